What follows belongs to an exercise in optimizing a design on an open flow for small area and a short achievable clock period; a production flow would make more cautious choices. At most, simulation tests tie the RTL to the original design; equivalence was not proved. The runs stand in the order in which they began. Some may have run side by side, so a run need not build on the results above it, and the first need not be the original design. The series may have gaps, and a smaller design here may also do less where the tests do not look. The RTL of run 1 was laid out without a check of its function. Power and IR drop assume default switching activity.

File: flow/config.mk
export PLATFORM = sky130hd
export DESIGN_NAME = fetch_dispatch
export DESIGN_NICKNAME = fetch_dispatch
export VERILOG_FILES = /design/flow/design.v
export SDC_FILE = /design/flow/constraint.sdc
export NUM_CORES = 4
export LEC_CHECK = 0
export CAP_MARGIN = 20
export CORE_MARGIN = 2
export CORE_UTILIZATION = 40
export SLEW_MARGIN = 20
File: flow/constraint.sdc
create_clock -name core_clock -period 4.4 [get_ports {clk1}]
set_input_delay 0.8800 -clock core_clock [delete_from_list [all_inputs] [get_ports {clk1}]]
set_output_delay 0.8800 -clock core_clock [all_outputs]
set_load 0.01 [all_outputs]
File: flow/design.v
package fetch_dispatch_pkg;
    localparam int ROB_DEPTH  = 8;
    localparam int TAG_W      = 3;
    localparam int PC_W       = 7;
    localparam int IMEM_DEPTH = 128;
    localparam int CNT_W      = 4;
    localparam logic [6:0] OP_R    = 7'b0110011;
    localparam logic [6:0] OP_LOAD = 7'b0000011;
    localparam logic [6:0] F7_ADD = 7'b0000000;
    localparam logic [6:0] F7_SUB = 7'b0100000;
    localparam logic [6:0] F7_MUL = 7'b0000001;
endpackage
module fetch_unit
(
    input  logic            clk1,
    input  logic            rst_n,
    input  logic            hold,
    input  logic            imem_we,
    input  logic [fetch_dispatch_pkg::PC_W-1:0] imem_waddr,
    input  logic [31:0]     imem_wdata,
    output logic [fetch_dispatch_pkg::PC_W-1:0] pc,
    output logic [31:0]     inst,
    output logic            r_add,
    output logic            r_mul,
    output logic            r_load
);
    localparam int N = fetch_dispatch_pkg::IMEM_DEPTH;
    logic [N-1:0][31:0] imem;
    logic [N-1:0]       wsel;
    logic [N-1:0]       rsel;
    logic [31:0]        rdata;
    logic [7:0]  pc_lo;
    logic [15:0] pc_hi;
    always_comb begin
        for (int i = 0; i < N; i++) begin
            wsel[i] = imem_we && (imem_waddr == fetch_dispatch_pkg::PC_W'(i));
            rsel[i] = pc_lo[i % 8] && pc_hi[i / 8];
        end
    end
    always_ff @(posedge clk1) begin
        for (int i = 0; i < N; i++) begin
            if (wsel[i]) imem[i] <= imem_wdata;
        end
    end
    always_comb begin
        rdata = '0;
        for (int i = 0; i < N; i++) begin
            rdata = rdata | ({32{rsel[i]}} & imem[i]);
        end
    end
    logic r_op;
    assign r_op   = rdata[6:0] == fetch_dispatch_pkg::OP_R;
    assign r_add  = r_op && (rdata[31:25] == fetch_dispatch_pkg::F7_ADD || rdata[31:25] == fetch_dispatch_pkg::F7_SUB);
    assign r_mul  = r_op && (rdata[31:25] == fetch_dispatch_pkg::F7_MUL);
    assign r_load = rdata[6:0] == fetch_dispatch_pkg::OP_LOAD;
    always_ff @(posedge clk1) begin
        if (!rst_n) begin
            pc    <= '0;
            pc_lo <= 8'd1;
            pc_hi <= 16'd1;
            inst  <= '0;
        end else if (!hold) begin
            inst  <= rdata;
            pc    <= pc + 1'b1;
            pc_lo <= {pc_lo[6:0], pc_lo[7]};
            if (pc_lo[7]) pc_hi <= {pc_hi[14:0], pc_hi[15]};
        end
    end
endmodule
module fetch_dispatch
(
    input  logic              clk1,
    input  logic              rst_n,
    input  logic              imem_we,
    input  logic [fetch_dispatch_pkg::PC_W-1:0]   imem_waddr,
    input  logic [31:0]       imem_wdata,
    input  logic              rs_add_free,
    input  logic              rs_mul_free,
    input  logic              rs_load_free,
    input  logic              rob_commit,
    input  logic [4:0]        rob_commit_dest,
    input  logic [fetch_dispatch_pkg::TAG_W-1:0]  rob_commit_tag,
    output logic [fetch_dispatch_pkg::PC_W-1:0]   pc,
    output logic [31:0]       inst,
    output logic              stall,
    output logic              disp_add_v,
    output logic              disp_mul_v,
    output logic              disp_load_v,
    output logic [6:0]        disp_fun7,
    output logic [2:0]        disp_fun3,
    output logic [4:0]        disp_rd,
    output logic [4:0]        disp_rs1,
    output logic [4:0]        disp_rs2,
    output logic [11:0]       disp_offset,
    output logic [fetch_dispatch_pkg::TAG_W-1:0]  disp_rob_tag,
    output logic              disp_src1_busy,
    output logic [fetch_dispatch_pkg::TAG_W-1:0]  disp_src1_tag,
    output logic              disp_src2_busy,
    output logic [fetch_dispatch_pkg::TAG_W-1:0]  disp_src2_tag
);
    localparam int TW = fetch_dispatch_pkg::TAG_W;
    logic r_add, r_mul, r_load;
    fetch_unit u_fetch (
        .clk1       (clk1),
        .rst_n      (rst_n),
        .hold       (stall),
        .imem_we    (imem_we),
        .imem_waddr (imem_waddr),
        .imem_wdata (imem_wdata),
        .pc         (pc),
        .inst       (inst),
        .r_add      (r_add),
        .r_mul      (r_mul),
        .r_load     (r_load)
    );
    logic [4:0] rs2, rs1, rd;
    assign rs2 = inst[24:20];
    assign rs1 = inst[19:15];
    assign rd  = inst[11:7];
    logic [fetch_dispatch_pkg::CNT_W-1:0] rob_count, rob_count_nx;
    logic [TW-1:0] rob_tail;
    logic          commit_ok;
    logic          issue;
    logic          is_add, is_mul, is_load;
    logic          k_add, k_mul, k_load, k_full;
    assign commit_ok = rob_commit && (rob_count != '0);
    assign issue     = (k_add && rs_add_free) || (k_mul && rs_mul_free) || (k_load && rs_load_free);
    assign stall     = k_full || (k_add && !rs_add_free) || (k_mul && !rs_mul_free) || (k_load && !rs_load_free);
    always_comb begin
        case ({issue, commit_ok})
            2'b10:   rob_count_nx = rob_count + 1'b1;
            2'b01:   rob_count_nx = rob_count - 1'b1;
            default: rob_count_nx = rob_count;
        endcase
    end
    logic n_add, n_mul, n_load, n_room;
    always_comb begin
        if (stall) begin
            n_add  = is_add;
            n_mul  = is_mul;
            n_load = is_load;
        end else begin
            n_add  = r_add;
            n_mul  = r_mul;
            n_load = r_load;
        end
        n_room = !rob_count_nx[3];
    end
    always_ff @(posedge clk1) begin
        if (!rst_n) begin
            rob_tail  <= '0;
            rob_count <= '0;
            is_add    <= 1'b0;
            is_mul    <= 1'b0;
            is_load   <= 1'b0;
            k_add     <= 1'b0;
            k_mul     <= 1'b0;
            k_load    <= 1'b0;
            k_full    <= 1'b0;
        end else begin
            if (issue) begin
                rob_tail <= rob_tail + 1'b1;
            end
            rob_count <= rob_count_nx;
            is_add    <= n_add;
            is_mul    <= n_mul;
            is_load   <= n_load;
            k_add     <= n_add && n_room;
            k_mul     <= n_mul && n_room;
            k_load    <= n_load && n_room;
            k_full    <= (n_add || n_mul || n_load) && !n_room;
        end
    end
    logic [31:1]   busy_q;
    logic [TW-1:0] tag_q [1:31];
    logic [31:0]   busy;
    logic [TW-1:0] tag_tbl [32];
    logic [31:1]   set_r, clr_r;
    always_comb begin
        busy[0]    = 1'b0;
        tag_tbl[0] = '0;
        for (int r = 1; r < 32; r++) begin
            busy[r]    = busy_q[r];
            tag_tbl[r] = tag_q[r];
        end
        for (int r = 1; r < 32; r++) begin
            set_r[r] = issue && (rd == 5'(r));
            clr_r[r] = commit_ok && (rob_commit_dest == 5'(r)) && (tag_tbl[r] == rob_commit_tag);
        end
    end
    always_ff @(posedge clk1) begin
        for (int r = 1; r < 32; r++) begin
            if (!rst_n)        busy_q[r] <= 1'b0;
            else if (set_r[r]) busy_q[r] <= 1'b1;
            else if (clr_r[r]) busy_q[r] <= 1'b0;
        end
    end
    always_ff @(posedge clk1) begin
        for (int r = 1; r < 32; r++) begin
            if (set_r[r]) tag_q[r] <= rob_tail;
        end
    end
    logic [TW-1:0] src1_tag, src2_tag;
    logic          src1_busy, src2_busy;
    always_comb begin
        src1_tag  = tag_tbl[rs1];
        src1_busy = (rs1 != '0) && busy[rs1]
                    && !(commit_ok && rob_commit_dest == rs1 && rob_commit_tag == src1_tag);
        src2_tag  = tag_tbl[rs2];
        src2_busy = (rs2 != '0) && busy[rs2]
                    && !(commit_ok && rob_commit_dest == rs2 && rob_commit_tag == src2_tag);
        if (is_load) begin
            src2_tag  = '0;
            src2_busy = 1'b0;
        end
    end
    always_ff @(posedge clk1) begin
        if (!rst_n) begin
            rob_tail  <= '0;
            rob_count <= '0;
        end else begin
            if (issue) begin
                rob_tail <= rob_tail + 1'b1;
            end
            case ({issue, commit_ok})
                2'b10:   rob_count <= rob_count + 1'b1;
                2'b01:   rob_count <= rob_count - 1'b1;
                default: rob_count <= rob_count;
            endcase
        end
    end
    always_ff @(posedge clk1) begin
        if (!rst_n) begin
            disp_add_v  <= 1'b0;
            disp_mul_v  <= 1'b0;
            disp_load_v <= 1'b0;
        end else begin
            disp_add_v  <= k_add && rs_add_free;
            disp_mul_v  <= k_mul && rs_mul_free;
            disp_load_v <= k_load && rs_load_free;
        end
    end
    always_ff @(posedge clk1) begin
        disp_fun7      <= inst[31:25];
        disp_rs2       <= rs2;
        disp_rs1       <= rs1;
        disp_fun3      <= inst[14:12];
        disp_rd        <= rd;
        disp_rob_tag   <= rob_tail;
        disp_src1_busy <= src1_busy;
        disp_src1_tag  <= src1_tag;
        disp_src2_busy <= src2_busy;
        disp_src2_tag  <= src2_tag;
    end
    assign disp_offset = {disp_fun7, disp_rs2};
endmodule
File: flow/run.sh
#!/bin/bash
# synth_recipe.tcl (not shown) runs the flow's synth.tcl, then flattens the netlist and writes it again
# the make line also repeats each setting of config.mk as NAME=value (left out here)
make -C /OpenROAD-flow-scripts/flow DESIGN_CONFIG=/design/flow/config.mk WORK_HOME=/design/flow/orfs CLKGATE_MAP_FILE= SYNTH_SCRIPT=/design/flow/synth_recipe.tcl finish
==> results.json, run 1 <==
{
  "placed_cell_area_mm2": 0.174,
  "grt_antenna_before_repair": 109,
  "ant_nets": 5,
  "htree_num_levels": 5,
  "clock-sinks": 4336,
  "synth_comb_area_leader": "compound AO/OA/AOI/OAI gates",
  "synth_mux_area_share_pct": 0.617,
  "hold_start": "rst_n",
  "drt_iter0_drc": 33000,
  "avgRoutedWirePerCell_um": 52.5,
  "grt_usage_pct": 38.7,
  "arrival_ns": 5.37,
  "timing.max_cap.violations": 0,
  "start_util_pct": 40.2,
  "syn_to_final_growth_pct": 18.0,
  "clk_pin_slew_ns": 0.06,
  "syn_inst": 8948,
  "crit_family": "simple AND/OR/NAND/NOR gates",
  "avgViaCountPerCell": 7.69,
  "setup_ws_ns": -0.0534,
  "synth_cell_types": 79,
  "ys_warn_count": 11,
  "crit_type": "reg -> reg",
  "so.violations": "antenna rules, setup timing",
  "cpPeakStageDelay_ns": 0.82,
  "grt_pass1_vias": 101000,
  "hold_viol_final": 0,
  "synth_adder_area_share_pct": 0.0518,
  "synth_ff_type": "edfxtp_1",
  "slew_headroom_pct": 8.05,
  "cts_buffer_depth": 4,
  "netSwitchingFraction_pct": 21.4,
  "skew_ns": 0.129,
  "port_buffers": 144,
  "finalCritPeriodShare_pct": 101,
  "drt-total-wl_um": 813000,
  "layout.nets": 9772,
  "cts_root_buf": "clkbuf_16",
  "path_max_fanout": 14,
  "path_cells": "buf_4 -> buf_4 -> and3_1 -> a2111oi_1 -> nand3_1 -> or4_1 -> nor4_2 -> buf_4 -> nand3_1 -> o31ai_1 -> and2_1",
  "cts_tree": "built",
  "pwr-share-clk_pct": 43.5,
  "cpMaxStageDelayCell": "a2111oi_1",
  "first_pass_iters": 13,
  "max_freq_ghz": 0.225,
  "num_vias": 119000,
  "ios": 145,
  "fp.dieH_um": 635,
  "r2r_start": "u_fetch.pc_hi[12]",
  "hold-path-cell-count": 2,
  "synth_compound_area_share_pct": 11.6,
  "dpl_worst_slack_ns": 0.120,
  "path_common_cell": "buf_4",
  "fin_util_pct": 47.5,
  "layout_min_cycle_time_ns": 4.45,
  "worstSetupEndpointType": "register",
  "drc_errors": 0,
  "netlist.area_leader.share_pct": 78.9,
  "yosysSeqAreaShare_pct": 80.8,
  "cts_buffers": 418,
  "core_mm2": 0.396,
  "fin_hold_ws_ns": 0.200,
  "finalMaxSlewViolations": 0,
  "dp_hpwl_um": 479000,
  "worstSetupStartpointType": "register",
  "worstRegToRegCells": 11,
  "p_per_area_mw_per_mm2": 447,
  "synth.largest_area_cell": "edfxtp_1",
  "stdcell_count": 15500,
  "ir_drop_mv": 0.408,
  "rows": 231,
  "synthTopCellsByArea": "edfxtp_1 (79%), a22oi_1 (5.8%), dfxtp_1 (1.8%), a22o_1 (1.8%), a221oi_1 (1.5%)",
  "r2r-end": "is_load",
  "drive_gt1_share_pct": 17.7,
  "dp_cells": 14500,
  "synth-seq-cells": 4336,
  "required_ns": 5.32,
  "synthSimpleGateAreaFrac_pct": 4.67,
  "netlist_area_mm2": 0.159,
  "seq_power_share_pct": 54.1,
  "clock_latency_ns": 1.09,
  "rsz0062_at_grt": "no",
  "setup_viol": 2,
  "p_sw_mw": 18.0,
  "setup_tns_ns": -0.0851,
  "p_leak_nw": 58.7,
  "outcome": "complete, but fails checks",
  "stdcell_area_mm2": 0.188,
  "p_total_mw": 84.2,
  "synthXorXnorAreaFrac_pct": 0.659,
  "dieArea_mm2": 0.404,
  "die_x_um": 635,
  "synth-edff-count": 4189,
  "holdCritPathClass": "in -> reg",
  "tightestPinTransition_ns": 1.36,
  "hold_path_end": "busy_q[26]",
  "place_congestion": 0.991,
  "syn_area_per_cell_um2": 17.8,
  "grt_pass1_wl_um": 1020000,
  "path_buf_inv": 3,
  "synthArstFlopShare_pct": 0,
  "grt_start_max_net_pins": 129,
  "grt.overflow.total": 0,
  "cts_hold_buffers": 0,
  "r2r_setup_slack_ns": -0.05,
  "p_comb_share_pct": 2.4,
  "internal-power_mw": 66.2
}
[worst register-to-register path: cells and delay by family, from the launching register on]
kind / cells / cell delay (ns)
buffers and inverters: 3 / 0.76
flip-flops: 1 / 0.54
AND/OR/NAND/NOR: 6 / 1.82
AO/OA/AOI/OAI: 2 / 1.27
[cells in the final DEF, fill, tap and decap left out, types with 26 or more instances in the layout]
| cell | n |
|---|---|
| a211oi_1 | 26 |
| a21oi_1 | 125 |
| a221oi_1 | 273 |
| a222oi_1 | 111 |
| a22o_1 | 319 |
| a22oi_1 | 1238 |
| a31oi_1 | 35 |
| and2_2 | 123 |
| and3_1 | 79 |
| buf_12 | 155 |
| buf_4 | 668 |
| bufinv_16 | 40 |
| clkbuf_1 | 99 |
| clkbuf_16 | 425 |
| clkdlybuf4s50_1 | 108 |
| clkinv_1 | 90 |
| clkinv_2 | 66 |
| dfxtp_1 | 115 |
| diode_2 | 178 |
| edfxtp_1 | 4189 |
| inv_1 | 36 |
| mux2_2 | 30 |
| nand2_1 | 134 |
| nand3_1 | 253 |
| nand4_1 | 307 |
| nor2_1 | 136 |
| nor2_4 | 128 |
| nor2b_1 | 28 |
| nor3_1 | 40 |
| nor4_1 | 66 |
| o21a_1 | 31 |
| o21ai_0 | 67 |
| o22ai_1 | 61 |
| xnor2_1 | 107 |
[power by group through the flow]
stage / registers, mW / clock network (mW) / logic, mW
global placement: 46.4 / 0 / 1.82
global route: 45.5 / 37.7 / 1.98
finish: 45.6 / 36.6 / 1.99
CTS: 45.6 / 36.2 / 1.87
floorplan: 46.4 / 0 / 0.519
detailed placement: 46.4 / 0 / 1.87
[worst max-delay path by stage]
stage	from	depth (start not counted)	endpoint	slack [ns]
detailed placement	u_fetch.pc_hi[12]	11	is_load	0.12
floorplan	imem_waddr[4]	5	u_fetch.imem[640]	0.70
global route	u_fetch.pc_lo[6]	12	is_load	0.02
finish	u_fetch.pc_hi[12]	11	is_load	-0.05
global placement	u_fetch.pc_hi[2]	9	k_full	0.07
CTS	u_fetch.pc_lo[6]	11	is_load	0.11
[area by class of cell]
| type | instances | area, µm² |
|---|---|---|
| multi-input cells | 3967 | 29200 |
| flip-flops and latches | 4336 | 129000 |
| clock inverters | 233 | 2430 |
| repair buffers | 944 | 9330 |
| diodes | 178 | 445 |
| inverters | 45 | 169 |
| clock buffers | 536 | 11200 |
| well taps | 5242 | 6560 |
| fillers | 32700 | 208000 |
[layer usage]
layer | part of all wire, % | wire length, µm | track usage [%] | up-vias
li1 | - | - | - | 39300
met2 | 39 | 318000 | 52.1 | 16600
met3 | 20 | 162000 | 21.2 | 4604
met5 | 0.28 | 2290 | 3.73 | -
met1 | 30 | 247000 | 45.6 | 58500
met4 | 10 | 83400 | 29.4 | 63
[cells by family (layout without fill, tap and decap cells)]
kind of cell               count (synthesis)  in the layout
AOI/OAI and AO/OA                       2384           2384
xor gates and xnor gates                 120            120
adders and majority gates                  6              6
buffers and inverters                    645           1758
DFF                                     4336           4336
muxes                                     67             67
other                                      0            178
and+or+nand+nor                         1390           1390
[state kept, by name, summed over array words and instances, names as in the netlist, 3 cells and up]
signal,count
u_fetch.imem,4096
tag_q,93
u_fetch.inst,32
busy_q,31
u_fetch.pc_hi,16
u_fetch.pc_lo,8
disp_fun7,7
u_fetch.pc,7
disp_rd,5
disp_rs1,5
disp_rs2,5
rob_count,4
disp_fun3,3
disp_rob_tag,3
disp_src1_tag,3
disp_src2_tag,3
rob_tail,3
[cells in the mapped netlist, types with 23 or more instances]
master	number
buf_2	69
a21oi_1	125
nand3_1	254
and2_1	126
a31oi_1	35
nand2_1	134
dfxtp_1	147
a22oi_1	1238
nor3_1	44
buf_1	92
a2111oi_0	23
nor2b_1	28
inv_1	37
edfxtp_1	4189
o22ai_1	61
and3_1	79
nor2_1	264
xnor2_1	107
nand4_1	307
nor4_1	77
a221oi_1	273
o21ai_0	67
mux2_2	30
o21a_1	31
a222oi_1	111
clkbuf_1	411
a211oi_1	26
a22o_1	319
[repair_timing]
action	CTS	global route
gates resized for setup	0	1
setup buffers	0	0
setup endpoints to repair	0	2
==> run 2: changes to the inputs <==
--- a/flow/design.v
+++ b/flow/design.v
@@ -22,7 +22,8 @@
     output logic [31:0]     inst,
-    output logic            r_add,
-    output logic            r_mul,
-    output logic            r_load
+    output logic            n_add,
+    output logic            n_mul,
+    output logic            n_load
 );
-    localparam int N = fetch_dispatch_pkg::IMEM_DEPTH;
+    localparam int N  = fetch_dispatch_pkg::IMEM_DEPTH;
+    localparam int AW = fetch_dispatch_pkg::PC_W;
     logic [N-1:0][31:0] imem;
@@ -30,9 +31,12 @@
     logic [N-1:0]       rsel;
-    logic [31:0]        rdata;
-    logic [7:0]  pc_lo;
-    logic [15:0] pc_hi;
+    localparam int Q  = 4;
+    localparam int NQ = N / Q;
+    logic [Q-1:0][31:0] part;
+    logic [Q-1:0][31:0] nxt_q;
+    logic [31:0]        nxt;
+    logic [AW-1:0]      pc_inc;
+    assign pc_inc = pc + 1'b1;
     always_comb begin
         for (int i = 0; i < N; i++) begin
-            wsel[i] = imem_we && (imem_waddr == fetch_dispatch_pkg::PC_W'(i));
-            rsel[i] = pc_lo[i % 8] && pc_hi[i / 8];
+            wsel[i] = imem_we && (imem_waddr == AW'(i));
         end
@@ -44,13 +48,53 @@
     end
-    always_comb begin
-        rdata = '0;
-        for (int i = 0; i < N; i++) begin
-            rdata = rdata | ({32{rsel[i]}} & imem[i]);
-        end
-    end
-    logic r_op;
-    assign r_op   = rdata[6:0] == fetch_dispatch_pkg::OP_R;
-    assign r_add  = r_op && (rdata[31:25] == fetch_dispatch_pkg::F7_ADD || rdata[31:25] == fetch_dispatch_pkg::F7_SUB);
-    assign r_mul  = r_op && (rdata[31:25] == fetch_dispatch_pkg::F7_MUL);
-    assign r_load = rdata[6:0] == fetch_dispatch_pkg::OP_LOAD;
+    localparam int NL = (NQ + 2) / 3;
+    logic [Q-1:0][NL-1:0][31:0] leaf_n;
+    for (genvar q = 0; q < Q; q++) begin : g_q
+        for (genvar l = 0; l < NL; l++) begin : g_l
+            localparam int W0 = q * NQ + 3 * l;
+            localparam int NW = (3 * l + 3 <= NQ) ? 3 : NQ - 3 * l;
+            for (genvar b = 0; b < 32; b++) begin : g_b
+                logic [2:0] s3, d3;
+                for (genvar k = 0; k < 3; k++) begin : g_k
+                    if (k < NW) begin : g_w
+                        assign s3[k] = rsel[W0 + k];
+                        assign d3[k] = imem[W0 + k][b];
+                    end else begin : g_z
+                        assign s3[k] = 1'b0;
+                        assign d3[k] = 1'b0;
+                    end
+                end
+                fetch_rd_aoi3 u_aoi (.s(s3), .d(d3), .y_n(leaf_n[q][l][b]));
+            end
+        end
+    end
+    always_comb begin
+        for (int q = 0; q < Q; q++) begin
+            part[q] = '1;
+            for (int l = 0; l < NL; l++) part[q] = part[q] & leaf_n[q][l];
+            part[q] = ~part[q];
+        end
+    end
+    always_comb begin
+        nxt = '0;
+        for (int q = 0; q < Q; q++) nxt = nxt | nxt_q[q];
+    end
+    logic op_r;
+    assign op_r   = nxt[6:0] == fetch_dispatch_pkg::OP_R;
+    assign n_add  = op_r && (nxt[31:25] == fetch_dispatch_pkg::F7_ADD || nxt[31:25] == fetch_dispatch_pkg::F7_SUB);
+    assign n_mul  = op_r && (nxt[31:25] == fetch_dispatch_pkg::F7_MUL);
+    assign n_load = nxt[6:0] == fetch_dispatch_pkg::OP_LOAD;
+    logic byp_pc, byp_inc;
+    assign byp_pc  = imem_we && imem_waddr == pc;
+    assign byp_inc = imem_we && imem_waddr == pc_inc;
+    always_ff @(posedge clk1) begin
+        if (!rst_n) begin
+            nxt_q[0] <= wsel[0] ? imem_wdata : imem[0];
+            for (int q = 1; q < Q; q++) nxt_q[q] <= '0;
+        end else if ((!hold && byp_inc) || (hold && byp_pc)) begin
+            nxt_q[0] <= imem_wdata;
+            for (int q = 1; q < Q; q++) nxt_q[q] <= '0;
+        end else if (!hold) begin
+            nxt_q <= part;
+        end
+    end
     always_ff @(posedge clk1) begin
@@ -58,12 +102,18 @@
             pc    <= '0;
-            pc_lo <= 8'd1;
-            pc_hi <= 16'd1;
+            rsel  <= N'(2);
             inst  <= '0;
         end else if (!hold) begin
-            inst  <= rdata;
-            pc    <= pc + 1'b1;
-            pc_lo <= {pc_lo[6:0], pc_lo[7]};
-            if (pc_lo[7]) pc_hi <= {pc_hi[14:0], pc_hi[15]};
-        end
-    end
+            inst  <= nxt;
+            pc    <= pc_inc;
+            rsel  <= {rsel[N-2:0], rsel[N-1]};
+        end
+    end
+endmodule
+module fetch_rd_aoi3
+(
+    input  logic [2:0] s,
+    input  logic [2:0] d,
+    output logic       y_n
+);
+    assign y_n = !((s[0] && d[0]) || (s[1] && d[1]) || (s[2] && d[2]));
 endmodule
@@ -101,3 +151,3 @@
     localparam int TW = fetch_dispatch_pkg::TAG_W;
-    logic r_add, r_mul, r_load;
+    logic f_add, f_mul, f_load;
     fetch_unit u_fetch (
@@ -105,3 +155,3 @@
         .rst_n      (rst_n),
-        .hold       (stall),
+        .hold       (hold),
         .imem_we    (imem_we),
@@ -111,5 +161,5 @@
         .inst       (inst),
-        .r_add      (r_add),
-        .r_mul      (r_mul),
-        .r_load     (r_load)
+        .n_add      (f_add),
+        .n_mul      (f_mul),
+        .n_load     (f_load)
     );
@@ -125,4 +175,8 @@
     logic          k_add, k_mul, k_load, k_full;
+    logic          room;
+    logic          hold;
+    assign room      = !rob_count[3];
     assign commit_ok = rob_commit && (rob_count != '0);
-    assign issue     = (k_add && rs_add_free) || (k_mul && rs_mul_free) || (k_load && rs_load_free);
+    assign issue     = room && ((is_add && rs_add_free) || (is_mul && rs_mul_free) || (is_load && rs_load_free));
+    assign hold      = (is_add || is_mul || is_load) && !issue;
     assign stall     = k_full || (k_add && !rs_add_free) || (k_mul && !rs_mul_free) || (k_load && !rs_load_free);
@@ -137,3 +191,3 @@
     always_comb begin
-        if (stall) begin
+        if (hold) begin
             n_add  = is_add;
@@ -142,5 +196,5 @@
         end else begin
-            n_add  = r_add;
-            n_mul  = r_mul;
-            n_load = r_load;
+            n_add  = f_add;
+            n_mul  = f_mul;
+            n_load = f_load;
         end
@@ -218,17 +272,2 @@
         if (!rst_n) begin
-            rob_tail  <= '0;
-            rob_count <= '0;
-        end else begin
-            if (issue) begin
-                rob_tail <= rob_tail + 1'b1;
-            end
-            case ({issue, commit_ok})
-                2'b10:   rob_count <= rob_count + 1'b1;
-                2'b01:   rob_count <= rob_count - 1'b1;
-                default: rob_count <= rob_count;
-            endcase
-        end
-    end
-    always_ff @(posedge clk1) begin
-        if (!rst_n) begin
             disp_add_v  <= 1'b0;
==> flow/flow/run.sh (new file) <==
#!/bin/bash
# The standard ORFS layout (standard.sh, standard synthesis unchanged) with these
# changes to how the layout is made:
#  - MATCH_CELL_FOOTPRINT=0: the platform sets 1, which lets timing repair swap a
#    cell only for one of the same width, so it can hardly upsize anything;
#  - the port buffers that buffer_ports inserts are buf_4 instead of the platform's
#    default pick, a slow delay cell (clkdlybuf4s50_1);
#  - the floorplan step's timing repair (before placement, on wire-load estimates)
#    runs with no setup margin; the repairs after CTS and global routing use
#    config.mk's SETUP_SLACK_MARGIN.
# Each make run's whole output goes to its own log here; ORFS keeps each step's log
# under orfs/logs.
set -euo pipefail
V=(MATCH_CELL_FOOTPRINT=0 "BUFFER_PORTS_ARGS=-buffer_cell sky130_fd_sc_hd__buf_4")
bash standard.sh "${V[@]}" SETUP_SLACK_MARGIN=0 synth floorplan > flow_make_floorplan.log 2>&1
bash standard.sh "${V[@]}" finish > flow_make_finish.log 2>&1
==> flow/standard.sh (new file) <==
#!/bin/bash
# synth_recipe.tcl (not shown) runs the flow's synth.tcl, then flattens the netlist and writes it again
# the make line also repeats each setting of config.mk as NAME=value (left out here)
make -C /OpenROAD-flow-scripts/flow DESIGN_CONFIG=/design/flow/config.mk WORK_HOME=/design/flow/orfs CLKGATE_MAP_FILE= SYNTH_SCRIPT=/design/flow/synth_recipe.tcl "${@:-finish}"
--- a/flow/config.mk
+++ b/flow/config.mk
@@ -9,3 +9,8 @@
 export CORE_MARGIN = 2
-export CORE_UTILIZATION = 40
+export CORE_UTILIZATION = 45
+export CTS_CLUSTER_DIAMETER = 120
+export CTS_CLUSTER_SIZE = 25
+export SETUP_SLACK_MARGIN = 1.9
 export SLEW_MARGIN = 20
+export SYNTH_HIERARCHICAL = 1
+export SYNTH_MINIMUM_KEEP_SIZE = 0
removed: flow/run.sh
==> run 2 against run 1 <==
Now clean on timing, DRC and antenna. Clock power down 39%. Worst hold slack better by 0.014 ns. Critical path type unchanged. Synthesized cell count down 9.2%. Critical endpoint is now u_fetch.nxt_q[37]. Register-to-register slack better by 1.7 ns. Highest routed layer unchanged. Combinational power up 58%.
==> results.json, run 2 <==
{
  "grt_pass1_wl_um": 710000,
  "layout_min_cycle_time_ns": 2.72,
  "holdCritPathClass": "in -> reg",
  "rows": 220,
  "ir_drop_mv": 0.336,
  "drt-total-wl_um": 524000,
  "pwr-share-clk_pct": 30.4,
  "synth.largest_area_cell": "edfxtp_1",
  "dp_cells": 13600,
  "syn_area_per_cell_um2": 19.9,
  "drive_gt1_share_pct": 16.2,
  "fp.dieH_um": 604,
  "netSwitchingFraction_pct": 21.3,
  "grtUsageMet2_pct": 43.0,
  "synth-seq-cells": 4568,
  "skew_ns": 0.0469,
  "worstSetupStartpointType": "register",
  "layout_commonest_cell": "edfxtp_1",
  "dieArea_mm2": 0.364,
  "use_met3_pct": 5.55,
  "start_util_pct": 45.1,
  "port_buffers": 144,
  "clock_latency_ns": 0.97,
  "internal-power_mw": 57.7,
  "final_cell_mix": "edfxtp_1 (4189), a222oi_1 (1408), buf_4 (609)",
  "p_total_mw": 73.4,
  "p_sw_mw": 15.6,
  "dpl_worst_slack_ns": 0.698,
  "avgRoutedWirePerCell_um": 37.0,
  "path_max_fanout": 20,
  "drc_errors": 0,
  "grt.overflow.total": 0,
  "p_per_area_mw_per_mm2": 398,
  "fin_util_pct": 51.4,
  "grt_antenna_before_repair": 49,
  "timing.max_cap.violations": 0,
  "core_mm2": 0.358,
  "clock-sinks": 4568,
  "reg.largest.list": "u_fetch.imem (4096), u_fetch.nxt_q (128), u_fetch.rsel (128)",
  "grt_util_met1_pct": 38.3,
  "ys_warn_count": 10,
  "grt_start_max_net_pins": 105,
  "tightestPinTransition_ns": 1.17,
  "cts_tree": "built",
  "drt_iter0_drc": 20800,
  "stdcell_count": 14200,
  "finalMaxSlewViolations": 0,
  "outcome": "timing/DRC/antenna clean",
  "fillers": 28400,
  "first_pass_iters": 13,
  "ant_nets": 0,
  "syn_to_final_growth_pct": 13.9,
  "num_vias": 95400,
  "p_comb_share_pct": 4.3,
  "setup_viol": 0,
  "layout.nets": 9249,
  "finalCritPeriodShare_pct": 61.8,
  "yosysSeqAreaShare_pct": 82.4,
  "yosys-top-cells-count": "edfxtp_1 (4189), a222oi_1 (1408), nand4_1 (399)",
  "hold_viol_final": 0,
  "die_x_um": 604,
  "cts_hold_buffers": 0,
  "slew_headroom_pct": 22.0,
  "p_leak_nw": 56.7,
  "ios": 145,
  "worstSetupEndpointType": "register",
  "synth-edff-count": 4189,
  "arrival_ns": 3.57,
  "cts_buffers": 205,
  "cts_buffer_depth": 4,
  "htree_num_levels": 4,
  "required_ns": 5.25,
  "synth_ff_type": "edfxtp_1",
  "synth_most_common_cell": "edfxtp_1",
  "busiest_layer": "met2",
  "synth_cell_types": 85,
  "rsz0062_at_grt": "yes",
  "netlist_area_mm2": 0.162,
  "top_register": "u_fetch.imem",
  "place_congestion": 0.911,
  "setup_tns_ns": 0,
  "grt_usage_pct": 27.6,
  "setup_ws_ns": 1.68,
  "synthTopCellsByArea": "edfxtp_1 (78%), a222oi_1 (8.7%), dfxtp_1 (4.7%), nand4_1 (1.5%), mux2i_1 (0.96%)",
  "largest_register_ffs": 4096,
  "avgViaCountPerCell": 6.74,
  "seq_power_share_pct": 65.3,
  "netlist.area_leader.share_pct": 77.8,
  "clk_pin_slew_ns": 0.10,
  "max_freq_ghz": 0.368,
  "grt_pass1_vias": 89100,
  "synthArstFlopShare_pct": 0,
  "cts_root_buf": "clkbuf_16",
  "dp_hpwl_um": 306000,
  "crit_type": "reg -> reg",
  "syn_inst": 8128
}
## run 2: cell types whose count changed after synthesis, moves of 135 or more
cell / previous run / this run
dfxtp_1: 147 / 379
a221oi_1: 273 / 2
a22oi_1: 1238 / 14
a222oi_1: 111 / 1408
mux2i_1: 15 / 155
a22o_1: 319 / 5
clkbuf_1: 411 / 100
nand3_1: 254 / 110
nor2b_1: 28 / 163
## run 2: metal layers
metal,up-vias,share of wire (%)
met4,36,4.7
met1,49800,38
met5,-,0.049
met3,788,12
li1,38500,-
met2,6356,46
## run 2: what timing repair did
| action | in CTS | in global routing |
|---|---|---|
| pin swaps | 56 | 139 |
| gates cloned | 12 | 21 |
| endpoints found under the setup margin | 234 | 277 |
| resized for setup | 246 | 294 |
| setup buffers | 107 | 42 |
## run 2: path summary, 6_finish.rpt
path	cells past startpoint	from	slack (ns)	endpoint
min	2	rs_load_free	0.21	disp_load_v
min reg2reg	0	u_fetch.inst[29]	0.38	disp_fun7[4]
max	5	u_fetch.rsel[47]	1.68	u_fetch.nxt_q[37]
max reg2reg	5	u_fetch.rsel[47]	1.68	u_fetch.nxt_q[37]
## run 2: power by group through the flow
stage / Clock, mW / Combinational [mW] / Sequential [mW]
6_report: 22.3 / 3.15 / 47.9
5_1_grt: 24.0 / 3.25 / 47.9
4_1_cts: 22.6 / 2.85 / 47.9
3_5_place_dp: 0 / 2.48 / 48.9
3_3_place_gp: 0 / 2.42 / 48.9
2_1_floorplan: 0 / 0.867 / 48.7
## run 2: area by class of cell
cell class              count  area (µm²)  area share, %
inverters                  14        81.3         0.0441
repair buffers            780        7640           4.15
multi-input cells        3620       31000           16.8
clock inverters            10         166         0.0903
flip-flops and latches   4568      134000           72.5
clock buffers             372        5840           3.17
diodes                     24        60.1         0.0326
well taps                4773        5970           3.24
## run 2: modules after synthesis (local to each module, per instance)
| module | cells inside | flops+latches | area, µm² |
|---|---|---|---|
| fetch_dispatch | 910 | 177 | 9730 |
| fetch_rd_aoi3 | 1 | 0 | 10.0 |
| fetch_unit | 5810 | 4391 | 138000 |
## run 2: metrics by stage
step | cell area [µm²] | hold WS, ns
detailed placement | 174000 | 0.380
global route | 184000 | 0.180
floorplan | 163000 | 0.393
CTS | 182000 | 0.133
global placement | 174000 | 0.377
finish | 184000 | 0.214
## run 2: critical path, stage by stage (launching register included)
cell and delay [ns]:
dfxtp_1 0.32, buf_4 0.24, a222oi_1 0.53, nand4_1 0.71, o32ai_1 0.74, nor2_4 0.07
## run 2: kinds of logic after synthesis
logic type,synth area share (%)
compound gates,10.5
xor+xnor,0.708
fa+ha+maj,0.0510
buf+inv,0.549
flops,82.4
mux,1.50
other cells,0.00232
simple gates,4.19
==> run 3: changes to the inputs <==
--- a/flow/design.v
+++ b/flow/design.v
@@ -48,3 +48,3 @@
     end
-    localparam int NL = (NQ + 2) / 3;
+    localparam int NL = NQ / 3 + 1;
     logic [Q-1:0][NL-1:0][31:0] leaf_n;
@@ -53,15 +53,16 @@
             localparam int W0 = q * NQ + 3 * l;
-            localparam int NW = (3 * l + 3 <= NQ) ? 3 : NQ - 3 * l;
             for (genvar b = 0; b < 32; b++) begin : g_b
-                logic [2:0] s3, d3;
-                for (genvar k = 0; k < 3; k++) begin : g_k
-                    if (k < NW) begin : g_w
-                        assign s3[k] = rsel[W0 + k];
-                        assign d3[k] = imem[W0 + k][b];
-                    end else begin : g_z
-                        assign s3[k] = 1'b0;
-                        assign d3[k] = 1'b0;
-                    end
+                if (3 * l + 3 <= NQ) begin : g_3
+                    fetch_rd_aoi3 u_aoi (
+                        .s   (rsel[W0 +: 3]),
+                        .d   ({imem[W0 + 2][b], imem[W0 + 1][b], imem[W0][b]}),
+                        .y_n (leaf_n[q][l][b])
+                    );
+                end else begin : g_2
+                    fetch_rd_aoi2 u_aoi (
+                        .s   (rsel[W0 +: 2]),
+                        .d   ({imem[W0 + 1][b], imem[W0][b]}),
+                        .y_n (leaf_n[q][l][b])
+                    );
                 end
-                fetch_rd_aoi3 u_aoi (.s(s3), .d(d3), .y_n(leaf_n[q][l][b]));
             end
@@ -88,2 +89,11 @@
     assign byp_inc = imem_we && imem_waddr == pc_inc;
+    logic [Q-1:0][31:0] nq_hold, nq_adv;
+    always_comb begin
+        for (int q = 0; q < Q; q++) begin
+            if (byp_pc)  nq_hold[q] = (q == 0) ? imem_wdata : '0;
+            else         nq_hold[q] = nxt_q[q];
+            if (byp_inc) nq_adv[q]  = (q == 0) ? imem_wdata : '0;
+            else         nq_adv[q]  = part[q];
+        end
+    end
     always_ff @(posedge clk1) begin
@@ -92,7 +102,6 @@
             for (int q = 1; q < Q; q++) nxt_q[q] <= '0;
-        end else if ((!hold && byp_inc) || (hold && byp_pc)) begin
-            nxt_q[0] <= imem_wdata;
-            for (int q = 1; q < Q; q++) nxt_q[q] <= '0;
-        end else if (!hold) begin
-            nxt_q <= part;
+        end else if (hold) begin
+            nxt_q <= nq_hold;
+        end else begin
+            nxt_q <= nq_adv;
         end
@@ -111,2 +120,10 @@
 endmodule
+module fetch_rd_aoi2
+(
+    input  logic [1:0] s,
+    input  logic [1:0] d,
+    output logic       y_n
+);
+    assign y_n = !((s[0] && d[0]) || (s[1] && d[1]));
+endmodule
 module fetch_rd_aoi3
@@ -175,9 +192,8 @@
     logic          k_add, k_mul, k_load, k_full;
-    logic          room;
+    logic          j_add, j_mul, j_load, j_full;
     logic          hold;
-    assign room      = !rob_count[3];
     assign commit_ok = rob_commit && (rob_count != '0);
-    assign issue     = room && ((is_add && rs_add_free) || (is_mul && rs_mul_free) || (is_load && rs_load_free));
-    assign hold      = (is_add || is_mul || is_load) && !issue;
     assign stall     = k_full || (k_add && !rs_add_free) || (k_mul && !rs_mul_free) || (k_load && !rs_load_free);
+    assign issue     = (j_add && rs_add_free) || (j_mul && rs_mul_free) || (j_load && rs_load_free);
+    assign hold      = j_full || (j_add && !rs_add_free) || (j_mul && !rs_mul_free) || (j_load && !rs_load_free);
     always_comb begin
@@ -202,2 +218,9 @@
     end
+    logic m_add, m_mul, m_load, m_any;
+    always_comb begin
+        m_add  = hold ? (is_add && n_room)  : (f_add && n_room);
+        m_mul  = hold ? (is_mul && n_room)  : (f_mul && n_room);
+        m_load = hold ? (is_load && n_room) : (f_load && n_room);
+        m_any  = hold ? (is_add || is_mul || is_load) : (f_add || f_mul || f_load);
+    end
     always_ff @(posedge clk1) begin
@@ -213,2 +236,6 @@
             k_full    <= 1'b0;
+            j_add     <= 1'b0;
+            j_mul     <= 1'b0;
+            j_load    <= 1'b0;
+            j_full    <= 1'b0;
         end else begin
@@ -225,2 +252,6 @@
             k_full    <= (n_add || n_mul || n_load) && !n_room;
+            j_add     <= m_add;
+            j_mul     <= m_mul;
+            j_load    <= m_load;
+            j_full    <= m_any && !n_room;
         end
@@ -276,5 +307,5 @@
         end else begin
-            disp_add_v  <= k_add && rs_add_free;
-            disp_mul_v  <= k_mul && rs_mul_free;
-            disp_load_v <= k_load && rs_load_free;
+            disp_add_v  <= j_add && rs_add_free;
+            disp_mul_v  <= j_mul && rs_mul_free;
+            disp_load_v <= j_load && rs_load_free;
         end
==> run 3 against run 2 <==
Sequential power hardly changed. Non-clock buffer count fell by 71. Combinational power is about 30% lower. Count of clock-buffer cells in the layout down 5. Synthesized cell count up 1.4%. Cell count fell by 1.5%. Largest power group unchanged.
==> results.json, run 3 <==
{
  "syn_inst": 8241,
  "ir_drop_mv": 0.316,
  "slew_headroom_pct": 20.2,
  "rsz0062_at_grt": "yes",
  "setup_tns_ns": 0,
  "synth.largest_area_cell": "edfxtp_1",
  "path_max_fanout": 2,
  "cts_buffers": 208,
  "netlist.area_leader.share_pct": 77.6,
  "synthTopCellsByArea": "edfxtp_1 (78%), a222oi_1 (7.9%), dfxtp_1 (4.7%), nand4_1 (1.2%), a22oi_2 (0.99%)",
  "required_ns": 3.52,
  "syn_area_per_cell_um2": 19.7,
  "largest_register_ffs": 4096,
  "grt_antenna_before_repair": 26,
  "yosys-top-cells-count": "edfxtp_1 (4189), a222oi_1 (1282), dfxtp_1 (380)",
  "clock-sinks": 4569,
  "rows": 220,
  "holdCritPathClass": "in -> reg",
  "die_x_um": 604,
  "dieArea_mm2": 0.365,
  "finalCritPeriodShare_pct": 64.3,
  "grt_usage_pct": 26.8,
  "clk_pin_slew_ns": 0.10,
  "worstSetupEndpointType": "primary output",
  "reg.largest.list": "u_fetch.imem (4096), u_fetch.nxt_q (128), u_fetch.rsel (128)",
  "setup_viol": 0,
  "synthArstFlopShare_pct": 0,
  "yosysSeqAreaShare_pct": 82.3,
  "max_freq_ghz": 0.354,
  "drive_gt1_share_pct": 17.4,
  "avgViaCountPerCell": 6.67,
  "skew_ns": 0.0713,
  "dp_hpwl_um": 296000,
  "ios": 145,
  "hold_viol_final": 0,
  "top_register": "u_fetch.imem",
  "arrival_ns": 1.95,
  "avgRoutedWirePerCell_um": 36.4,
  "ant_nets": 0,
  "grt_pass1_wl_um": 692000,
  "grt.overflow.total": 0,
  "r2r_setup_slack_ns": 1.77,
  "timing.max_cap.violations": 0,
  "fillers": 28600,
  "clock_latency_ns": 1.00,
  "drt-total-wl_um": 508000,
  "synth_cell_types": 88,
  "core_mm2": 0.359,
  "cts_root_buf": "clkbuf_16",
  "grt_pass1_vias": 87100,
  "finalMaxSlewViolations": 0,
  "place_congestion": 0.950,
  "cts_buffer_depth": 4,
  "synth-seq-cells": 4569,
  "ys_warn_count": 10,
  "stdcell_count": 14000,
  "tightestPinTransition_ns": 1.20,
  "worstSetupStartpointType": "register",
  "drc_errors": 0,
  "fp.dieH_um": 604,
  "grt_start_max_net_pins": 112,
  "port_buffers": 144,
  "dp_cells": 13400,
  "layout.nets": 9053,
  "netlist_area_mm2": 0.162,
  "synth-edff-count": 4189,
  "start_util_pct": 45.2,
  "p_per_area_mw_per_mm2": 395,
  "synth_ff_type": "edfxtp_1",
  "num_vias": 93000,
  "layout_min_cycle_time_ns": 2.83,
  "outcome": "timing/DRC/antenna clean",
  "layout_commonest_cell": "edfxtp_1",
  "final_cell_mix": "edfxtp_1 (4189), a222oi_1 (1282), buf_4 (570)",
  "synth_most_common_cell": "edfxtp_1",
  "cts_tree": "built",
  "drt_iter0_drc": 18800,
  "syn_to_final_growth_pct": 12.8,
  "p_leak_nw": 55.7,
  "first_pass_iters": 9,
  "crit_type": "reg -> out",
  "htree_num_levels": 4
}
==> run 3: power breakdown <==
part	switching, mW	internal (mW)	leakage (nW)
logic	1.65	0.569	11.7
registers	0.196	47.5	41.1
clock network	13.1	9.20	2.88
total	15.0	57.3	55.7
==> run 3: through the flow <==
| stage | cell area [µm²] | worst slack, ns | hold WS [ns] | util, % | total power [mW] |
|---|---|---|---|---|---|
| floorplan | 162000 | 0.00218 | 0.389 | - | 49.1 |
| global placement | 173000 | 0.832 | 0.443 | 48.2 | 50.5 |
| detailed placement | 173000 | 0.871 | 0.441 | 48.2 | 50.6 |
| CTS | 181000 | 1.54 | 0.126 | 50.4 | 72.4 |
| global route | 183000 | 1.47 | 0.151 | 50.9 | 74.1 |
| finish | 183000 | 1.57 | 0.188 | 50.9 | 72.3 |
==> run 3: what timing repair did <==
| item | in CTS | in global routing |
|---|---|---|
| gates resized for setup | 311 | 229 |
| setup endpoints to repair | 213 | 287 |
| pin swaps | 56 | 89 |
| hold buffers | 0 | 0 |
| setup buffers | 71 | 43 |
| cloned | 7 | 17 |
==> run 3: final cells by class <==
type / instances / area [µm²] / share of cell area, %
clock inverter: 17 / 275 / 0.151
inverter: 29 / 123 / 0.0671
multi-input combinational: 3476 / 30300 / 16.6
sequential: 4569 / 134000 / 73.1
clock buffer: 367 / 5800 / 3.17
timing repair buffer: 709 / 6670 / 3.65
antenna: 15 / 37.5 / 0.0205
tap: 4773 / 5970 / 3.27
==> run 3: final timing paths <==
check                     endpoint             start  cells past startpoint
setup / recovery             stall             j_add                      3
setup reg to reg  u_fetch.nxt_q[0]  u_fetch.rsel[18]                      6
hold reg to reg       disp_fun7[4]  u_fetch.inst[29]                      0
hold / removal          disp_add_v       rs_add_free                      2
==> run 3: cell families after synthesis <==
family	count (synthesis)	synth area share, %
flops	4569	82.3
compound gates	1765	10.4
simple gates	1349	4.44
mux	220	1.52
buf+inv	203	0.594
xor+xnor	129	0.711
fa+ha+maj	6	0.0509
==> run 3: metal layers <==
| layer | global-route usage, % | wire, µm |
|---|---|---|
| met5 | 0 | 42 |
| met3 | 5.28 | 56800 |
| met2 | 42.3 | 235000 |
| met1 | 37.2 | 195000 |
| met4 | 9.62 | 21200 |
==> run 3: worst max-delay path: stages (launching register included) <==
cell	delay, ns
dfxtp_2	0.33
a222oi_1	0.37
nand2b_1	0.15
buf_6	0.15
==> run 3: Yosys stat by module, one instance, submodules excluded <==
module          flops+latches  copies in the design
fetch_dispatch            178                     1
fetch_unit               4391                     1
fetch_rd_aoi2               0                   128
fetch_rd_aoi3               0                  1280
==> run 4: changes to the inputs <==
--- a/flow/design.v
+++ b/flow/design.v
@@ -22,2 +22,3 @@
     output logic [31:0]     inst,
+    output logic [31:7]     inst_i,
     output logic            n_add,
@@ -37,3 +38,12 @@
     logic [AW-1:0]      pc_inc;
-    assign pc_inc = pc + 1'b1;
+    always_ff @(posedge clk1) begin
+        if (!rst_n) begin
+            pc_inc <= AW'(1);
+        end else if (!hold) begin
+            pc_inc <= pc_inc + 1'b1;
+        end
+    end
+    always_ff @(posedge clk1) begin
+        if (!hold) inst_i <= nxt[31:7];
+    end
     always_comb begin
@@ -169,2 +179,3 @@
     logic f_add, f_mul, f_load;
+    logic [31:7] inst_i;
     fetch_unit u_fetch (
@@ -178,2 +189,3 @@
         .inst       (inst),
+        .inst_i     (inst_i),
         .n_add      (f_add),
@@ -183,5 +195,5 @@
     logic [4:0] rs2, rs1, rd;
-    assign rs2 = inst[24:20];
-    assign rs1 = inst[19:15];
-    assign rd  = inst[11:7];
+    assign rs2 = inst_i[24:20];
+    assign rs1 = inst_i[19:15];
+    assign rd  = inst_i[11:7];
     logic [fetch_dispatch_pkg::CNT_W-1:0] rob_count, rob_count_nx;
@@ -192,3 +204,3 @@
     logic          k_add, k_mul, k_load, k_full;
-    logic          j_add, j_mul, j_load, j_full;
+    logic          jn_add, jn_mul, jn_load, jn_full;
     logic          hold;
@@ -196,4 +208,4 @@
     assign stall     = k_full || (k_add && !rs_add_free) || (k_mul && !rs_mul_free) || (k_load && !rs_load_free);
-    assign issue     = (j_add && rs_add_free) || (j_mul && rs_mul_free) || (j_load && rs_load_free);
-    assign hold      = j_full || (j_add && !rs_add_free) || (j_mul && !rs_mul_free) || (j_load && !rs_load_free);
+    assign issue     = (!jn_add && rs_add_free) || (!jn_mul && rs_mul_free) || (!jn_load && rs_load_free);
+    assign hold      = !jn_full || (!jn_add && !rs_add_free) || (!jn_mul && !rs_mul_free) || (!jn_load && !rs_load_free);
     always_comb begin
@@ -236,6 +248,6 @@
             k_full    <= 1'b0;
-            j_add     <= 1'b0;
-            j_mul     <= 1'b0;
-            j_load    <= 1'b0;
-            j_full    <= 1'b0;
+            jn_add    <= 1'b1;
+            jn_mul    <= 1'b1;
+            jn_load   <= 1'b1;
+            jn_full   <= 1'b1;
         end else begin
@@ -252,6 +264,6 @@
             k_full    <= (n_add || n_mul || n_load) && !n_room;
-            j_add     <= m_add;
-            j_mul     <= m_mul;
-            j_load    <= m_load;
-            j_full    <= m_any && !n_room;
+            jn_add    <= !m_add;
+            jn_mul    <= !m_mul;
+            jn_load   <= !m_load;
+            jn_full   <= !(m_any && !n_room);
         end
@@ -307,5 +319,5 @@
         end else begin
-            disp_add_v  <= j_add && rs_add_free;
-            disp_mul_v  <= j_mul && rs_mul_free;
-            disp_load_v <= j_load && rs_load_free;
+            disp_add_v  <= !jn_add && rs_add_free;
+            disp_mul_v  <= !jn_mul && rs_mul_free;
+            disp_load_v <= !jn_load && rs_load_free;
         end
@@ -313,6 +325,6 @@
     always_ff @(posedge clk1) begin
-        disp_fun7      <= inst[31:25];
+        disp_fun7      <= inst_i[31:25];
         disp_rs2       <= rs2;
         disp_rs1       <= rs1;
-        disp_fun3      <= inst[14:12];
+        disp_fun3      <= inst_i[14:12];
         disp_rd        <= rd;
==> run 4 against run 3 <==
Total power is 0.65% higher. Setup slack better by 0.26 ns. Cell count hardly changed. Global-route usage is 0.58 points lower. Clock skew is 0.035 ns higher. Maximum frequency is 10% higher. Critical path type is now reg -> reg. Largest cell class unchanged.
==> results.json, run 4 <==
{
  "max_freq_ghz": 0.390,
  "clock_latency_ns": 1.00,
  "syn_to_final_growth_pct": 11.8,
  "cts_buffers": 208,
  "largest_register_ffs": 4096,
  "clock-sinks": 4604,
  "synth_ff_type": "edfxtp_1",
  "drive_gt1_share_pct": 16.1,
  "synth.largest_area_cell": "edfxtp_1",
  "slew_headroom_pct": 10.7,
  "cts_tree": "built",
  "rsz0062_at_grt": "yes",
  "synthTopCellsByArea": "edfxtp_1 (78%), a222oi_1 (7.9%), dfxtp_1 (4.8%), nand4_1 (1.2%), mux2i_1 (1.0%)",
  "internal-power_mw": 57.7,
  "reg.largest.list": "u_fetch.imem (4096), u_fetch.nxt_q (128), u_fetch.rsel (128)",
  "grt_util_met1_pct": 35.2,
  "tightestPinTransition_ns": 1.34,
  "cts_buffer_depth": 4,
  "skew_ns": 0.106,
  "syn_inst": 8240,
  "rows": 220,
  "synth_most_common_cell": "edfxtp_1",
  "netSwitchingFraction_pct": 20.7,
  "yosysSeqAreaShare_pct": 82.5,
  "synth_cell_types": 86,
  "top_register": "u_fetch.imem",
  "dp_hpwl_um": 306000,
  "place_congestion": 0.933,
  "p_comb_share_pct": 3.0,
  "grt_pass1_wl_um": 682000,
  "busiest_layer": "met2",
  "grtUsageMet2_pct": 42.7,
  "yosys-top-cells-count": "edfxtp_1 (4214), a222oi_1 (1280), dfxtp_1 (390)",
  "grt_pass1_vias": 87700,
  "timing.max_cap.violations": 0,
  "num_vias": 92300,
  "p_sw_mw": 15.1,
  "synthArstFlopShare_pct": 0,
  "setup_viol": 0,
  "fp.dieH_um": 605,
  "path_max_fanout": 9,
  "layout_commonest_cell": "edfxtp_1",
  "p_total_mw": 72.7,
  "dieArea_mm2": 0.367,
  "setup_tns_ns": 0,
  "ys_warn_count": 10,
  "grt_start_max_net_pins": 133,
  "drc_errors": 0,
  "stdcell_area_mm2": 0.182,
  "synth-edff-count": 4214,
  "finalCritPeriodShare_pct": 58.3,
  "finalMaxSlewViolations": 0,
  "crit_type": "reg -> reg",
  "avgViaCountPerCell": 6.61,
  "port_buffers": 144,
  "grt.overflow.total": 0,
  "p_per_area_mw_per_mm2": 400,
  "htree_num_levels": 4,
  "ant_nets": 0,
  "netlist_area_mm2": 0.163,
  "start_util_pct": 45.3,
  "drt_iter0_drc": 18000,
  "p_leak_nw": 55.5,
  "ios": 145,
  "arrival_ns": 3.32,
  "netlist.area_leader.share_pct": 77.7,
  "hold_viol_final": 0,
  "seq_power_share_pct": 66.1,
  "clk_pin_slew_ns": 0.10,
  "avgRoutedWirePerCell_um": 35.4,
  "outcome": "timing/DRC/antenna clean",
  "ir_drop_mv": 0.347,
  "grt_antenna_before_repair": 47,
  "layout.nets": 9043,
  "die_x_um": 605,
  "worstSetupEndpointType": "register",
  "holdCritPathClass": "in -> reg",
  "cts_root_buf": "clkbuf_16",
  "syn_area_per_cell_um2": 19.8,
  "placed_cell_area_mm2": 0.174,
  "pwr-share-clk_pct": 30.9,
  "first_pass_iters": 10,
  "grt_usage_pct": 26.2,
  "worstSetupStartpointType": "register",
  "core_mm2": 0.359,
  "required_ns": 5.16,
  "use_met3_pct": 3.94,
  "drt-total-wl_um": 495000,
  "layout_min_cycle_time_ns": 2.56,
  "final_cell_mix": "edfxtp_1 (4214), a222oi_1 (1280), buf_4 (628)",
  "fin_util_pct": 50.6,
  "synth-seq-cells": 4604
}
-- run 4: cell types whose count changed after synthesis, moves of 26 or more --
cell	before	now
o221a_2	0	30
nor2_1	182	344
nor2b_1	158	37
a221o_1	31	0
a21oi_1	27	62
o2bb2ai_1	3	90
or4_1	8	56
o21ai_0	110	18
buf_2	34	60
nor3_1	177	111
o21a_1	36	62
and2_1	41	13
mux2_2	55	8
o21ai_1	40	0
-- run 4: timing repair --
item | CTS | global route
pin swaps | 73 | 53
cloned | 3 | 1
setup buffers | 80 | 9
gates resized for setup | 217 | 63
hold buffers | 0 | 0
setup endpoints to repair | 137 | 117
-- run 4: kinds of logic after synthesis --
| family | after synthesis | synth area share (%) |
|---|---|---|
| flip-flops | 4604 | 82.5 |
| AO/OA/AOI/OAI | 1751 | 10.5 |
| AND/OR/NAND/NOR | 1356 | 4.28 |
| buffers and inverters | 198 | 0.626 |
| multiplexers | 191 | 1.31 |
| XOR/XNOR | 134 | 0.721 |
| adder cells (fa/ha/maj) | 6 | 0.0507 |
-- run 4: per-module statistics from Yosys (local to each module, per instance) --
module	copies in the design	flip-flops and latches
fetch_rd_aoi2	128	0
fetch_unit	1	4423
fetch_rd_aoi3	1280	0
fetch_dispatch	1	181
-- run 4: power by group through the flow --
stage                     clock, mW  combinational, mW  sequential (mW)
after floorplan                   0              0.582             49.0
after global placement            0               1.91             49.1
after detailed placement          0               1.97             49.1
after CTS                      22.8               2.13             48.1
after global routing           24.2               2.25             48.1
final                          22.5               2.15             48.1
-- run 4: final cells by class --
type                            count  area (µm²)
Fill cell                       28900      178000
Sequential cell                  4604      134000
Multi-Input combinational cell   3439       29200
Timing Repair Buffer              708        5970
Tap cell                         4773        5970
Clock buffer                      372        5890
Clock inverter                     15         244
Inverter                           22         101
Antenna cell                       33        82.6
-- run 4: per-layer routing --
layer	vias up	routed length [µm]	part of all wire [%]
li1	38000	-	-
met1	48400	188000	38
met2	5194	237000	48
met3	749	45800	9.3
met4	16	23700	4.8
met5	-	106	0.021
-- run 4: through the flow --
| stage | hold slack [ns] | setup WS [ns] | cells |
|---|---|---|---|
| finish | 0.234 | 1.84 | 14000 |
| global placement | 0.328 | 0.232 | 13500 |
| global route | 0.221 | 1.72 | 14000 |
| floorplan | 0.323 | 0.138 | 8240 |
| detailed placement | 0.327 | 0.385 | 13500 |
| CTS | 0.168 | 1.80 | 13900 |
-- run 4: worst paths after layout --
kind | start | endpoint | slack, ns | depth (start not counted)
max | u_fetch.rsel[18] | u_fetch.nxt_q[24] | 1.84 | 5
min | imem_wdata[2] | u_fetch.imem[2] | 0.23 | 3
max reg2reg | u_fetch.rsel[18] | u_fetch.nxt_q[24] | 1.84 | 5
min reg2reg | u_fetch.inst_i[28] | disp_fun7[3] | 0.36 | 0
-- run 4: worst max-delay path: stages (launching register included) --
cell	delay [ns]
dfxtp_4	0.40
buf_4	0.19
a222oi_1	0.45
nand4_1	0.50
or4_1	0.65
o221a_2	0.14
==> run 5: changes to the inputs <==
--- a/flow/config.mk
+++ b/flow/config.mk
@@ -9,3 +9,3 @@
 export CORE_MARGIN = 2
-export CORE_UTILIZATION = 45
+export CORE_UTILIZATION = 50
 export CTS_CLUSTER_DIAMETER = 120
==> run 5 against run 4 <==
Clock power is essentially flat. Flip-flop and latch count unchanged. Worst hold slack improved by 0.11 ns. Largest cell class unchanged. Critical path depth up 1. Area after synthesis stayed put. Global-route usage is 4.2 points higher. Sequential share of layout area down 0.33 points. Non-clock buffer count grew 134. Setup slack got worse by 0.15 ns. Routed wire length grew 4.4%.
==> results.json, run 5 <==
{
  "tightestPinTransition_ns": 1.18,
  "synth_ff_type": "edfxtp_1",
  "grtUsageMet2_pct": 47.9,
  "rows": 209,
  "setup_viol": 0,
  "grt_usage_pct": 30.4,
  "timing.max_cap.violations": 0,
  "fin_util_pct": 56.5,
  "place_congestion": 0.953,
  "dp_hpwl_um": 322000,
  "outcome": "timing/DRC/antenna clean",
  "ios": 145,
  "num_vias": 94700,
  "drc_errors": 0,
  "path_max_fanout": 4,
  "cts_buffer_depth": 4,
  "htree_num_levels": 4,
  "dieArea_mm2": 0.330,
  "worstSetupEndpointType": "register",
  "seq_power_share_pct": 66.3,
  "crit_type": "reg -> reg",
  "grt_antenna_before_repair": 55,
  "avgViaCountPerCell": 6.93,
  "syn_to_final_growth_pct": 12.4,
  "clock_latency_ns": 0.95,
  "avgRoutedWirePerCell_um": 37.8,
  "seq_area_mm2": 0.135,
  "top_register": "u_fetch.imem",
  "finalMaxSlewViolations": 0,
  "grt_start_max_net_pins": 90,
  "final_cell_mix": "edfxtp_1 (4214), a222oi_1 (1280), buf_4 (720)",
  "reg.largest.list": "u_fetch.imem (4096), u_fetch.nxt_q (128), u_fetch.rsel (128)",
  "fillers": 24400,
  "slew_headroom_pct": 21.1,
  "cts_root_buf": "clkbuf_16",
  "synthTopCellsByArea": "edfxtp_1 (78%), a222oi_1 (7.9%), dfxtp_1 (4.8%), nand4_1 (1.2%), mux2i_1 (1.0%)",
  "cts_tree": "built",
  "core_mm2": 0.324,
  "layout_min_cycle_time_ns": 2.71,
  "use_met3_pct": 4.35,
  "pwr-share-clk_pct": 30.7,
  "port_buffers": 144,
  "drt-total-wl_um": 516000,
  "grt_pass1_vias": 88600,
  "p_sw_mw": 15.0,
  "skew_ns": 0.0589,
  "cts_buffers": 207,
  "worstSetupStartpointType": "register",
  "layout_commonest_cell": "edfxtp_1",
  "dp_cells": 13100,
  "fin_hold_ws_ns": 0.341,
  "required_ns": 5.08,
  "netlist_area_mm2": 0.163,
  "p_comb_share_pct": 3.0,
  "start_util_pct": 50.2,
  "clock-sinks": 4604,
  "synthArstFlopShare_pct": 0,
  "yosysSeqAreaShare_pct": 82.5,
  "setup_tns_ns": 0,
  "rsz0062_at_grt": "yes",
  "netlist.area_leader.share_pct": 77.7,
  "internal-power_mw": 57.6,
  "arrival_ns": 3.40,
  "grt_util_met1_pct": 43.3,
  "netSwitchingFraction_pct": 20.6,
  "fp.dieH_um": 575,
  "hold_viol_final": 0,
  "die_x_um": 575,
  "max_freq_ghz": 0.368,
  "synth-edff-count": 4214,
  "ir_drop_mv": 0.378,
  "ys_warn_count": 10,
  "synth-seq-cells": 4604,
  "layout.nets": 9176,
  "stdcell_count": 13700,
  "multi_input_area_mm2": 0.0293,
  "ant_nets": 0,
  "syn_area_per_cell_um2": 19.8,
  "grt_pass1_wl_um": 707000,
  "synth_most_common_cell": "edfxtp_1",
  "grt.overflow.total": 0,
  "finalCritPeriodShare_pct": 61.7,
  "synth.largest_area_cell": "edfxtp_1",
  "drive_gt1_share_pct": 17.7,
  "largest_register_ffs": 4096,
  "p_leak_nw": 56.4,
  "busiest_layer": "met2",
  "yosys-top-cells-count": "edfxtp_1 (4214), a222oi_1 (1280), dfxtp_1 (390)",
  "p_per_area_mw_per_mm2": 397,
  "drt_iter0_drc": 19700,
  "syn_inst": 8240,
  "first_pass_iters": 11,
  "synth_cell_types": 86,
  "holdCritPathClass": "in -> reg",
  "clk_pin_slew_ns": 0.11
}
[run 5: cell count changes in the layout (fill, tap and decap cells not counted), sizes merged]
cell and delta:
inv -1, buf +130, clkbuf +4, bufinv +1, diode +24, clkinv -4
[run 5: metrics by stage]
step | cell area [µm²] | total power, mW | worst slack [ns]
global route | 183000 | 74.3 | 1.68
CTS | 182000 | 72.7 | 1.77
finish | 183000 | 72.6 | 1.69
global placement | 174000 | 51.0 | 0.495
floorplan | 163000 | 49.6 | 0.138
detailed placement | 174000 | 51.1 | 0.606
[run 5: timing repair]
item	4_1_cts	5_1_grt
gates cloned	3	2
endpoints found under the hold margin	0	0
hold buffers	0	0
pin swaps	127	122
gates resized for setup	282	107
setup buffers	104	59
setup endpoints to repair	257	225
[run 5: final timing paths]
path                      startpoint               end  slack [ns]  cells after the start
setup / recovery    u_fetch.rsel[18]  u_fetch.nxt_q[1]        1.69                      6
hold / removal    rob_commit_dest[4]    disp_src2_busy        0.34                      4
hold reg to reg   u_fetch.inst_i[13]      disp_fun3[1]        0.35                      0
setup reg to reg    u_fetch.rsel[18]  u_fetch.nxt_q[1]        1.69                      6
[run 5: cell type report]
cell class	instances	area share (%)
Inverter	22	0.0547
Tap cell	4325	2.96
Sequential cell	4604	73.6
Clock buffer	372	3.20
Multi-Input combinational cell	3439	16.0
Antenna cell	57	0.0780
Timing Repair Buffer	842	4.04
Clock inverter	11	0.0862
[run 5: power groups by stage]
stage | combinational [mW] | sequential, mW | clock (mW)
2_1_floorplan | 0.582 | 49.0 | 0
5_1_grt | 2.23 | 48.1 | 23.9
3_3_place_gp | 1.89 | 49.1 | 0
4_1_cts | 2.07 | 48.1 | 22.5
3_5_place_dp | 1.95 | 49.2 | 0
6_report | 2.15 | 48.1 | 22.3
[run 5: cells by family after synthesis]
kind of cell,synth area share [%]
compound gates,10.5
flops,82.5
fa+ha+maj,0.0507
xor+xnor,0.721
simple gates,4.28
mux,1.31
buf+inv,0.626
[run 5: Yosys stat by module, one instance, submodules excluded]
module / flops+latches / times used / cells inside / cell area [µm²]
fetch_rd_aoi2: 0 / 128 / 1 / 12.5
fetch_dispatch: 181 / 1 / 932 / 9860
fetch_rd_aoi3: 0 / 1280 / 1 / 10.0
fetch_unit: 4423 / 1 / 5900 / 139000
[run 5: routing by layer]
layer  share of wire [%]  vias up
li1                    -    38400
met1                  39    49600
met2                  46     6032
met3                  10      724
met4                 4.5       22
met5               0.028        -
[run 5: critical path, cell delays in order (launching register included)]
cell and delay [ns]:
dfxtp_4 0.39, buf_4 0.16, clkbuf_16 0.16, a222oi_1 0.39
nand4_1 0.59, or4_1 0.67, o221a_2 0.13
==> run 6: changes to the inputs <==
--- a/flow/config.mk
+++ b/flow/config.mk
@@ -9,6 +9,6 @@
 export CORE_MARGIN = 2
-export CORE_UTILIZATION = 50
+export CORE_UTILIZATION = 45
 export CTS_CLUSTER_DIAMETER = 120
 export CTS_CLUSTER_SIZE = 25
-export SETUP_SLACK_MARGIN = 1.9
+export SETUP_SLACK_MARGIN = 2.1
 export SLEW_MARGIN = 20
==> run 6 against run 5 <==
Still clean. Area after synthesis unchanged. Sequential share of layout area down 0.64 points. Total power up 0.37%. Core utilization down 5.1 points. Sequential power about the same. Synthesized cell count unchanged. Flip-flop and latch count unchanged. Global-route usage down 3.8 points. Largest cell class unchanged.
==> results.json, run 6 <==
{
  "hold_viol_final": 0,
  "first_pass_iters": 9,
  "synth.largest_area_cell": "edfxtp_1",
  "cts_tree": "built",
  "ys_warn_count": 10,
  "grt_pass1_wl_um": 691000,
  "layout.nets": 9185,
  "htree_num_levels": 4,
  "synthTopCellsByArea": "edfxtp_1 (78%), a222oi_1 (7.9%), dfxtp_1 (4.8%), nand4_1 (1.2%), mux2i_1 (1.0%)",
  "p_leak_nw": 56.7,
  "arrival_ns": 3.47,
  "path_buf_inv": 2,
  "dp_cells": 13500,
  "worstRegToRegCells": 9,
  "top_register": "u_fetch.imem",
  "path_cells": "or4_4 -> nor4_4 -> nand3_2 -> buf_8 -> nor3b_4 -> mux2i_1 -> nor2b_1 -> nor2b_4 -> inv_1",
  "netlist_area_mm2": 0.163,
  "timing.max_cap.violations": 0,
  "ant_nets": 0,
  "cts_buffer_depth": 4,
  "skew_ns": 0.100,
  "cts_buffers": 208,
  "grt_pass1_vias": 88400,
  "yosysSeqAreaShare_pct": 82.5,
  "stdcell_count": 14100,
  "final_cell_mix": "edfxtp_1 (4214), a222oi_1 (1280), buf_4 (595)",
  "drc_errors": 0,
  "top_layer_used": "met5",
  "fp.dieH_um": 605,
  "required_ns": 5.22,
  "dp_hpwl_um": 306000,
  "finalMaxSlewViolations": 0,
  "rows": 220,
  "tightestPinTransition_ns": 1.43,
  "setup_tns_ns": 0,
  "slew_headroom_pct": 4.76,
  "die_x_um": 605,
  "worstSetupEndpointType": "register",
  "place_congestion": 0.933,
  "synth-edff-count": 4214,
  "synth-seq-cells": 4604,
  "synthArstFlopShare_pct": 0,
  "clk_pin_slew_ns": 0.11,
  "worstSetupStartpointType": "register",
  "cpPeakStageDelay_ns": 0.71,
  "avgRoutedWirePerCell_um": 35.6,
  "synth_most_common_cell": "edfxtp_1",
  "holdCritPathClass": "in -> reg",
  "ir_drop_mv": 0.345,
  "syn_inst": 8240,
  "cts_root_buf": "clkbuf_16",
  "cts_hold_buffers": 0,
  "avgViaCountPerCell": 6.61,
  "finalCritPeriodShare_pct": 60.1,
  "layout_min_cycle_time_ns": 2.65,
  "largest_register_ffs": 4096,
  "ios": 145,
  "outcome": "timing/DRC/antenna clean",
  "hold-path-cell-count": 3,
  "fillers": 28700,
  "grt_usage_pct": 26.6,
  "path_depth": 9,
  "clock-sinks": 4604,
  "wl_met3_um": 48400,
  "grt_antenna_before_repair": 43,
  "crit_family": "simple AND/OR/NAND/NOR gates",
  "drive_gt1_share_pct": 18.8,
  "grt.overflow.total": 0,
  "layout_commonest_cell": "edfxtp_1",
  "syn_to_final_growth_pct": 13.5,
  "crit_type": "reg -> reg",
  "cpMaxStageDelayCell": "or4_4",
  "netlist.area_leader.share_pct": 77.7,
  "grt_start_max_net_pins": 133,
  "wl_met2_um": 239000,
  "start_util_pct": 45.3,
  "max_freq_ghz": 0.378,
  "synth_ff_type": "edfxtp_1",
  "clock_latency_ns": 1.00,
  "drt-total-wl_um": 502000,
  "core_mm2": 0.359,
  "synth_cell_types": 86,
  "dieArea_mm2": 0.367,
  "num_vias": 93300,
  "drt_iter0_drc": 18000,
  "p_per_area_mw_per_mm2": 394,
  "met1_length_um": 190000,
  "rsz0062_at_grt": "yes",
  "yosys-top-cells-count": "edfxtp_1 (4214), a222oi_1 (1280), dfxtp_1 (390)",
  "p_total_mw": 72.8,
  "path_max_fanout": 2,
  "syn_area_per_cell_um2": 19.8,
  "setup_viol": 0,
  "reg.largest.list": "u_fetch.imem (4096), u_fetch.nxt_q (128), u_fetch.rsel (128)",
  "port_buffers": 144
}
[run 6: changes by cell type in the layout (fill, tap and decap cells not counted), moves of 12 or more]
cell / before / now
diode_2: 57 / 28
nor3_4: 21 / 37
dfxtp_2: 57 / 104
buf_6: 48 / 167
buf_4: 720 / 595
dfxtp_1: 281 / 222
nor3_1: 48 / 30
dfxtp_4: 52 / 64
clkbuf_16: 214 / 226
[run 6: path summary, 6_finish.rpt]
| check | slack, ns | endpoint | from |
|---|---|---|---|
| setup / recovery | 1.75 | jn_mul | u_fetch.nxt_q[26] |
| hold / removal | 0.23 | u_fetch.imem[2] | imem_wdata[2] |
| setup reg to reg | 1.75 | jn_mul | u_fetch.nxt_q[26] |
| hold reg to reg | 0.35 | disp_fun7[2] | u_fetch.inst_i[27] |
[run 6: report_power, final]
part	total, mW	leakage (nW)	switching, mW	internal, mW
clock network	22.5	2.90	13.2	9.25
registers	48.1	41.4	0.216	47.9
logic	2.27	12.4	1.65	0.617
total	72.8	56.7	15.1	57.7
[run 6: layout make-up]
| class | count | area (µm²) | share of cell area, % |
|---|---|---|---|
| sequential | 4604 | 135000 | 72.9 |
| multi-input combinational | 3439 | 29600 | 16.0 |
| timing repair buffer | 850 | 8120 | 4.40 |
| tap | 4773 | 5970 | 3.23 |
| clock buffer | 372 | 5890 | 3.19 |
| clock inverter | 15 | 244 | 0.132 |
| inverter | 22 | 110 | 0.0596 |
| antenna | 28 | 70.1 | 0.0379 |
[run 6: logic make-up after synthesis]
group	synth area share [%]
adders and majority gates	0.0507
and+or+nand+nor	4.28
buffers and inverters	0.626
AOI/OAI and AO/OA	10.5
xor gates and xnor gates	0.721
DFF	82.5
muxes	1.31
[run 6: stage by stage]
stage,worst slack (ns),instance area [µm²],hold slack [ns],util (%)
floorplan,0.138,163000,0.323,-
global placement,0.232,174000,0.328,48.4
detailed placement,0.385,174000,0.327,48.4
CTS,1.81,184000,0.168,51.1
global route,1.66,185000,0.221,51.4
finish,1.75,185000,0.229,51.4
[run 6: modules after synthesis, one instance, submodules excluded]
module / copies in the design / area [µm²] / cells inside / flip-flops and latches
fetch_rd_aoi3: 1280 / 10.0 / 1 / 0
fetch_rd_aoi2: 128 / 12.5 / 1 / 0
fetch_dispatch: 1 / 9860 / 932 / 181
fetch_unit: 1 / 139000 / 5900 / 4423
[run 6: worst min-delay path, delay by kind of cell]
kind,cells,cell delay (ns)
AND/OR/NAND/NOR,2,0.14
buffers and inverters,1,0.15
[run 6: repair_timing]
item,in CTS,in global routing
cloned,15,3
hold endpoints to repair,0,0
setup endpoints to repair,467,392
pin swaps,213,147
gates resized for setup,576,104
setup buffers,152,65
[run 6: layer usage]
layer	vias to the layer above	GRT usage, %
met5	-	0
met4	22	12.0
met3	733	4.10
met2	5509	43.0
met1	48700	35.8
li1	38300	-
==> run 7: changes to the inputs <==
--- a/flow/config.mk
+++ b/flow/config.mk
@@ -12,3 +12,4 @@
 export CTS_CLUSTER_SIZE = 25
-export SETUP_SLACK_MARGIN = 2.1
+export PLACE_DENSITY = 0.7
+export SETUP_SLACK_MARGIN = 1.9
 export SLEW_MARGIN = 20
==> run 7 against run 6 <==
Still clean on timing, DRC and antenna. Sequential share of layout area grew 0.76 points. Register-to-register slack lost 0.12 ns. Synthesized cell count is the same.
==> results.json, run 7 <==
{
  "required_ns": 5.11,
  "timing.max_cap.violations": 0,
  "finalMaxSlewViolations": 0,
  "syn_area_per_cell_um2": 19.8,
  "syn_inst": 8240,
  "netlist_area_mm2": 0.163,
  "drc_errors": 0,
  "layout_min_cycle_time_ns": 2.77,
  "p_leak_nw": 55.8,
  "slew_headroom_pct": 16.5,
  "clock-sinks": 4604,
  "synth_ff_type": "edfxtp_1",
  "final_cell_mix": "edfxtp_1 (4214), a222oi_1 (1280), buf_4 (621)",
  "die_x_um": 605,
  "hold_start": "rst_n",
  "worstSetupEndpointType": "register",
  "synth.largest_area_cell": "edfxtp_1",
  "ir_drop_mv": 0.354,
  "max_freq_ghz": 0.361,
  "tightestPinTransition_ns": 1.25,
  "syn_to_final_growth_pct": 12.1,
  "port_buffers": 144,
  "yosys-top-cells-count": "edfxtp_1 (4214), a222oi_1 (1280), dfxtp_1 (390)",
  "grt_antenna_before_repair": 52,
  "place_congestion": 0.933,
  "crit_type": "reg -> reg",
  "worstSetupStartpointType": "register",
  "setup_tns_ns": 0,
  "avgViaCountPerCell": 6.76,
  "hold_path_end": "u_fetch.pc_inc[0]",
  "first_pass_iters": 13,
  "fin_util_pct": 50.8,
  "path_max_fanout": 3,
  "reg.largest.list": "u_fetch.imem (4096), u_fetch.nxt_q (128), u_fetch.rsel (128)",
  "worstRegToRegCells": 7,
  "synth-seq-cells": 4604,
  "grt_util_met1_pct": 34.7,
  "layout_commonest_cell": "edfxtp_1",
  "r2r-end": "u_fetch.nxt_q[29]",
  "cts_buffer_depth": 4,
  "grt_pass1_vias": 88200,
  "synth_most_common_cell": "edfxtp_1",
  "r2r_start": "u_fetch.rsel[1]",
  "finalCritPeriodShare_pct": 63.0,
  "use_met3_pct": 5.71,
  "netlist.area_leader.share_pct": 77.7,
  "htree_num_levels": 4,
  "core_mm2": 0.359,
  "drt-total-wl_um": 494000,
  "cts_root_buf": "clkbuf_16",
  "ios": 145,
  "fillers": 28200,
  "synth-edff-count": 4214,
  "arrival_ns": 3.48,
  "avgRoutedWirePerCell_um": 35.3,
  "largest_register_ffs": 4096,
  "cts_buffers": 207,
  "holdCritPathClass": "in -> reg",
  "layout.nets": 9053,
  "grt_pass1_wl_um": 680000,
  "clk_pin_slew_ns": 0.10,
  "busiest_layer": "met2",
  "r2r_setup_slack_ns": 1.63,
  "rows": 220,
  "dieArea_mm2": 0.367,
  "start_util_pct": 45.3,
  "clock_latency_ns": 0.95,
  "grtUsageMet2_pct": 40.8,
  "synth_cell_types": 86,
  "grt.overflow.total": 0,
  "synthTopCellsByArea": "edfxtp_1 (78%), a222oi_1 (7.9%), dfxtp_1 (4.8%), nand4_1 (1.2%), mux2i_1 (1.0%)",
  "ys_warn_count": 10,
  "yosysSeqAreaShare_pct": 82.5,
  "drt_iter0_drc": 21700,
  "hold_viol_final": 0,
  "setup_viol": 0,
  "cts_tree": "built",
  "p_per_area_mw_per_mm2": 397,
  "dp_hpwl_um": 306000,
  "ant_nets": 0,
  "crit_path_start": "u_fetch.rsel[1]",
  "stdcell_count": 14000,
  "rsz0062_at_grt": "yes",
  "hold-path-cell-count": 2,
  "num_vias": 94400,
  "grt_start_max_net_pins": 117,
  "synthArstFlopShare_pct": 0,
  "skew_ns": 0.0792,
  "outcome": "timing/DRC/antenna clean",
  "grt_usage_pct": 26.1,
  "top_register": "u_fetch.imem",
  "fp.dieH_um": 605,
  "dp_cells": 13400,
  "p_total_mw": 72.5,
  "drive_gt1_share_pct": 16.6
}
-- run 7: cell counts after synthesis --
Identical to the previous run, type by type.
-- run 7: modules after synthesis, one instance, submodules excluded --
| module | flip-flops and latches | times used |
|---|---|---|
| fetch_rd_aoi2 | 0 | 128 |
| fetch_unit | 4423 | 1 |
| fetch_dispatch | 181 | 1 |
| fetch_rd_aoi3 | 0 | 1280 |
-- run 7: worst max-delay path by stage --
stage	end	slack [ns]	cells past startpoint
2_1_floorplan	u_fetch.imem[32]	0.14	4
3_3_place_gp	jn_full	0.64	14
3_5_place_dp	jn_mul	0.80	8
4_1_cts	u_fetch.nxt_q[29]	1.73	6
5_1_grt	u_fetch.nxt_q[1]	1.70	5
6_report	u_fetch.nxt_q[29]	1.63	7
-- run 7: cell families (layout without fill, tap and decap cells) --
kind of cell,after synthesis,after routing,synth area share (%)
buffers and inverters,198,1127,0.626
AO/OA/AOI/OAI,1751,1752,10.5
AND/OR/NAND/NOR,1356,1356,4.28
adder cells (fa/ha/maj),6,6,0.0507
multiplexers,191,191,1.31
other,0,25,0
flip-flops,4604,4604,82.5
XOR/XNOR,134,134,0.721
-- run 7: metal layers --
metal	wire, µm	part of all wire [%]	up-vias
met5	167	0.034	-
met4	28600	5.8	24
met3	62400	13	970
met2	227000	46	7173
met1	175000	35	48200
li1	-	-	38000
-- run 7: timing repair --
action,4_1_cts,5_1_grt
setup buffers,78,40
endpoints found under the hold margin,0,0
hold buffers,0,0
gates resized for setup,291,124
setup endpoints to repair,235,325
pin swaps,98,129
cloned,8,2
-- run 7: power by group --
group / total [mW] / switching [mW] / internal, mW
Clock: 22.2 / 13.1 / 9.15
Sequential: 48.1 / 0.192 / 47.9
Combinational: 2.19 / 1.66 / 0.532
-- run 7: cell type report --
class | count | area (µm²) | share of cell area (%)
flip-flops and latches | 4604 | 135000 | 73.7
multi-input cells | 3439 | 29500 | 16.2
repair buffers | 719 | 6280 | 3.44
well taps | 4773 | 5970 | 3.27
clock buffers | 371 | 5820 | 3.19
clock inverters | 15 | 273 | 0.149
inverters | 22 | 104 | 0.0569
diodes | 25 | 62.6 | 0.0343
-- run 7: through the flow --
step	hold WS (ns)	area [µm²]	worst slack [ns]
floorplan	0.323	163000	0.138
global placement	0.329	174000	0.642
detailed placement	0.329	174000	0.803
CTS	0.228	182000	1.73
global route	0.272	183000	1.70
finish	0.277	183000	1.63
-- run 7: critical path, stage by stage (launching register included) --
cell and delay, ns:
dfxtp_4 0.37, buf_12 0.12, a222oi_1 0.92, nand4_1 0.28
nor2_4 0.20, nand4_1 0.26, o22ai_1 0.20, o21ba_2 0.18
==> run 8: changes to the inputs <==
--- a/flow/config.mk
+++ b/flow/config.mk
@@ -12,4 +12,3 @@
 export CTS_CLUSTER_SIZE = 25
-export PLACE_DENSITY = 0.7
-export SETUP_SLACK_MARGIN = 1.9
+export SETUP_SLACK_MARGIN = 1.8
 export SLEW_MARGIN = 20
==> run 8 against run 7 <==
Still clean. Clock power barely moved. Sequential power barely moved. Total power rose by 0.27%. Critical path type unchanged. Highest routed layer unchanged.
==> results.json, run 8 <==
{
  "p_per_area_mw_per_mm2": 401,
  "p_total_mw": 72.7,
  "start_util_pct": 45.3,
  "num_vias": 92200,
  "drt-total-wl_um": 493000,
  "grt_antenna_before_repair": 42,
  "core_mm2": 0.359,
  "layout.nets": 9017,
  "synth_cell_types": 86,
  "synth_ff_type": "edfxtp_1",
  "reg.largest.list": "u_fetch.imem (4096), u_fetch.nxt_q (128), u_fetch.rsel (128)",
  "netlist_area_mm2": 0.163,
  "synthTopCellsByArea": "edfxtp_1 (78%), a222oi_1 (7.9%), dfxtp_1 (4.8%), nand4_1 (1.2%), mux2i_1 (1.0%)",
  "clock-sinks": 4604,
  "path_cells": "buf_6 -> a222oi_1 -> nand4_1 -> or4_1 -> o221a_2",
  "worstSetupEndpointType": "register",
  "drt_iter0_drc": 17500,
  "seq_power_share_pct": 66.2,
  "hold_viol_final": 0,
  "grt_start_max_net_pins": 133,
  "synth-edff-count": 4214,
  "skew_ns": 0.0876,
  "cts_buffers": 208,
  "p_comb_share_pct": 2.9,
  "dp_hpwl_um": 306000,
  "ir_drop_mv": 0.346,
  "drive_gt1_share_pct": 15.2,
  "avgViaCountPerCell": 6.62,
  "rsz0062_at_grt": "yes",
  "crit_family": "simple AND/OR/NAND/NOR gates",
  "netSwitchingFraction_pct": 20.7,
  "stdcell_area_mm2": 0.181,
  "syn_area_per_cell_um2": 19.8,
  "path_max_fanout": 23,
  "cts_hold_buffers": 0,
  "tightestPinTransition_ns": 1.41,
  "port_buffers": 144,
  "final_cell_mix": "edfxtp_1 (4214), a222oi_1 (1280), buf_4 (627)",
  "cts_tree": "built",
  "setup_viol": 0,
  "dieArea_mm2": 0.367,
  "synth-seq-cells": 4604,
  "die_x_um": 605,
  "ant_nets": 0,
  "avgRoutedWirePerCell_um": 35.3,
  "grt_pass1_vias": 87600,
  "layout_commonest_cell": "edfxtp_1",
  "largest_register_ffs": 4096,
  "grt.overflow.total": 0,
  "netlist.area_leader.share_pct": 77.7,
  "holdCritPathClass": "in -> reg",
  "rows": 220,
  "finalMaxSlewViolations": 0,
  "internal-power_mw": 57.6,
  "placed_cell_area_mm2": 0.174,
  "arrival_ns": 3.43,
  "timing.max_cap.violations": 0,
  "crit_type": "reg -> reg",
  "first_pass_iters": 9,
  "finalCritPeriodShare_pct": 60.7,
  "yosysSeqAreaShare_pct": 82.5,
  "syn_inst": 8240,
  "p_leak_nw": 55.3,
  "syn_to_final_growth_pct": 11.4,
  "clk_pin_slew_ns": 0.11,
  "ios": 145,
  "layout_min_cycle_time_ns": 2.67,
  "worstSetupStartpointType": "register",
  "synthArstFlopShare_pct": 0,
  "cts_root_buf": "clkbuf_16",
  "yosys-top-cells-count": "edfxtp_1 (4214), a222oi_1 (1280), dfxtp_1 (390)",
  "ys_warn_count": 10,
  "htree_num_levels": 4,
  "pwr-share-clk_pct": 30.9,
  "p_sw_mw": 15.0,
  "fp.dieH_um": 605,
  "grt_usage_pct": 26.2,
  "required_ns": 5.16,
  "synth_most_common_cell": "edfxtp_1",
  "slew_headroom_pct": 5.76,
  "cpMaxStageDelayCell": "a222oi_1",
  "place_congestion": 0.933,
  "clock_latency_ns": 0.99,
  "path_buf_inv": 1,
  "cts_buffer_depth": 4,
  "max_freq_ghz": 0.375,
  "drc_errors": 0,
  "setup_tns_ns": 0,
  "top_register": "u_fetch.imem",
  "grt_pass1_wl_um": 681000,
  "cpPeakStageDelay_ns": 0.70,
  "synth.largest_area_cell": "edfxtp_1",
  "outcome": "timing/DRC/antenna clean"
}
run 8: cell counts after synthesis:
Identical to the previous run, type by type.
run 8: routing by layer:
| layer | GRT usage [%] | part of all wire [%] |
|---|---|---|
| met1 | 35.2 | 38 |
| met2 | 42.5 | 48 |
| met3 | 3.99 | 9.5 |
| met4 | 11.6 | 4.9 |
| met5 | 0 | 0.016 |
run 8: final cells by class:
cell class                      count  area [µm²]
Multi-Input combinational cell   3438       29000
Antenna cell                       31        77.6
Clock buffer                      372        5890
Fill cell                       29000      178000
Tap cell                         4773        5970
Inverter                           22         101
Clock inverter                     15         244
Timing Repair Buffer              683        5670
Sequential cell                  4604      134000
run 8: worst min-delay path: cells and delay by family:
kind,cells,cell delay [ns]
buf+inv,1,0.15
simple gates,2,0.14
run 8: Yosys stat by module (local to each module, per instance):
module          cells  area, µm²  times used  flops+latches
fetch_unit       5900     139000           1           4423
fetch_dispatch    932       9860           1            181
fetch_rd_aoi2       1       12.5         128              0
fetch_rd_aoi3       1       10.0        1280              0
run 8: final timing paths:
check                          start           endpoint  slack [ns]  depth (start not counted)
setup / recovery     u_fetch.rsel[2]  u_fetch.nxt_q[19]        1.73                          5
hold / removal         imem_wdata[2]    u_fetch.imem[2]        0.24                          3
setup reg to reg     u_fetch.rsel[2]  u_fetch.nxt_q[19]        1.73                          5
hold reg to reg   u_fetch.inst_i[28]       disp_fun7[3]        0.36                          0
run 8: power by group through the flow:
stage               Clock, mW  Sequential, mW  Combinational, mW
floorplan                   0            49.0              0.582
global placement            0            49.1               1.91
detailed placement          0            49.1               1.97
CTS                      22.8            48.1               2.09
global route             24.2            48.1               2.21
finish                   22.4            48.1               2.11
run 8: cell families (layout without fill, tap and decap cells):
kind of cell,after synthesis,count (layout),share of synthesized area (%)
other cells,0,31,0
buf+inv,198,1092,0.626
compound gates,1751,1751,10.5
xor+xnor,134,134,0.721
fa+ha+maj,6,6,0.0507
flops,4604,4604,82.5
mux,191,191,1.31
simple gates,1356,1356,4.28
run 8: what timing repair did:
action | CTS | global route
pin swaps | 35 | 34
setup endpoints to repair | 105 | 51
setup buffers | 48 | 16
gates resized for setup | 136 | 43
gates cloned | 3 | 0
run 8: metrics by stage:
step	worst slack, ns	std cells	utilization (%)	hold WS [ns]
6_report	1.73	13900	50.5	0.238
5_1_grt	1.67	13900	50.4	0.221
4_1_cts	1.74	13900	50.3	0.168
3_5_place_dp	0.385	13500	48.4	0.327
3_3_place_gp	0.232	13500	48.4	0.328
2_1_floorplan	0.138	8240	-	0.323
==> run 9: changes to the inputs <==
--- a/flow/design.v
+++ b/flow/design.v
@@ -102,4 +102,4 @@
         for (int q = 0; q < Q; q++) begin
-            if (byp_pc)  nq_hold[q] = (q == 0) ? imem_wdata : '0;
-            else         nq_hold[q] = nxt_q[q];
+            if (q == 0) nq_hold[q] = byp_pc ? imem_wdata : nxt;
+            else        nq_hold[q] = '0;
             if (byp_inc) nq_adv[q]  = (q == 0) ? imem_wdata : '0;
--- a/flow/config.mk
+++ b/flow/config.mk
@@ -12,3 +12,3 @@
 export CTS_CLUSTER_SIZE = 25
-export SETUP_SLACK_MARGIN = 1.8
+export SETUP_SLACK_MARGIN = 1.9
 export SLEW_MARGIN = 20
==> run 9 against run 8 <==
Largest power group unchanged. Synthesized cell count fell by 1.8%. Flip-flop and latch count did not move. Worst hold slack improved by 0.083 ns. Critical endpoint is now u_fetch.nxt_q[10]. Die area is 0.39% lower.
==> results.json, run 9 <==
{
  "max_freq_ghz": 0.380,
  "drc_errors": 0,
  "crit_path_start": "u_fetch.rsel[0]",
  "dp_hpwl_um": 302000,
  "hold_start": "imem_wdata[24]",
  "drt_iter0_drc": 18300,
  "grt_start_max_net_pins": 114,
  "drive_gt1_share_pct": 16.4,
  "pwr-share-clk_pct": 30.9,
  "clock-sinks": 4604,
  "syn_area_per_cell_um2": 20.0,
  "synthTopCellsByArea": "edfxtp_1 (77%), a222oi_1 (7.9%), dfxtp_1 (5.2%), nand4_1 (1.2%), mux2i_1 (1.1%)",
  "ant_nets": 0,
  "fin_util_pct": 50.5,
  "grt_pass1_wl_um": 678000,
  "netlist_area_mm2": 0.162,
  "finalCritPeriodShare_pct": 59.9,
  "synth_most_common_cell": "edfxtp_1",
  "path_max_fanout": 7,
  "yosys-top-cells-count": "edfxtp_1 (4182), a222oi_1 (1280), nor2_1 (482)",
  "outcome": "timing/DRC/antenna clean",
  "p_comb_share_pct": 3.1,
  "cts_buffers": 207,
  "avgViaCountPerCell": 6.64,
  "avgRoutedWirePerCell_um": 35.6,
  "die_x_um": 604,
  "ir_drop_mv": 0.352,
  "cts_buffer_depth": 4,
  "htree_num_levels": 4,
  "ys_warn_count": 10,
  "netSwitchingFraction_pct": 20.6,
  "yosysSeqAreaShare_pct": 82.7,
  "largest_register_ffs": 4096,
  "stdcell_area_mm2": 0.181,
  "grt_pass1_vias": 86600,
  "syn_to_final_growth_pct": 11.9,
  "placed_cell_area_mm2": 0.173,
  "clock_latency_ns": 0.97,
  "final_cell_mix": "edfxtp_1 (4182), a222oi_1 (1280), buf_4 (645)",
  "layout_min_cycle_time_ns": 2.63,
  "skew_ns": 0.0910,
  "synth.largest_area_cell": "edfxtp_1",
  "netlist.area_leader.share_pct": 77.4,
  "fp.dieH_um": 604,
  "worstSetupStartpointType": "register",
  "crit_type": "reg -> reg",
  "hold_viol_final": 0,
  "tightestPinTransition_ns": 1.22,
  "synth_cell_types": 89,
  "p_per_area_mw_per_mm2": 400,
  "slew_headroom_pct": 18.3,
  "clk_pin_slew_ns": 0.10,
  "rsz0062_at_grt": "yes",
  "port_buffers": 144,
  "top_register": "u_fetch.imem",
  "core_mm2": 0.359,
  "syn_inst": 8092,
  "p_leak_nw": 54.6,
  "cts_tree": "built",
  "ios": 145,
  "internal-power_mw": 57.6,
  "grt.overflow.total": 0,
  "holdCritPathClass": "in -> reg",
  "layout.nets": 8930,
  "setup_ws_ns": 1.77,
  "r2r_start": "u_fetch.rsel[0]",
  "place_congestion": 0.928,
  "reg.largest.list": "u_fetch.imem (4096), u_fetch.nxt_q (128), u_fetch.rsel (128)",
  "start_util_pct": 45.2,
  "synth-edff-count": 4182,
  "worstSetupEndpointType": "register",
  "p_sw_mw": 15.0,
  "setup_viol": 0,
  "drt-total-wl_um": 492000,
  "cts_hold_buffers": 0,
  "layout_commonest_cell": "edfxtp_1",
  "cts_root_buf": "clkbuf_16",
  "fillers": 28700,
  "fin_hold_ws_ns": 0.322,
  "num_vias": 91900,
  "dpl_worst_slack_ns": 0.682,
  "required_ns": 5.22,
  "seq_power_share_pct": 66.0,
  "synth-seq-cells": 4604,
  "timing.max_cap.violations": 0,
  "finalMaxSlewViolations": 0,
  "arrival_ns": 3.45,
  "synthArstFlopShare_pct": 0,
  "grt_usage_pct": 26.2,
  "rows": 220,
  "first_pass_iters": 10,
  "synth_ff_type": "edfxtp_1",
  "dieArea_mm2": 0.365,
  "setup_tns_ns": 0,
  "grt_antenna_before_repair": 31
}
[run 9: changes by cell type after synthesis, moves of 83 or more]
cell and delta:
nand2_1 -112, nor2_1 +138, nor3_1 -83, o2bb2ai_1 -90
a41oi_1 +97, nand3_1 -129
[run 9: through the flow]
step / total power, mW / cells
after floorplan: 49.6 / 8092
after global placement: 51.0 / 13300
after detailed placement: 51.0 / 13300
after CTS: 72.8 / 13800
after global routing: 74.5 / 13800
final: 72.6 / 13800
[run 9: per-layer routing]
metal  track usage, %  part of all wire [%]
met1             36.7                    39
met3             4.40                    11
met5                0                0.0065
met2             41.4                    46
met4             9.47                   4.3
[run 9: critical path, stage by stage (launching register included)]
cell and delay [ns]:
dfxtp_4 0.40, buf_6 0.13, a222oi_1 0.65, nand4_1 0.48
nor3_2 0.26, buf_6 0.19, o32ai_2 0.08, a221o_1 0.29
[run 9: final timing paths]
kind | endpoint | slack (ns) | cells after the start
worst min-delay path | u_fetch.imem[152] | 0.32 | 1
worst min register to register | disp_fun7[1] | 0.35 | 0
worst max-delay path | u_fetch.nxt_q[10] | 1.77 | 7
worst max register to register | u_fetch.nxt_q[10] | 1.77 | 7
[run 9: timing repair]
action / 4_1_cts / 5_1_grt
endpoints found under the hold margin: 0 / 0
resized for setup: 160 / 110
pin swaps: 40 / 74
endpoints found under the setup margin: 273 / 99
gates cloned: 2 / 3
setup buffers: 59 / 39
[run 9: cells by family after synthesis]
| group | synth area share, % |
|---|---|
| AOI/OAI and AO/OA | 10.8 |
| buffers and inverters | 0.638 |
| and+or+nand+nor | 3.43 |
| DFF | 82.7 |
| adders and majority gates | 0.0509 |
| muxes | 1.67 |
| xor gates and xnor gates | 0.729 |
[run 9: power groups by stage]
stage | clock, mW | sequential, mW | combinational, mW
after global placement | 0 | 49.0 | 1.97
after CTS | 22.7 | 48.0 | 2.16
after detailed placement | 0 | 49.0 | 2.03
after global routing | 24.2 | 48.0 | 2.33
final | 22.4 | 48.0 | 2.24
after floorplan | 0 | 48.9 | 0.624
[run 9: final cells by class]
cell class,count,area (µm²),area share [%]
Antenna cell,14,35.0,0.0193
Clock buffer,372,5860,3.23
Clock inverter,14,219,0.121
Inverter,27,116,0.0641
Multi-Input combinational cell,3302,28800,15.9
Sequential cell,4604,134000,73.9
Tap cell,4773,5970,3.29
Timing Repair Buffer,728,6270,3.45
[run 9: per-module statistics from Yosys (local to each module, per instance)]
module          flip-flops and latches  copies in the design  cells inside
fetch_dispatch                     181                     1           910
fetch_rd_aoi3                        0                  1280             1
fetch_unit                        4423                     1          5774
fetch_rd_aoi2                        0                   128             1
==> run 10: changes to the inputs <==
--- a/flow/config.mk
+++ b/flow/config.mk
@@ -12,3 +12,3 @@
 export CTS_CLUSTER_SIZE = 25
-export SETUP_SLACK_MARGIN = 1.9
+export SETUP_SLACK_MARGIN = 2.0
 export SLEW_MARGIN = 20
==> run 10 against run 9 <==
Critical endpoint unchanged. Total power barely moved. First-iteration DRC count rose by 4.4%. Core utilization rose by 0.31 points. Setup slack got worse by 0.020 ns. Area after synthesis did not move. Global-route usage rose by 0.097 points. Clock skew rose by 0.0018 ns. Clock power barely moved. Flip-flop and latch count did not move. Via count rose by 0.37%. Still clean.
==> results.json, run 10 <==
{
  "clock-sinks": 4604,
  "syn_area_per_cell_um2": 20.0,
  "cts_tree": "built",
  "cts_hold_buffers": 0,
  "r2r-end": "u_fetch.nxt_q[10]",
  "rsz0062_at_grt": "yes",
  "layout_commonest_cell": "edfxtp_1",
  "ys_warn_count": 10,
  "start_util_pct": 45.2,
  "path_buf_inv": 2,
  "grt_start_max_net_pins": 114,
  "crit_family": "compound AO/OA/AOI/OAI gates",
  "worstSetupEndpoint": "u_fetch.nxt_q[10]",
  "crit_path_start": "u_fetch.rsel[0]",
  "synth_most_common_cell": "edfxtp_1",
  "setup_ws_ns": 1.75,
  "finalMaxSlewViolations": 0,
  "cts_buffer_depth": 4,
  "layout_min_cycle_time_ns": 2.65,
  "htree_num_levels": 4,
  "timing.max_cap.violations": 0,
  "path_cells": "buf_4 -> a222oi_1 -> nand4_1 -> nor3_2 -> buf_6 -> o32ai_2 -> a221o_1",
  "avgViaCountPerCell": 6.63,
  "netlist.area_leader.share_pct": 77.4,
  "p_per_area_mw_per_mm2": 398,
  "tightestPinTransition_ns": 1.20,
  "die_x_um": 604,
  "avgRoutedWirePerCell_um": 35.5,
  "drt_iter0_drc": 19100,
  "setup_viol": 0,
  "setup_tns_ns": 0,
  "max_freq_ghz": 0.377,
  "drive_gt1_share_pct": 17.9,
  "port_buffers": 144,
  "worstRegToRegCells": 7,
  "grt_antenna_before_repair": 27,
  "dp_hpwl_um": 302000,
  "synth_cell_types": 89,
  "slew_headroom_pct": 20.1,
  "reg.largest.list": "u_fetch.imem (4096), u_fetch.nxt_q (128), u_fetch.rsel (128)",
  "netlist_area_mm2": 0.162,
  "finalCritPeriodShare_pct": 60.3,
  "synthTopCellsByArea": "edfxtp_1 (77%), a222oi_1 (7.9%), dfxtp_1 (5.2%), nand4_1 (1.2%), mux2i_1 (1.1%)",
  "cpPeakStageDelay_ns": 0.66,
  "place_congestion": 0.928,
  "p_total_mw": 72.7,
  "outcome": "timing/DRC/antenna clean",
  "cts_root_buf": "clkbuf_16",
  "yosys-top-cells-count": "edfxtp_1 (4182), a222oi_1 (1280), nor2_1 (482)",
  "cpMaxStageDelayCell": "a222oi_1",
  "grt.overflow.total": 0,
  "holdCritPathClass": "in -> reg",
  "p_sw_mw": 15.0,
  "pwr-share-clk_pct": 30.9,
  "required_ns": 5.21,
  "synth_ff_type": "edfxtp_1",
  "clk_pin_slew_ns": 0.10,
  "synth-seq-cells": 4604,
  "first_pass_iters": 10,
  "synthArstFlopShare_pct": 0,
  "crit_type": "reg -> reg",
  "rows": 220,
  "r2r_start": "u_fetch.rsel[0]",
  "skew_ns": 0.0927,
  "worstSetupEndpointType": "register",
  "path_max_fanout": 4,
  "final_cell_mix": "edfxtp_1 (4182), a222oi_1 (1280), buf_4 (676)",
  "grt_pass1_vias": 86900,
  "stdcell_area_mm2": 0.183,
  "r2r_setup_slack_ns": 1.75,
  "path_depth": 7,
  "netSwitchingFraction_pct": 20.7,
  "syn_to_final_growth_pct": 12.6,
  "arrival_ns": 3.47,
  "dpl_worst_slack_ns": 0.682,
  "yosysSeqAreaShare_pct": 82.7,
  "syn_inst": 8092,
  "drc_errors": 0,
  "largest_register_ffs": 4096,
  "clock_latency_ns": 0.97,
  "num_vias": 92200,
  "ant_nets": 0,
  "layout.nets": 8997,
  "worstSetupStartpointType": "register",
  "synth.largest_area_cell": "edfxtp_1",
  "internal-power_mw": 57.7,
  "core_mm2": 0.359,
  "ios": 145,
  "dieArea_mm2": 0.365,
  "grt_pass1_wl_um": 680000,
  "top_register": "u_fetch.imem",
  "synth-edff-count": 4182,
  "grt_usage_pct": 26.3,
  "p_leak_nw": 55.2,
  "p_comb_share_pct": 3.1,
  "ir_drop_mv": 0.353,
  "cts_buffers": 207,
  "hold_viol_final": 0,
  "fp.dieH_um": 604,
  "seq_power_share_pct": 66.0,
  "drt-total-wl_um": 494000,
  "fin_util_pct": 50.9,
  "placed_cell_area_mm2": 0.173
}
[run 10: worst min-delay path by stage]
stage          cells after the start               start                end
3_5_place_dp                       0  u_fetch.inst_i[27]       disp_fun7[2]
2_1_floorplan                      0  u_fetch.inst_i[12]       disp_fun3[0]
6_report                           1      imem_wdata[24]  u_fetch.imem[184]
5_1_grt                            1      imem_wdata[24]  u_fetch.imem[152]
4_1_cts                            1      imem_wdata[24]  u_fetch.imem[152]
3_3_place_gp                       0  u_fetch.inst_i[28]       disp_fun7[3]
[run 10: layer usage]
metal  vias up  GRT usage, %  wire length, µm
met5         -             0               41
met4         6          9.28            20200
met3       670          4.48            53600
met2      5656          41.6           230000
met1     48100          36.8           191000
li1      37700             -                -
[run 10: cells by family (layout without fill, tap and decap cells)]
kind of cell	after synthesis	after routing	synth area share (%)
simple gates	1110	1110	3.43
xor+xnor	135	135	0.729
compound gates	1809	1809	10.8
mux	242	242	1.67
fa+ha+maj	6	6	0.0509
flops	4604	4604	82.7
other cells	0	17	0
buf+inv	186	1208	0.638
[run 10: power by group through the flow]
stage                     logic [mW]  clock network, mW  registers, mW
final                           2.28               22.4           48.0
after global routing            2.38               24.1           48.0
after CTS                       2.22               22.7           48.0
after detailed placement        2.03                  0           49.0
after global placement          1.97                  0           49.0
after floorplan                0.624                  0           48.9
[run 10: per-module statistics from Yosys, one instance, submodules excluded]
module	copies in the design	area, µm²
fetch_rd_aoi3	1280	10.0
fetch_dispatch	1	9900
fetch_rd_aoi2	128	12.5
fetch_unit	1	138000
[run 10: area by class of cell]
cell class	instances	area (µm²)
antenna	17	42.5
clock buffer	372	5860
clock inverter	14	219
fill	28600	176000
inverter	27	119
multi-input combinational	3302	29100
sequential	4604	134000
tap	4773	5970
timing repair buffer	795	7040
[run 10: per-stage QoR]
| step | instances | hold WS (ns) |
|---|---|---|
| 2_1_floorplan | 8092 | 0.323 |
| 3_3_place_gp | 13300 | 0.332 |
| 3_5_place_dp | 13300 | 0.327 |
| 4_1_cts | 13800 | 0.267 |
| 5_1_grt | 13900 | 0.287 |
| 6_report | 13900 | 0.322 |
[run 10: what timing repair did]
item	CTS	global route
resized for setup	297	128
gates cloned	5	2
setup endpoints to repair	417	163
pin swaps	84	123
setup buffers	116	47

-- what the ideal ports hide --
No port has a modelled driver above. Below, the same layouts with a new extraction and two added sets of constraints.
Step 1 (the two cells are an assumption about what drives the block):
set clk [get_ports {clk1}]
set_driving_cell -lib_cell sky130_fd_sc_hd__clkbuf_16 $clk
set_driving_cell -lib_cell sky130_fd_sc_hd__buf_2 [delete_from_list [all_inputs] $clk]
Step 2 also shifts input and output timing later by t, the mid clock arrival at the registers, as if the neighbouring blocks saw the same clock.
Three values: ideal ports, drivers, drivers and shift; two values: the first two.
run | t (ns) | setup WS [ns] | hold WS [ns]
run 1 | 1.148 | -0.053 / -0.053 / -0.053 | 0.200 / 0.099 / 0.381
run 2 | 1.055 | 1.680 / 1.667 / 0.714 | 0.214 / 0.135 / 0.376
run 3 | 1.088 | 1.572 / 1.452 / 0.905 | 0.188 / 0.103 / 0.413
run 4 | 1.055 | 1.835 / 1.827 / 0.882 | 0.234 / 0.171 / 0.356
run 5 | 1.029 | 1.686 / 1.686 / 0.744 | 0.341 / 0.267 / 0.353
run 6 | 1.057 | 1.754 / 1.754 / 0.992 | 0.229 / 0.165 / 0.353
run 7 | 1.025 | 1.630 / 1.630 / 0.639 | 0.277 / 0.296 / 0.354
run 8 | 1.053 | 1.730 / 1.700 / 0.647 | 0.238 / 0.175 / 0.356
run 9 | 1.035 | 1.766 / 1.766 / 0.950 | 0.322 / 0.242 / 0.351
run 10 | 1.035 | 1.746 / 1.746 / 0.972 | 0.322 / 0.242 / 0.351
For run 8, which loses most, drivers alone change the setup slack by -0.030 ns; drivers and shift together by -1.083 ns.
